What follows belongs to an exercise in optimizing a design on an open flow for small area and a short achievable clock period; a production flow would make more cautious choices. Where RTL was checked, it was by simulation tests only, not by an equivalence proof against the original. Runs are listed by start time; runs that overlapped did not see each other's results, and the first one shown may already differ from the original design. The series may have gaps, and a smaller design here may also do less where the tests do not look. The RTL of runs 1, 6 and 7 was laid out without a check of its function. Power is estimated from default activity; no workload was simulated.

==> flow/design.v <==
module instr_register_pipe #(
  parameter int DEPTH = 32,
  parameter int OP_W  = 8,
  localparam int AW    = $clog2(DEPTH),
  localparam int RES_W = 2 * OP_W
) (
  input  logic                    clk,
  input  logic                    reset,
  input  logic                    load_en,
  input  logic [AW-1:0]           write_pointer,
  input  logic [2:0]              opcode,
  input  logic [OP_W-1:0]         operand_a,
  input  logic [OP_W-1:0]         operand_b,
  input  logic                    clear_en,
  input  logic                    rd_en,
  input  logic [AW-1:0]           read_pointer,
  output logic                    rd_valid,
  output logic                    rd_hit,
  output logic [2:0]              rd_opcode,
  output logic [OP_W-1:0]         rd_operand_a,
  output logic [OP_W-1:0]         rd_operand_b,
  output logic [RES_W-1:0]        rd_result,
  output logic                    rd_div0,
  output logic [AW:0]             entry_count,
  output logic                    full
);
  logic [OP_W-1:0] in_mag_a, in_mag_b;
  logic [OP_W+1:0] in_mag_b3;
  logic [1:0]      in_q0;
  logic [1:0]      in_r0;
  logic [1:0]      in_top;
  assign in_mag_a  = operand_a[OP_W-1] ? -operand_a : operand_a;
  assign in_mag_b  = operand_b[OP_W-1] ? -operand_b : operand_b;
  assign in_mag_b3 = {2'b00, in_mag_b} + {1'b0, in_mag_b, 1'b0};
  logic b_is1, b_is2;
  assign b_is1  = (operand_b == 8'h01) || (operand_b == 8'hFF);
  assign b_is2  = (operand_b == 8'h02) || (operand_b == 8'hFE);
  assign in_top = (operand_a == 8'h80) ? 2'd2 :
                  ((operand_a[7:6] == 2'b01) || (operand_a[7:6] == 2'b10) || (operand_a == 8'hC0)) ? 2'd1 : 2'd0;
  assign in_q0  = b_is1 ? in_top : (b_is2 && in_top[1]) ? 2'd1 : 2'd0;
  assign in_r0  = (b_is1 || (b_is2 && in_top[1])) ? 2'd0 : in_top;
  logic            s1_valid;
  logic [AW-1:0]   s1_ptr;
  logic [2:0]      s1_opcode;
  logic [OP_W-1:0] s1_a;
  logic [OP_W-1:0] s1_b;
  logic [OP_W-3:0] s1_mag_a;    
  logic [OP_W-1:0] s1_mag_b;
  logic [OP_W+1:0] s1_mag_b3;
  logic [1:0]      s1_q0;
  logic [1:0]      s1_r0;
  always_ff @(posedge clk) begin
    if (reset) s1_valid <= 1'b0;
    else       s1_valid <= load_en;
    s1_ptr    <= write_pointer;
    s1_opcode <= opcode;
    s1_a      <= operand_a;
    s1_b      <= operand_b;
    s1_mag_a  <= in_mag_a[OP_W-3:0];
    s1_mag_b  <= in_mag_b;
    s1_mag_b3 <= in_mag_b3;
    s1_q0     <= in_q0;
    s1_r0     <= in_r0;
  end
  logic signed [RES_W-1:0] a_ext, b_ext;
  assign a_ext = {{(RES_W-OP_W){s1_a[OP_W-1]}}, s1_a};
  assign b_ext = {{(RES_W-OP_W){s1_b[OP_W-1]}}, s1_b};
  function automatic logic [OP_W:0] r4_step(input logic [OP_W:0] r, input logic [OP_W-1:0] mb,
                                            input logic [OP_W+1:0] mb3);
    logic [OP_W+2:0] t1, t2, t3;
    t1 = {2'b00, r} - {3'b000, mb};
    t2 = {2'b00, r} - {2'b00, mb, 1'b0};
    t3 = {2'b00, r} - {1'b0, mb3};
    if (!t3[OP_W+2])      r4_step = {2'd3, t3[OP_W-2:0]};
    else if (!t2[OP_W+2]) r4_step = {2'd2, t2[OP_W-2:0]};
    else if (!t1[OP_W+2]) r4_step = {2'd1, t1[OP_W-2:0]};
    else                  r4_step = {2'd0, r[OP_W-2:0]};
  endfunction
  logic [OP_W:0]   st1, st2;
  logic [OP_W+2:0] last_r;      
  assign st1    = r4_step({5'd0, s1_r0, s1_mag_a[5:4]}, s1_mag_b, s1_mag_b3);
  assign st2    = r4_step({st1[OP_W-2:0], s1_mag_a[3:2]}, s1_mag_b, s1_mag_b3);
  assign last_r = {2'b00, st2[OP_W-2:0], s1_mag_a[1:0]};
  logic [OP_W+2:0] lt1, lt2, lt3, ln0, ln1, ln2, ln3;
  assign lt1 = last_r - {3'b000, s1_mag_b};
  assign lt2 = last_r - {2'b00, s1_mag_b, 1'b0};
  assign lt3 = last_r - {1'b0, s1_mag_b3};
  assign ln0 = -last_r;
  assign ln1 = {3'b000, s1_mag_b} - last_r;
  assign ln2 = {2'b00, s1_mag_b, 1'b0} - last_r;
  assign ln3 = {1'b0, s1_mag_b3} - last_r;
  logic [OP_W-1:0] mod_lo;      
  assign mod_lo = !lt3[OP_W+2] ? (s1_a[OP_W-1] ? ln3[OP_W-1:0] : lt3[OP_W-1:0]) :
                  !lt2[OP_W+2] ? (s1_a[OP_W-1] ? ln2[OP_W-1:0] : lt2[OP_W-1:0]) :
                  !lt1[OP_W+2] ? (s1_a[OP_W-1] ? ln1[OP_W-1:0] : lt1[OP_W-1:0]) :
                                 (s1_a[OP_W-1] ? ln0[OP_W-1:0] : last_r[OP_W-1:0]);
  logic [OP_W-1:0] uq;
  logic [1:0]      q_last;
  assign q_last = !lt3[OP_W+2] ? 2'd3 : !lt2[OP_W+2] ? 2'd2 : !lt1[OP_W+2] ? 2'd1 : 2'd0;
  assign uq     = {s1_q0, st1[OP_W:OP_W-1], st2[OP_W:OP_W-1], q_last};
  logic [RES_W-1:0] div_res, mod_res;
  assign div_res = (s1_a[OP_W-1] ^ s1_b[OP_W-1]) ? -{{(RES_W-OP_W){1'b0}}, uq} : {{(RES_W-OP_W){1'b0}}, uq};
  assign mod_res = {{(RES_W-OP_W){mod_lo[OP_W-1]}}, mod_lo};
  logic b_zero;
  assign b_zero = (s1_b == '0);
  logic [RES_W-1:0] alu_res;
  logic             alu_div0;
  always_comb begin
    alu_res  = '0;
    alu_div0 = 1'b0;
    case (s1_opcode)
      3'd0: alu_res = '0;
      3'd1: alu_res = a_ext;
      3'd2: alu_res = b_ext;
      3'd3: alu_res = a_ext + b_ext;
      3'd4: alu_res = a_ext - b_ext;
      3'd5: alu_res = a_ext * b_ext;
      3'd6: begin
        if (b_zero) alu_div0 = 1'b1;
        else        alu_res  = div_res;
      end
      default: begin
        if (b_zero) alu_div0 = 1'b1;
        else        alu_res  = mod_res;
      end
    endcase
  end
  logic [2:0]       mem_opcode [DEPTH];
  logic [OP_W-1:0]  mem_a      [DEPTH];
  logic [OP_W-1:0]  mem_b      [DEPTH];
  logic [RES_W-1:0] mem_result [DEPTH];
  logic             mem_div0   [DEPTH];
  logic [DEPTH-1:0] valid_q;
  logic [AW:0]      count_q;
  for (genvar e = 0; e < DEPTH; e++) begin : g_mem
    always_ff @(posedge clk) begin
      if (s1_valid && s1_ptr == AW'(e)) begin
        mem_opcode[e] <= s1_opcode;
        mem_a[e]      <= s1_a;
        mem_b[e]      <= s1_b;
        mem_result[e] <= alu_res;
        mem_div0[e]   <= alu_div0;
      end
    end
  end
  always_ff @(posedge clk) begin
    if (reset || clear_en) begin
      valid_q <= '0;
      count_q <= '0;
    end else if (s1_valid) begin
      valid_q[s1_ptr] <= 1'b1;
      if (!valid_q[s1_ptr]) count_q <= count_q + (AW+1)'(1);
    end
  end
  logic [DEPTH-1:0] rsel;
  for (genvar e = 0; e < DEPTH; e++) begin : g_rsel
    assign rsel[e] = !reset && valid_q[e] && (read_pointer == AW'(e));
  end
  logic             rd_hit_d;
  logic [2:0]       rd_opcode_d;
  logic [OP_W-1:0]  rd_a_d, rd_b_d;
  logic [RES_W-1:0] rd_result_d;
  logic             rd_div0_d;
  always_comb begin
    rd_hit_d    = 1'b0;
    rd_opcode_d = '0;
    rd_a_d      = '0;
    rd_b_d      = '0;
    rd_result_d = '0;
    rd_div0_d   = 1'b0;
    for (int e = 0; e < DEPTH; e++) begin
      rd_hit_d    = rd_hit_d    | rsel[e];
      rd_opcode_d = rd_opcode_d | ({3{rsel[e]}} & mem_opcode[e]);
      rd_a_d      = rd_a_d      | ({OP_W{rsel[e]}} & mem_a[e]);
      rd_b_d      = rd_b_d      | ({OP_W{rsel[e]}} & mem_b[e]);
      rd_result_d = rd_result_d | ({RES_W{rsel[e]}} & mem_result[e]);
      rd_div0_d   = rd_div0_d   | (rsel[e] & mem_div0[e]);
    end
  end
  always_ff @(posedge clk) begin
    rd_valid <= rd_en && !reset;
    if (rd_en || reset) begin
      rd_hit       <= rd_hit_d;
      rd_opcode    <= rd_opcode_d;
      rd_operand_a <= rd_a_d;
      rd_operand_b <= rd_b_d;
      rd_result    <= rd_result_d;
      rd_div0      <= rd_div0_d;
    end
  end
  assign entry_count = count_q;
  assign full        = count_q[AW];
endmodule
==> flow/run.sh <==
#!/bin/bash
# synth_recipe.tcl (not shown) runs the flow's synth.tcl, then flattens the netlist and writes it again
# the make line also repeats each setting of config.mk as NAME=value (left out here)
make -C /OpenROAD-flow-scripts/flow DESIGN_CONFIG=/design/flow/config.mk WORK_HOME=/design/flow/orfs CLKGATE_MAP_FILE= SYNTH_SCRIPT=/design/flow/synth_recipe.tcl finish
==> flow/config.mk <==
export PLATFORM = sky130hd
export DESIGN_NAME = instr_register_pipe
export DESIGN_NICKNAME = instr_register_pipe
export VERILOG_FILES = /design/flow/design.v
export SDC_FILE = /design/flow/constraint.sdc
export NUM_CORES = 4
export LEC_CHECK = 0
export CAP_MARGIN = 20
export CORE_MARGIN = 2
export CORE_UTILIZATION = 40
export SLEW_MARGIN = 20
==> flow/constraint.sdc <==
create_clock -name core_clock -period 30.0 [get_ports {clk}]
set_input_delay 6.0000 -clock core_clock [delete_from_list [all_inputs] [get_ports {clk}]]
set_output_delay 6.0000 -clock core_clock [all_outputs]
set_load 0.01 [all_outputs]
==> results.txt, run 1 <==
Status:
- The run finished with no timing, DRC or antenna violations.

Power and ir drop:
- The cell area power density is 75.1 nW/um2.
- The leakage power of the design is 0.0201 uW.
- IR analysis of the VDD net gives a maximum drop of 0.0592 mV.
- The design draws 4550 uW.

Logic synthesis:
- The average size of a mapped cell is 15.4 um2.
- The number of nets in the synthesized netlist is 3699.
- The synthesis-stage register bit count is 1278.
- The number of flops mapped to enable cells by yosys is 1189.
- The count of yosys warnings during synthesis is 6.
- The count of mapped cells out of synthesis is 3447.
- The number of different library cells used by synthesis comes to 77.
- The mapped netlist covers 53100 um2.
- The primary flip-flop cell chosen by synthesis mapping is edfxtp_1.
- The fraction of synthesis flops using an asynchronous set or reset pin is 0%.
- The share of the Yosys chip area taken by registers is 70.6%.

Setup path:
- The critical path goes through inv_1 > fa_1 > and3_1 > o21ai_1 > o22ai_1 > mux2i_1 > ha_1 > a211oi_1 > o21ai_1 > a21oi_2 > nand2_1 > a2111oi_1 > nor3b_2 > ha_1 > a2111o_1 > o21a_1 > nor2_1 > nand4_2 > or3_1 > a31oi_1 > nand3_2.
- The worst setup path startpoint is s1_mag_b[1].
- The critical path data required time is 30280 ps.
- By startpoint and endpoint, the worst setup path is classified as reg -> reg.
- The worst setup path is captured at a flip-flop.
- STA classifies the critical path startpoint as a flip-flop.
- The cell at the slowest stage of the critical path is a2111oi_1.
- For this run, the slowest stage of the critical path takes 780 ps.
- The data arrival time of the worst path is 9780 ps.
- In this run the critical register-to-register path is launched from s1_mag_b[1].
- The critical-path maximum fanout is 32.

CTS:
- TritonCTS built the clock tree.
- Clock tree synthesis inserted a total of 133 buffers.
- Post-CTS timing repair inserted 0 buffers for setup.
- The H-tree level count is 4.
- The number of hold buffers added after CTS was 0.
- The total number of clock tree sinks is 1278.
- The quantity of gates resized following cts is 0.
- In this run the clock root is driven by a clkbuf_16.
- In this run the deepest clock path goes through 3 buffers.
- At the later pin of the worst-skew pair, clock insertion delay measures 770 ps.
- Clock-pin slew was measured on the worst setup and hold paths at 60 ps.

GRT:
- The routing usage on met2 is 42.8%.
- Global routing used 35.0% of the available met1 tracks.
- Global routing used 26.0% of the available tracks.
- The number of antenna violations at the first check in global routing is 1.
- The most used routing layer in global routing is met2.
- The via count of the first global-routing pass is 32243.
- For this run, global-route usage on met3 was measured as 4.74%.
- The first global-routing pass estimated 248000 um of wire.
- Summed over all layers, the global routing overflow is 0.
- Entering global routing, the biggest net connects 71 pins.

Drt:
- The via count is 34290.
- The remaining antenna violation count is 0.
- The first detailed-routing pass took 7 iterations.
- The average wire per standard cell is 32.8 um.
- The number of design rule violations left after detail routing is 0.
- The final wirelength is 179000 um.
- Using the TritonRoute via totals, the vias-per-cell ratio works out to 6.29.
- For this block, the initial DRC count from the detailed router was 5341.

Placed design:
- Once detailed placement completed, the half-perimeter wirelength came to 92400 um.
- At the end of routability-driven placement, the weighted congestion stood at 0.862.
- The number of I/O port buffers is 78.

Floorplanning:
- The number of core rows is 133.
- The area of the core is 132000 um2.
- Measured along the y axis, the die boundary spans 368 um.
- The starting utilization of the core area is 40.3%.
- The horizontal die dimension is 368 um.
- The floorplan step defined a die boundary enclosing 136000 um2.
- The I/O pin count is 79.

Final layout:
- Cells with a size suffix above 1 make up 10.7% of the layout.
- Summing all flip-flop and latch instances after layout gives 37500 um2.
- The number of filler cells placed in the layout is 11395.
- The most common cell after layout, fill and taps aside is edfxtp_1.
- In the final layout, the multi-input gates occupy 14700 um2.
- For this run, the post-layout net count is 3845.
- The library cells used most frequently in the layout, excluding fill and tap cells, are edfxtp_1 (1189), a22oi_1 (382), inv_1 (149).
- Relative to the synthesized area, the layout overhead comes to 14.3%.

Timing:
- The total count of max-transition violations in the final report is 0.
- The worst slew margin relative to its limit is 21.8%.
- The highest achievable clock rate is 105 MHz.
- The final total negative setup slack is 0 ps.
- Setup repair after global routing left no endpoint under its margin.
- Of the available clock period, the critical path in the final layout requires 31.7%.
- The transition at the pin with the smallest max-transition slack is 1170 ps.
- The count of final setup violators is 0.
- The final clock skew is 49.4 ps.
- Subtracting the final worst setup slack from the clock period gives 9500 ps.
- The number of failing hold endpoints at the final stage was 0.

Run:
- The tool flagged a number of max-cap violations equal to 0.

Hold path:
- The class of the worst hold path is reg -> reg.
- The worst hold path begins at count_q[5].
-- routing by layer --
| metal | vias to the layer above | wire length, um |
|---|---|---|
| met5 | - | 0 |
| met4 | 0 | 5840 |
| met3 | 363 | 18700 |
| met2 | 2185 | 85400 |
| met1 | 17684 | 68700 |
| li1 | 14058 | - |
-- worst paths after layout --
path | slack, ps | endpoint | cells past startpoint
worst max-delay path | 20500 | mem_result[31][13] | 21
worst min register to register | 510 | count_q[5] | 2
worst min-delay path | 510 | count_q[5] | 2
worst max register to register | 20500 | mem_result[31][13] | 21
-- through the flow --
stage               utilization (%)  cell area [um2]  hold slack (ps)  std cells  setup slack [ps]
floorplan                         -            53100              445       3447             21830
global placement               42.9            56500              483       5213             19890
detailed placement             42.9            56500              496       5213             19680
CTS                            46.1            60600              508       5451             19700
global route                   46.1            60700              543       5451             19940
finish                         46.1            60700              506       5453             20500
-- Yosys cell counts, drive strengths merged, types with 4 or more instances --
cell type / count / area (um2)
a22oi: 382 / 2870
o221ai: 4 / 35.0
o21ai: 53 / 265
ha: 148 / 1850
xor2: 21 / 184
o21a: 12 / 91.3
mux4: 11 / 248
nand2: 82 / 308
or4: 24 / 180
nor2: 154 / 578
nand4: 95 / 601
nor4: 15 / 109
a2111oi: 6 / 72.6
and2: 27 / 169
a21oi: 73 / 365
clkbuf: 122 / 458
a21boi: 4 / 30.0
mux2i: 13 / 130
a221oi: 107 / 937
nor2b: 23 / 144
a31oi: 36 / 225
o22ai: 8 / 56.3
a21o: 22 / 165
fa: 70 / 1400
buf: 49 / 190
mux2: 5 / 56.3
or2: 6 / 37.5
and3: 40 / 250
nor3b: 4 / 30.0
nand2b: 21 / 131
o2111ai: 4 / 35.0
nand3: 67 / 335
a211oi: 8 / 60.1
dfxtp: 89 / 1780
nor3: 39 / 195
edfxtp: 1189 / 35700
a22o: 103 / 902
or3: 21 / 131
xnor2: 62 / 543
o211ai: 21 / 163
o21bai: 15 / 113
inv: 149 / 559
o31ai: 9 / 67.6
-- state kept, by name, summed over array words and instances, names as in the netlist, 5 cells and up --
name	flops
mem_result	512
mem_opcode	96
s1_mag_b	7
rd_operand_a	8
count_q	6
mem_a	256
rd_result	16
s1_a	7
s1_b	7
s1_mag_b3	10
s1_ptr	5
mem_div0	32
rd_operand_b	8
s1_mag_a	6
mem_b	256
valid_q	32
-- area by class of cell --
cell class	count	area share [%]
clock buffers	153	5.61
inverters	151	0.934
diodes	2	0.00825
repair buffers	182	2.57
well taps	1755	3.62
flip-flops and latches	1278	61.8
clock inverters	85	1.26
multi-input cells	1847	24.2
-- kinds of logic (layout without fill, tap and decap cells) --
logic type | count (synthesis) | after routing | synth area share, %
adder cells (fa/ha/maj) | 218 | 218 | 6.13
XOR/XNOR | 83 | 83 | 1.37
multiplexers | 29 | 29 | 0.818
AND/OR/NAND/NOR | 622 | 622 | 6.09
other | 0 | 2 | 0
AO/OA/AOI/OAI | 895 | 895 | 12.7
flip-flops | 1278 | 1278 | 70.6
buffers and inverters | 322 | 571 | 2.29
-- worst max-delay path, delay by kind of cell, from the launching register on --
kind,cells,cell delay [ps]
adder cells (fa/ha/maj),3,1200
flip-flops,1,690
AND/OR/NAND/NOR,7,2390
AO/OA/AOI/OAI,9,3800
multiplexers,1,550
buffers and inverters,1,380
-- power breakdown --
part | switching (uW) | leakage (uW) | internal [uW] | total [uW]
sequential | 18.7 | 0.0111 | 2110 | 2130
clock | 712 | 0.00201 | 870 | 1580
combinational | 566 | 0.00696 | 275 | 841
==> inputs of run 2 (changes only) <==
--- a/flow/design.v
+++ b/flow/design.v
@@ -103,11 +103,10 @@
   assign mod_res = {{(RES_W-OP_W){mod_lo[OP_W-1]}}, mod_lo};
   logic b_zero;
   assign b_zero = (s1_b == '0);
+  localparam logic [RES_W-1:0] DIV0_CODE = {1'b1, {(RES_W-1){1'b0}}};
   logic [RES_W-1:0] alu_res;
-  logic             alu_div0;
   always_comb begin
     alu_res  = '0;
-    alu_div0 = 1'b0;
     case (s1_opcode)
       3'd0: alu_res = '0;
       3'd1: alu_res = a_ext;
@@ -115,21 +114,14 @@
       3'd3: alu_res = a_ext + b_ext;
       3'd4: alu_res = a_ext - b_ext;
       3'd5: alu_res = a_ext * b_ext;
-      3'd6: begin
-        if (b_zero) alu_div0 = 1'b1;
-        else        alu_res  = div_res;
-      end
-      default: begin
-        if (b_zero) alu_div0 = 1'b1;
-        else        alu_res  = mod_res;
-      end
+      3'd6:    alu_res = b_zero ? DIV0_CODE : div_res;
+      default: alu_res = b_zero ? DIV0_CODE : mod_res;
     endcase
   end
   logic [2:0]       mem_opcode [DEPTH];
   logic [OP_W-1:0]  mem_a      [DEPTH];
   logic [OP_W-1:0]  mem_b      [DEPTH];
   logic [RES_W-1:0] mem_result [DEPTH];
-  logic             mem_div0   [DEPTH];
   logic [DEPTH-1:0] valid_q;
   logic [AW:0]      count_q;
   for (genvar e = 0; e < DEPTH; e++) begin : g_mem
@@ -139,7 +131,6 @@
         mem_a[e]      <= s1_a;
         mem_b[e]      <= s1_b;
         mem_result[e] <= alu_res;
-        mem_div0[e]   <= alu_div0;
       end
     end
   end
@@ -153,8 +144,11 @@
     end
   end
   logic [DEPTH-1:0] rsel;
+  logic             rd_take, rd_hold;
+  assign rd_take = rd_en && !reset;
+  assign rd_hold = !rd_en && !reset;
   for (genvar e = 0; e < DEPTH; e++) begin : g_rsel
-    assign rsel[e] = !reset && valid_q[e] && (read_pointer == AW'(e));
+    assign rsel[e] = rd_take && valid_q[e] && (read_pointer == AW'(e));
   end
   logic             rd_hit_d;
   logic [2:0]       rd_opcode_d;
@@ -162,31 +156,30 @@
   logic [RES_W-1:0] rd_result_d;
   logic             rd_div0_d;
   always_comb begin
-    rd_hit_d    = 1'b0;
-    rd_opcode_d = '0;
-    rd_a_d      = '0;
-    rd_b_d      = '0;
-    rd_result_d = '0;
-    rd_div0_d   = 1'b0;
+    rd_hit_d    = rd_hold & rd_hit;
+    rd_opcode_d = {3{rd_hold}} & rd_opcode;
+    rd_a_d      = {OP_W{rd_hold}} & rd_operand_a;
+    rd_b_d      = {OP_W{rd_hold}} & rd_operand_b;
+    rd_result_d = {RES_W{rd_hold}} & rd_result;
+    rd_div0_d   = rd_hold & rd_div0;
     for (int e = 0; e < DEPTH; e++) begin
       rd_hit_d    = rd_hit_d    | rsel[e];
       rd_opcode_d = rd_opcode_d | ({3{rsel[e]}} & mem_opcode[e]);
       rd_a_d      = rd_a_d      | ({OP_W{rsel[e]}} & mem_a[e]);
       rd_b_d      = rd_b_d      | ({OP_W{rsel[e]}} & mem_b[e]);
-      rd_result_d = rd_result_d | ({RES_W{rsel[e]}} & mem_result[e]);
-      rd_div0_d   = rd_div0_d   | (rsel[e] & mem_div0[e]);
+      rd_result_d = rd_result_d | ({RES_W{rsel[e]}} &
+                                   {mem_result[e][RES_W-1] & mem_result[e][RES_W-2], mem_result[e][RES_W-2:0]});
+      rd_div0_d   = rd_div0_d   | (rsel[e] & mem_result[e][RES_W-1] & !mem_result[e][RES_W-2]);
     end
   end
   always_ff @(posedge clk) begin
-    rd_valid <= rd_en && !reset;
-    if (rd_en || reset) begin
-      rd_hit       <= rd_hit_d;
-      rd_opcode    <= rd_opcode_d;
-      rd_operand_a <= rd_a_d;
-      rd_operand_b <= rd_b_d;
-      rd_result    <= rd_result_d;
-      rd_div0      <= rd_div0_d;
-    end
+    rd_valid     <= rd_take;
+    rd_hit       <= rd_hit_d;
+    rd_opcode    <= rd_opcode_d;
+    rd_operand_a <= rd_a_d;
+    rd_operand_b <= rd_b_d;
+    rd_result    <= rd_result_d;
+    rd_div0      <= rd_div0_d;
   end
   assign entry_count = count_q;
   assign full        = count_q[AW];
==> flow/flow/run.sh (new file) <==
#!/bin/bash
# Standard layout, with timing repair aimed at a setup slack of SETUP_MARGIN ns
# so the achieved period is pushed below the constraint's period.
set -euo pipefail
SETUP_MARGIN=${SETUP_MARGIN:-21.5}
bash standard.sh SETUP_SLACK_MARGIN=$SETUP_MARGIN finish > standard.log 2>&1
==> flow/standard.sh (new file) <==
#!/bin/bash
# synth_recipe.tcl (not shown) runs the flow's synth.tcl, then flattens the netlist and writes it again
# the make line also repeats each setting of config.mk as NAME=value (left out here)
make -C /OpenROAD-flow-scripts/flow DESIGN_CONFIG=/design/flow/config.mk WORK_HOME=/design/flow/orfs CLKGATE_MAP_FILE= SYNTH_SCRIPT=/design/flow/synth_recipe.tcl "${@:-finish}"
--- a/flow/config.mk
+++ b/flow/config.mk
@@ -7,5 +7,6 @@
 export LEC_CHECK = 0
 export CAP_MARGIN = 20
 export CORE_MARGIN = 2
-export CORE_UTILIZATION = 40
+export CORE_UTILIZATION = 65
+export PLACE_DENSITY = 0.75
 export SLEW_MARGIN = 20
removed: flow/run.sh
==> run 2 against run 1 <==
Effect of this change:
- count of clock-buffer cells in the layout increased by 16
- utilization grew 27 points
- sequential power down 3%
- critical path type is now in -> reg
- clock power shrank 8%
- area after synthesis down 1.5%
- first-iteration DRC count up 18%
- synthesized cell count up 2.1%
- non-clock buffer count increased by 8
- routed wire length decreased by 4.5%
- still clean on timing, DRC and antenna
- sequential share of layout area is 0.47 points lower
==> results.txt, run 2 <==
Final layout:
- The area of the multi-input gates was 15400 um2 (+5.0%).
- The area occupied by registers came to 36200 um2 (-3.5%).
- The fraction of final layout cells sized beyond drive strength 1 is 11.1% (+0.44 points).
- The total number of nets in the final design is 3906 (+1.6%).
- The most common cell after layout, fill and taps aside is edfxtp_1.
- Leaving out fill and tap cells, the most frequent cells in the layout are edfxtp_1 (1120), a22oi_1 (250), inv_1 (154).
- The number of filler cells placed in the layout is 4994 (-56%).
- The post-layout instance count excluding filler cells was 4817 (-12%).
- The largest registers in the layout are mem_result (512), mem_a (256), mem_b (256).
- Ranked by flip-flop count, first place goes to mem_result.
- The share of the core filled with cells in the final layout is 73.6% (+27 points).
- The area overhead of the layout relative to synthesis is 12.7%.
- The number of antenna cells inserted came to 0 (-2).
- The flip-flop count of the largest register, all copies and words added is 512 (unchanged).

CTS:
- The H-tree level count was 3 (-1).
- The TritonCTS clock tree is done.
- The count of hold buffers inserted by post-cts repair is 0 (unchanged).
- The maximum clock insertion buffer count is 3 (unchanged).
- The clock-pin slew of the registers on the worst-case setup and hold paths is 60 ps (about the same).
- The number of buffers inserted during clock tree synthesis came to 116 (-13%).
- The clock latency at the later pin of the worst-skew pair is 700 ps (-70 ps).
- The clock tree root driver cell is clkbuf_16.
- The total number of clock tree sinks is 1246 (-2.5%).

Drt:
- The final wirelength is 171000 um (-4.5%).
- The via count is 35733 (+4.2%).
- The number of design rule violations left after detail routing is 0 (unchanged).
- The number of detailed-routing iterations run before antenna repair is 10 (+3).
- The remaining antenna violation count is 0 (unchanged).
- The count of routing violations after the opening detailed-route iteration came to 6292 (+18%).
- The average wire per standard cell is 35.4 um (+8.1%).
- The post-detailed-route via-to-cell ratio is 7.42 (+18%).

Logic synthesis:
- The sequential-to-total area share from yosys stat is 69.1% (-1.5 points).
- The synthesis-stage register bit count is 1246 (-2.5%).
- The synthesized netlist net count is 3770 (+1.9%).
- The most numerous cell in the Yosys netlist is edfxtp_1.
- Ranked by instance count, the synthesized netlist is headed by edfxtp_1 (1120), a22oi_1 (250), nor2_1 (161), inv_1 (154), ha_1 (148).
- The average size of a mapped cell is 14.9 um2 (-3.4%).
- The fraction of synthesis flops using an asynchronous set or reset pin came to 0% (unchanged).
- The count of cell types in the netlist is 84 (+9.1%).
- The area share of the leading cell type in the synthesized netlist is 64.3% (-3.0 points).
- Of all cell types, the one taking the most synthesized area is edfxtp_1.
- Sorting the synthesized cells by area gives the leading types as edfxtp_1 (64%), dfxtp_1 (4.8%), a22oi_1 (3.6%), ha_1 (3.5%), fa_1 (2.7%).
- The most used flip-flop cell after synthesis is edfxtp_1.
- The netlist area before placement is 52300 um2 (-1.5%).
- The count of mapped cells out of synthesis came to 3518 (+2.1%).
- The count of yosys warnings during synthesis is 5 (-1).
- The number of flops mapped to enable cells by yosys is 1120 (-5.8%).

Timing:
- The total count of max-transition violations in the final report was 0 (unchanged).
- The share of the clock period used by the worst path is 28.2% (-3.5 points).
- The final critical delay including setup and external delays is 8460 ps (-1040 ps).
- The worst slew margin relative to its limit was 28.8% (+7.0 points).
- The transition at the pin with the smallest max-transition slack is 1070 ps (-102 ps).
- The highest achievable clock rate came to 118 MHz (+12%).
- The number of failing hold endpoints at the final stage is 0 (unchanged).
- The final clock skew was 29.3 ps (-20.1 ps).
- The final total negative setup slack is 0 ps (unchanged).
- The count of final setup violators is 0 (unchanged).
- Setup repair after global routing left no endpoint under its margin.
- The worst-case hold slack is 465 ps (-41.2 ps).

Setup path:
- The data arrival time of the worst path is 9030 ps (-750 ps).
- The cell at the slowest stage of the critical path is clkdlybuf4s50_1.
- The endpoint of the most critical register-to-register path is mem_result[6][10].
- The critical path data required time was 30570 ps (+290 ps).
- The reg-to-reg critical path startpoint is s1_mag_b[3].
- The critical path's most frequent cell is nand4_1.
- The path depth of the worst reg2reg path is 25 (+19%).
- The setup slack on the worst flop-to-flop path is 21870 ps (+1370 ps).
- The delay contributed by the slowest stage of the critical path is 590 ps (-190 ps).
- The end of the critical path is rd_result[15].
- The startpoint type of the worst setup path is an input port.
- The signal on the critical path passes through clkdlybuf4s50_1 > nor2b_1 > nand2_1 > nor2_1 > and3_2 > buf_4 > nand3_1 > nand4_1 > or4_1 > nor4_1 > nand4_1.
- The endpoint class of the critical path is a flip-flop.
- The critical-path maximum fanout is 37 (+16%).
- The critical path class is in -> reg.
- The worst setup path startpoint is reset.

Power and ir drop:
- The leakage power of the design came to 0.0198 uW (-1.2%).
- The total power of the final layout is 4460 uW (-2.1%).
- The cell area power density is 75.6 nW/um2 (+0.72%).
- The worst supply voltage drop on vdd is 0.0613 mV (+3.6%).

Floorplanning:
- The area of the die came to 82800 um2 (-39%).
- The vertical die dimension is 288 um (-22%).
- The I/O pin count is 79 (unchanged).
- The horizontal die dimension is 288 um (-22%).
- The area of the core was 80200 um2 (-39%).
- The starting utilization of the core area is 65.3% (+25 points).
- The number of core rows came to 104 (-22%).

Placed design:
- The routability-driven placement congestion ratio is 1.03 (+19%).
- The instance count after placement with tap cells included is 4588 (-12%).
- The HPWL after detailed placement is 90100 um (-2.5%).
- The number of I/O port buffers is 78 (unchanged).

GRT:
- The largest net degree at the start of global routing is 77 (+8.5%).
- The global-route congestion overflow total was 0 (unchanged).
- The number of antenna violations at the first check in global routing came to 0 (-1).
- The via count of the first global-routing pass was 34730 (+7.7%).
- The first-pass GRT wire length is 241000 um (-3.1%).
- The overall global routing resource usage came to 41.2% (+15 points).

Hold path:
- The tightest min-delay check is of the reg -> reg type.

Status:
- The run finished with no timing, DRC or antenna violations.

Run:
- The max-cap violation count is 0 (unchanged).
-- run 2: routing by layer --
metal	wire length, um	GRT usage, %	up-vias
met5	0	0	-
met4	11000	20.8	0
met3	25900	10.1	713
met2	78700	66.1	3253
met1	54900	53.0	17489
li1	-	-	14278
-- run 2: cells by family after synthesis --
group                      after synthesis  share of synthesized area (%)
DFF                                   1246                           69.1
AOI/OAI and AO/OA                      884                           13.0
xor gates and xnor gates                83                           1.39
buffers and inverters                  329                           2.38
muxes                                   23                          0.705
adders and majority gates              218                           6.22
and+or+nand+nor                        735                           7.19
-- run 2: report_power, final --
part	leakage [uW]	internal (uW)	switching (uW)	total, uW
clock network	0.00183	826	633	1460
registers	0.0108	2050	16.4	2070
logic	0.00720	297	633	930
-- run 2: timing repair --
action,CTS,global route
cloned,1,0
endpoints found under the setup margin,489,517
resized for setup,22,32
pin swaps,1,3
setup buffers,0,6
-- run 2: worst min path at each step --
| stage | start | end | slack (ps) | cells past startpoint |
|---|---|---|---|---|
| after floorplan | mem_b[8][2] | rd_operand_b[2] | 430 | 2 |
| after global placement | mem_result[11][2] | rd_result[2] | 440 | 2 |
| after detailed placement | mem_b[3][5] | rd_operand_b[5] | 450 | 2 |
| after CTS | mem_b[3][5] | rd_operand_b[5] | 460 | 2 |
| after global routing | mem_b[3][5] | rd_operand_b[5] | 490 | 2 |
| final | mem_b[3][5] | rd_operand_b[5] | 470 | 2 |
-- run 2: worst max-delay path: cells and delay by family --
| family | cells | cell delay, ps |
|---|---|---|
| buffers and inverters | 2 | 990 |
| AND/OR/NAND/NOR | 9 | 2020 |
-- run 2: layout make-up --
type / instances / area share, %
clock inverters: 52 / 0.906
well taps: 1060 / 2.25
multi-input cells: 1944 / 26.2
repair buffers: 190 / 2.83
inverters: 156 / 0.993
flip-flops and latches: 1246 / 61.3
clock buffers: 169 / 5.54
-- run 2: through the flow --
step	setup slack [ps]	instance area [um2]
finish	21540	59000
global route	21480	59000
CTS	21450	58800
detailed placement	20200	54900
global placement	20320	54900
floorplan	21980	52300
==> inputs of run 3 (changes only) <==
==> flow/run.sh (new file) <==
#!/bin/bash
# synth_recipe.tcl (not shown) runs the flow's synth.tcl, then flattens the netlist and writes it again
# the make line also repeats each setting of config.mk as NAME=value (left out here)
make -C /OpenROAD-flow-scripts/flow DESIGN_CONFIG=/design/flow/config.mk WORK_HOME=/design/flow/orfs CLKGATE_MAP_FILE= SYNTH_SCRIPT=/design/flow/synth_recipe.tcl finish
removed: flow/flow/run.sh
removed: flow/standard.sh
==> run 3 against run 2 <==
Effect of this change:
- routed wire length is 0.89% lower
- clock power about the same
- critical endpoint is now mem_result[21][9]
- cell area down 0.44%
- worst setup slack worse by 1000 ps
- area after synthesis unchanged
- final cell count about the same
- via count shrank 0.36%
- sequential share of layout area increased by 0.26 points
- first-iteration DRC count shrank 1.1%
- register-to-register slack worse by 1300 ps
- critical path type is now reg -> reg
- still clean on timing, DRC and antenna
==> results.txt, run 3 <==
Status:
- The run finished with no timing, DRC or antenna violations.

CTS:
- The H-tree level count is 3 (unchanged).
- The root buffer cell chosen for the clock tree is clkbuf_16.
- The quantity of gates resized following cts is 0 (-100%).
- The TritonCTS clock tree is done.
- The number of post-CTS setup repair buffers is 0 (unchanged).
- The total number of clock tree sinks is 1246 (unchanged).
- The maximum clock insertion buffer count was 3 (unchanged).
- The clock-pin slew of the registers on the worst-case setup and hold paths is 60 ps (about the same).
- The clock latency at the later pin of the worst-skew pair came to 720 ps (+20 ps).
- The count of hold buffers inserted by post-cts repair is 0 (unchanged).
- The number of buffers inserted during clock tree synthesis is 117 (+0.86%).

Timing:
- The transition at the pin with the smallest max-transition slack is 1150 ps (+82.8 ps).
- The final critical delay including setup and external delays is 9450 ps (+997 ps).
- The total count of max-transition violations in the final report is 0 (unchanged).
- The number of failing hold endpoints at the final stage is 0 (unchanged).
- The final clock skew is 68.4 ps (+39.1 ps).
- The worst slew margin relative to its limit came to 21.3% (-7.5 points).
- The highest achievable clock rate is 106 MHz (-11%).
- Setup repair after global routing left no endpoint under its margin.
- The share of the clock period used by the worst path came to 31.5% (+3.3 points).
- The count of final setup violators is 0 (unchanged).
- The final total negative setup slack is 0 ps (unchanged).

GRT:
- The global-route met3 utilization is 10.3% (+0.24 points).
- The global-route congestion overflow total is 0 (unchanged).
- The routing usage on met2 is 65.0% (-1.1 points).
- The via count of the first global-routing pass came to 34869 (+0.40%).
- The largest net degree at the start of global routing is 75 (-2.6%).
- The first-pass GRT wire length is 241000 um (about the same).
- The most used routing layer in global routing is met2.
- The overall global routing resource usage was 41.1% (-0.18 points).
- The met1 capacity usage during global routing is 53.6% (+0.67 points).
- The number of antenna violations at the first check in global routing came to 3 (+3).

Hold path:
- The start point of the worst hold path is mem_result[8][3].
- The class of the worst hold path is reg -> reg.
- The worst hold path depth is 2 (unchanged).
- For hold timing, the worst endpoint is rd_result[3].

Placed design:
- The HPWL after detailed placement is 92400 um (+2.6%).
- The number of I/O port buffers is 78 (unchanged).
- The routability-driven placement congestion ratio came to 0.958 (-6.6%).

Logic synthesis:
- The sequential-to-total area share from yosys stat was 69.1% (unchanged).
- The netlist area before placement was 52300 um2 (unchanged).
- The area share of the leading cell type in the synthesized netlist is 64.3% (unchanged).
- Yosys instantiated no cell more often than edfxtp_1.
- Among all flip-flop cells after synthesis, the most frequent one is edfxtp_1.
- After synthesis, the most frequently instantiated cells are edfxtp_1 (1120), a22oi_1 (250), nor2_1 (161), inv_1 (154), ha_1 (148).
- The fraction of synthesis flops using an asynchronous set or reset pin was 0% (unchanged).
- The count of mapped cells out of synthesis is 3518 (unchanged).
- The synthesized netlist net count is 3770 (unchanged).
- The count of yosys warnings during synthesis came to 5 (unchanged).
- The number of flops mapped to enable cells by yosys is 1120 (unchanged).
- The largest area contributor in the synthesized netlist is edfxtp_1.
- The average size of a mapped cell was 14.9 um2 (unchanged).
- The synthesis-stage register bit count is 1246 (unchanged).
- By area the synthesized netlist is led by edfxtp_1 (64%), dfxtp_1 (4.8%), a22oi_1 (3.6%), ha_1 (3.5%), fa_1 (2.7%).
- The count of cell types in the netlist was 84 (unchanged).

Drt:
- The average wire per standard cell is 35.1 um (-0.82%).
- The final wirelength is 169000 um (-0.89%).
- The remaining antenna violation count was 0 (unchanged).
- The number of design rule violations left after detail routing is 0 (unchanged).
- The number of detailed-routing iterations run before antenna repair is 9 (-1).
- The post-detailed-route via-to-cell ratio is 7.40 (-0.30%).
- The via count is 35603 (-0.36%).
- The count of routing violations after the opening detailed-route iteration is 6225 (-1.1%).

Power and ir drop:
- The leakage power of the design came to 0.0198 uW (about the same).
- The share of total power in the clock network was 32.8% (about the same).
- The proportion of power drawn by combinational gates is 20.5% (-0.4 points).
- The switching component of the power is 1270 uW (-0.55%).
- The sequential group share of total power is 46.8% (+0.4 points).
- The internal power contribution was 3150 uW (-0.83%).
- The worst supply voltage drop on vdd came to 0.0558 mV (-9.1%).
- The cell area power density came to 75.4 nW/um2 (-0.31%).
- The switching portion of total power is 28.8% (+0.058 points).

Setup path:
- The endpoint of the most critical register-to-register path is mem_result[21][9].
- On the critical path the largest part of the delay comes from compound AO/OA/AOI/OAI gates.
- The critical-path maximum fanout came to 35 (-5.4%).
- The endpoint class of the critical path is a flip-flop.
- The worst setup path is launched from a flip-flop.
- The reg-to-reg critical path startpoint is s1_mag_b3[0].
- Among the stages of the critical path, the cell type that occurs most often is o21ai_0.
- The cell at the slowest stage of the critical path is o41ai_1.
- The critical path data required time is 30210 ps (-360 ps).
- The setup slack on the worst flop-to-flop path is 20550 ps (-1320 ps).
- The delay contributed by the slowest stage of the critical path came to 810 ps (+220 ps).
- The data arrival time of the worst path was 9660 ps (+630 ps).
- The critical path class is reg -> reg.
- The path depth of the worst reg2reg path came to 29 (+16%).
- The worst path buffer plus inverter count was 5 (+3).

Floorplanning:
- The area of the core was 80200 um2 (unchanged).
- The I/O pin count is 79 (unchanged).
- The horizontal die dimension is 288 um (unchanged).
- The number of core rows is 104 (unchanged).
- The area of the die is 82800 um2 (unchanged).
- The starting utilization of the core area is 65.3% (unchanged).
- The vertical die dimension came to 288 um (unchanged).

Final layout:
- The flip-flop count of the largest register, all copies and words added came to 512 (unchanged).
- Leaving out fill and tap cells, the most frequent cells in the layout are edfxtp_1 (1120), a22oi_1 (250), inv_1 (154).
- In the final layout, the registers with the most flip-flops are mem_result (512), mem_a (256), mem_b (256).
- Leaving out fill and tap cells, the most frequent cell in the layout is edfxtp_1.
- The register with the most flip-flops is mem_result.
- Relative to the synthesized area, the layout overhead comes to 12.2%.
- The share of the core filled with cells in the final layout is 73.2% (-0.32 points).
- The total number of nets in the final design is 3901 (-0.13%).
- The fraction of final layout cells sized beyond drive strength 1 came to 10.8% (-0.33 points).

Run:
- The max-cap violation count came to 0 (unchanged).
## run 3: power groups by stage
stage	clock [uW]	sequential (uW)	combinational [uW]
6_report	1450	2070	906
5_1_grt	1510	2070	978
4_1_cts	1450	2070	881
3_5_place_dp	0	2110	876
3_3_place_gp	0	2110	860
2_1_floorplan	0	2110	560
## run 3: routing by layer
metal | up-vias | share of wire (%)
met5 | - | 0.013
met4 | 4 | 6.0
met3 | 668 | 15
met2 | 3149 | 46
met1 | 17509 | 33
li1 | 14273 | -
## run 3: how the worst max path moves through the flow
stage                             from            endpoint  slack [ps]  cells after the start
after floorplan           s1_mag_b3[0]    mem_result[0][5]       21450                     24
after global placement    s1_mag_b3[0]   mem_result[15][9]       20700                     29
after detailed placement  s1_mag_b3[0]    mem_result[1][9]       20410                     29
after CTS                 s1_mag_b3[0]   mem_result[26][9]       20350                     29
after global routing      s1_mag_b3[0]  mem_result[11][11]       19900                     29
final                     s1_mag_b3[0]   mem_result[21][9]       20550                     29
## run 3: worst min-delay path: cells and delay by family, from the launching register on
family | cells | cell delay (ps)
simple gates | 1 | 60
compound gates | 1 | 70
flops | 1 | 320
## run 3: final cells by class
type / count / area, um2
fill: 4927 / 21500
sequential: 1246 / 36200
clock buffer: 175 / 3370
antenna: 2 / 5.00
clock inverter: 47 / 424
timing repair buffer: 185 / 1580
tap: 1060 / 1330
multi-input combinational: 1943 / 15300
inverter: 156 / 586
## run 3: kinds of logic (layout without fill, tap and decap cells)
| kind of cell | after synthesis | in the layout | share of synthesized area [%] |
|---|---|---|---|
| buffers and inverters | 329 | 563 | 2.38 |
| AO/OA/AOI/OAI | 884 | 884 | 13.0 |
| flip-flops | 1246 | 1246 | 69.1 |
| adder cells (fa/ha/maj) | 218 | 218 | 6.22 |
| XOR/XNOR | 83 | 83 | 1.39 |
| multiplexers | 23 | 23 | 0.705 |
| AND/OR/NAND/NOR | 735 | 735 | 7.19 |
| other | 0 | 2 | 0 |
## run 3: per-stage QoR
stage | hold slack, ps | area (um2) | power (uW) | worst slack (ps) | cells
2_1_floorplan | 431 | 52300 | 2670 | 21450 | 3518
4_1_cts | 459 | 58700 | 4400 | 20350 | 4812
3_3_place_gp | 442 | 54900 | 2970 | 20700 | 4590
6_report | 451 | 58700 | 4420 | 20550 | 4814
5_1_grt | 480 | 58700 | 4560 | 19900 | 4812
3_5_place_dp | 456 | 54900 | 2980 | 20410 | 4590
==> inputs of run 4 (changes only) <==
==> flow/flow/run.sh (new file) <==
#!/bin/bash
# Standard layout, with timing repair aimed at a setup slack of SETUP_MARGIN ns
# so the achieved period is pushed below the constraint's period. The repair
# may pick any cell of the same function (not only the same footprint), and
# the port buffers are buf_4.
set -euo pipefail
SETUP_MARGIN=${SETUP_MARGIN:-22}
bash standard.sh SETUP_SLACK_MARGIN=$SETUP_MARGIN MATCH_CELL_FOOTPRINT=0 \
  "BUFFER_PORTS_ARGS=-buffer_cell sky130_fd_sc_hd__buf_4" finish > standard.log 2>&1
==> flow/standard.sh (new file) <==
#!/bin/bash
# synth_recipe.tcl (not shown) runs the flow's synth.tcl, then flattens the netlist and writes it again
# the make line also repeats each setting of config.mk as NAME=value (left out here)
make -C /OpenROAD-flow-scripts/flow DESIGN_CONFIG=/design/flow/config.mk WORK_HOME=/design/flow/orfs CLKGATE_MAP_FILE= SYNTH_SCRIPT=/design/flow/synth_recipe.tcl "${@:-finish}"
--- a/flow/config.mk
+++ b/flow/config.mk
@@ -8,5 +8,7 @@
 export CAP_MARGIN = 20
 export CORE_MARGIN = 2
 export CORE_UTILIZATION = 65
+export CTS_BUF_LIST = sky130_fd_sc_hd__clkbuf_8
+export CTS_CLUSTER_SIZE = 30
 export PLACE_DENSITY = 0.75
 export SLEW_MARGIN = 20
removed: flow/run.sh
==> run 4 against run 3 <==
Effect of this change:
- still clean
- sequential power about the same
- die area unchanged
- clock power is 9.7% lower
- first-iteration DRC count shrank 2.2%
- utilization fell by 0.067 points
- non-clock buffer count up 25
==> results.txt, run 4 <==
Floorplanning:
- The I/O pin count is 79 (unchanged).
- The area of the die is 82800 um2 (unchanged).
- The starting utilization of the core area is 65.3% (unchanged).
- The area of the core is 80200 um2 (unchanged).
- The number of core rows is 104 (unchanged).
- The vertical die dimension is 288 um (unchanged).
- The horizontal die dimension is 288 um (unchanged).

Status:
- The flow ran to the end and the layout has no timing, DRC or antenna violations.

CTS:
- The count of hold buffers inserted by post-cts repair came to 0 (unchanged).
- The maximum clock insertion buffer count was 3 (unchanged).
- The clock tree root driver cell is clkbuf_8.
- The clock latency at the later pin of the worst-skew pair is 910 ps (+190 ps).
- The clock-pin slew of the registers on the worst-case setup and hold paths is 60 ps (about the same).
- TritonCTS built the clock tree.
- The total number of clock tree sinks came to 1246 (unchanged).
- The H-tree level count is 4 (+1).
- The number of buffers inserted during clock tree synthesis is 185 (+58%).

GRT:
- The number of antenna violations at the first check in global routing is 1 (-2).
- The first-pass GRT wire length is 240000 um (-0.25%).
- The via count of the first global-routing pass is 35029 (+0.46%).
- The largest net degree at the start of global routing is 77 (+2.7%).
- The overall global routing resource usage was 41.3% (+0.30 points).
- The global-route congestion overflow total is 0 (unchanged).

Logic synthesis:
- The netlist area before placement is 52300 um2 (unchanged).
- The fraction of synthesis flops using an asynchronous set or reset pin came to 0% (unchanged).
- The number of flops mapped to enable cells by yosys is 1120 (unchanged).
- The count of cell types in the netlist is 84 (unchanged).
- The commonest cells after synthesis are edfxtp_1 (1120), a22oi_1 (250), nor2_1 (161), inv_1 (154), ha_1 (148).
- The sequential-to-total area share from yosys stat is 69.1% (unchanged).
- The count of yosys warnings during synthesis came to 5 (unchanged).
- The count of mapped cells out of synthesis is 3518 (unchanged).
- The average size of a mapped cell was 14.9 um2 (unchanged).
- Yosys attributes the largest share of cell area to edfxtp_1 (64%), dfxtp_1 (4.8%), a22oi_1 (3.6%), ha_1 (3.5%), fa_1 (2.7%).
- edfxtp_1 is the most common cell in the netlist.
- The synthesized netlist net count is 3770 (unchanged).
- The synthesis-stage register bit count is 1246 (unchanged).
- The primary flip-flop cell chosen by synthesis mapping is edfxtp_1.
- The synthesized design spends more area on one cell type than any other, namely edfxtp_1.
- The area share of the leading cell type in the synthesized netlist is 64.3% (unchanged).

Setup path:
- The critical-path maximum fanout is 37 (+5.7%).
- The gate family responsible for the most delay along the worst path is simple AND/OR/NAND/NOR gates.
- The data arrival time of the worst path was 8780 ps (-880 ps).
- The critical path data required time is 30810 ps (+600 ps).
- The startpoint type of the worst setup path is an input port.
- The worst path buffer plus inverter count came to 2 (-3).
- The critical path's most frequent cell is buf_4.
- The endpoint class of the critical path is a flip-flop.
- Walking the worst path, the cells encountered are buf_4 > nor2b_1 > nand2b_1 > nor3b_1 > and3_2 > buf_4 > a22o_1 > a221oi_1 > nand4_1 > or3_1.
- The delay contributed by the slowest stage of the critical path is 710 ps (-100 ps).
- The cell at the slowest stage of the critical path is buf_4.
- The critical path in this run is classified as in -> reg.

Timing:
- The final total negative setup slack is 0 ps (unchanged).
- The final setup slack of the worst path is 22020 ps (+1480 ps).
- The worst slew margin relative to its limit is 28.5% (+7.2 points).
- The share of the clock period used by the worst path is 26.6% (-4.9 points).
- Setup repair after global routing left no endpoint under its margin.
- The transition at the pin with the smallest max-transition slack was 1070 ps (-84.2 ps).
- The count of final setup violators is 0 (unchanged).
- The final critical delay including setup and external delays is 7980 ps (-1480 ps).
- The total count of max-transition violations in the final report is 0 (unchanged).
- The final clock skew is 50.2 ps (-18.3 ps).
- The highest achievable clock rate is 125 MHz (+19%).
- The number of failing hold endpoints at the final stage was 0 (unchanged).

Power and ir drop:
- The worst supply voltage drop on vdd is 0.0494 mV (-11%).
- The leakage power of the design is 0.0203 uW (+2.3%).
- The cell area power density is 74.2 nW/um2 (-1.6%).

Final layout:
- The area overhead of the layout relative to synthesis came to 12.1% (about the same).
- The fraction of final layout cells sized beyond drive strength 1 is 15.3% (+4.5 points).
- The total number of nets in the final design was 3994 (+2.4%).
- The flip-flop count of the largest register, all copies and words added was 512 (unchanged).
- The top cell types in the final layout, fill and taps aside, are edfxtp_1 (1120), a22oi_1 (250), inv_1 (223).
- In the final layout, the registers with the most flip-flops are mem_result (512), mem_a (256), mem_b (256).
- The most common cell after layout, fill and taps aside is edfxtp_1.
- More flip-flops sit in one register than any other, and that register is mem_result.

Hold path:
- The class of the worst hold path is reg -> reg.

Drt:
- The number of detailed-routing iterations run before antenna repair is 5 (-4).
- The remaining antenna violation count was 0 (unchanged).
- The count of routing violations after the opening detailed-route iteration is 6090 (-2.2%).
- The number of design rule violations left after detail routing came to 0 (unchanged).
- The post-detailed-route via-to-cell ratio is 7.29 (-1.5%).
- The final wirelength is 171000 um (+1.1%).
- The average wire per standard cell was 34.5 um (-1.7%).
- The via count came to 36063 (+1.3%).

Placed design:
- The routability-driven placement congestion ratio is 1.00 (+4.4%).
- The number of I/O port buffers came to 78 (unchanged).
- The worst-case setup slack after placement came to 20610 ps (+196 ps).
- The HPWL after detailed placement is 91800 um (-0.70%).

Run:
- The max-cap violation count is 0 (unchanged).
## run 4: cell counts after synthesis
No cell type changed its count.
## run 4: kinds of logic after synthesis
logic type      synth area share [%]
flops                           69.1
compound gates                  13.0
xor+xnor                        1.39
simple gates                    7.19
fa+ha+maj                       6.22
buf+inv                         2.38
mux                            0.705
## run 4: final timing paths
kind | startpoint | to | slack (ps) | cells after the start
worst max-delay path | reset | rd_operand_a[6] | 22020 | 10
worst min-delay path | mem_b[6][0] | rd_operand_b[0] | 460 | 2
worst max register to register | s1_mag_a[5] | mem_result[0][4] | 22170 | 32
worst min register to register | mem_b[6][0] | rd_operand_b[0] | 460 | 2
## run 4: power breakdown
group	switching (uW)	internal [uW]	total (uW)	leakage, uW
Sequential	13.8	2050	2070	0.0108
Combinational	641	330	972	0.00742
Clock	661	651	1310	0.00207
Total	1320	3030	4350	0.0203
## run 4: repair_timing
action	4_1_cts	5_1_grt
pin swaps	2	3
endpoints found under the setup margin	480	505
setup buffers	4	21
gates resized for setup	23	27
## run 4: layer usage
metal | vias up | global-route usage (%) | share of wire, %
met5 | - | 0 | 0.030
met4 | 2 | 24.0 | 6.9
met3 | 726 | 10.0 | 15
met2 | 3302 | 64.3 | 45
met1 | 17545 | 53.7 | 33
li1 | 14488 | - | -
## run 4: area by class of cell
class / instances / area, um2
clock buffer: 201 / 2770
inverter: 156 / 589
timing repair buffer: 210 / 1620
antenna: 3 / 7.51
multi-input combinational: 1943 / 15400
clock inverter: 130 / 751
fill: 4980 / 21500
sequential: 1246 / 36200
tap: 1060 / 1330
## run 4: worst min-delay path: stages (launching register included)
cell and delay (ps):
edfxtp_1 330, a222oi_1 80, nand2_1 60
## run 4: per-stage QoR
stage          instance area (um2)  total power, uW  std cells  hold WS (ps)  utilization [%]
6_report                     58700             4350       4949           462             73.2
5_1_grt                      58600             4480       4947           484             73.2
4_1_cts                      58400             4280       4925           461             72.8
3_5_place_dp                 54700             2970       4590           454             68.2
3_3_place_gp                 54700             2940       4588           439             68.2
2_1_floorplan                52300             2670       3518           431                -
==> inputs of run 5 (changes only) <==
--- a/flow/config.mk
+++ b/flow/config.mk
@@ -8,7 +8,5 @@
 export CAP_MARGIN = 20
 export CORE_MARGIN = 2
 export CORE_UTILIZATION = 65
-export CTS_BUF_LIST = sky130_fd_sc_hd__clkbuf_8
-export CTS_CLUSTER_SIZE = 30
 export PLACE_DENSITY = 0.75
 export SLEW_MARGIN = 20
==> run 5 against run 4 <==
Effect of this change:
- global-route usage fell by 0.062 points
- combinational power up 0.7%
- clock skew up 14 ps
- final cell count down 2.2%
- register-to-register slack got worse by 170 ps
- utilization rose by 0.73 points
- hold slack got worse by 25 ps
- still clean on timing, DRC and antenna
- cell area up 1.0%
- critical path depth decreased by 1
- via count fell by 0.50%
- count of clock-buffer cells in the layout down 45
- flip-flop and latch count is the same
==> results.txt, run 5 <==
CTS:
- The count of hold buffers inserted by post-cts repair is 0 (unchanged).
- The maximum clock insertion buffer count is 3 (unchanged).
- The number of buffers inserted during clock tree synthesis is 116 (-37%).
- TritonCTS built the clock tree.
- The H-tree level count is 3 (-1).
- The clock tree root driver cell is clkbuf_16.
- The clock latency at the later pin of the worst-skew pair was 710 ps (-200 ps).
- The total number of clock tree sinks is 1246 (unchanged).
- The clock-pin slew of the registers on the worst-case setup and hold paths is 70 ps (about the same).

Final layout:
- The flip-flop count of the largest register, all copies and words added was 512 (unchanged).
- The area of all placed cells without fillers is 59200 um2 (+1.0%).
- In the final layout, the registers with the most flip-flops are mem_result (512), mem_a (256), mem_b (256).
- The post-layout instance count excluding filler cells came to 4839 (-2.2%).
- The fraction of final layout cells sized beyond drive strength 1 is 13.9% (-1.3 points).
- Compared with the post-synthesis result, the final layout area differs by 13.2%.
- In the layout the commonest cells are edfxtp_1 (1120), a22oi_1 (250), buf_4 (182).
- The total number of nets in the final design is 3928 (-1.7%).
- Leaving out fill and tap cells, the most frequent cell in the layout is edfxtp_1.
- The number of antenna cells inserted is 0 (-3).
- The register with the most flip-flops in the final layout is mem_result.

Logic synthesis:
- Yosys instantiated no cell more often than edfxtp_1.
- The complex-gate fraction of the synthesized area is 13.0% (unchanged).
- The post-synthesis simple-gate area fraction is 7.19% (unchanged).
- The share of synthesized area spent on multiplexers is 0.705% (unchanged).
- The xor and xnor fraction of the mapped netlist area is 1.39% (unchanged).
- The synthesized netlist net count was 3770 (unchanged).
- By area the synthesized netlist is led by edfxtp_1 (64%), dfxtp_1 (4.8%), a22oi_1 (3.6%), ha_1 (3.5%), fa_1 (2.7%).
- The netlist area before placement was 52300 um2 (unchanged).
- The count of cell types in the netlist is 84 (unchanged).
- The primary flip-flop cell chosen by synthesis mapping is edfxtp_1.
- After synthesis, the most frequently instantiated cells are edfxtp_1 (1120), a22oi_1 (250), nor2_1 (161), inv_1 (154), ha_1 (148).
- After synthesis, the largest family of logic cells by area is compound AO/OA/AOI/OAI gates.
- The fraction of synthesis flops using an asynchronous set or reset pin is 0% (unchanged).
- The largest area contributor in the synthesized netlist is edfxtp_1.
- The synthesis-stage register bit count came to 1246 (unchanged).
- The count of yosys warnings during synthesis is 5 (unchanged).
- The sequential-to-total area share from yosys stat came to 69.1% (unchanged).
- The number of flops mapped to enable cells by yosys is 1120 (unchanged).
- The average size of a mapped cell was 14.9 um2 (unchanged).
- The area share of the leading cell type in the synthesized netlist is 64.3% (unchanged).
- The count of mapped cells out of synthesis is 3518 (unchanged).
- The fraction of the mapped netlist area in adder cells was 6.22% (unchanged).

Power and ir drop:
- The total power of the final layout came to 4550 uW (+4.6%).
- The cell area power density is 76.8 nW/um2 (+3.6%).
- The worst supply voltage drop on vdd is 0.0642 mV (+30%).
- The leakage power of the design is 0.0202 uW (-0.66%).

Setup path:
- The path depth of the worst reg2reg path was 30 (-6.3%).
- The logic depth of the worst setup path including buffers was 9 (-1).
- The worst path buffer plus inverter count came to 1 (-1).
- For this design, the slowest cell found on the critical path is and3_2.
- The critical path data required time is 30640 ps (-170 ps).
- The startpoint type of the worst setup path is an input port.
- STA classifies the critical path endpoint as a flip-flop.
- The delay contributed by the slowest stage of the critical path is 1070 ps (+360 ps).
- The critical-path maximum fanout is 18 (-51%).
- The data arrival time of the worst path was 8770 ps (about the same).
- The critical path goes through buf_4 > nor2b_1 > nand2_2 > nor3_4 > and3_2 > a22oi_1 > nand4_1 > nor3_1 > nand2_1.
- By startpoint and endpoint, the worst setup path is classified as in -> reg.
- The gate family responsible for the most delay along the worst path is simple AND/OR/NAND/NOR gates.

Drt:
- The number of detailed-routing iterations run before antenna repair is 7 (+2).
- The remaining antenna violation count is 0 (unchanged).
- The average wire per standard cell is 35.8 um (+3.7%).
- The final wirelength was 173000 um (+1.4%).
- The post-detailed-route via-to-cell ratio is 7.42 (+1.8%).
- The via count is 35883 (-0.50%).
- The number of design rule violations left after detail routing was 0 (unchanged).
- The count of routing violations after the opening detailed-route iteration is 6252 (+2.7%).

GRT:
- The via count of the first global-routing pass is 34650 (-1.1%).
- The largest net degree at the start of global routing was 77 (unchanged).
- The number of antenna violations at the first check in global routing is 3 (+2).
- The first-pass GRT wire length was 241000 um (+0.27%).
- The global-route congestion overflow total is 0 (unchanged).
- The overall global routing resource usage is 41.3% (-0.062 points).

Floorplanning:
- The area of the core came to 80200 um2 (unchanged).
- The I/O pin count is 79 (unchanged).
- The starting utilization of the core area was 65.3% (unchanged).
- The vertical die dimension is 288 um (unchanged).
- The number of core rows was 104 (unchanged).
- The area of the die is 82800 um2 (unchanged).
- The horizontal die dimension came to 288 um (unchanged).

Timing:
- The worst slew margin relative to its limit came to 26.1% (-2.4 points).
- The final total negative setup slack is 0 ps (unchanged).
- The share of the clock period used by the worst path is 27.1% (+0.51 points).
- The final critical delay including setup and external delays is 8130 ps (+152 ps).
- The highest achievable clock rate is 123 MHz (-1.9%).
- The final clock skew is 63.7 ps (+13.5 ps).
- The transition at the pin with the smallest max-transition slack was 1110 ps (+41.8 ps).
- The number of failing hold endpoints at the final stage is 0 (unchanged).
- The worst-case hold slack is 437 ps (-25.3 ps).
- The total count of max-transition violations in the final report is 0 (unchanged).
- The count of final setup violators is 0 (unchanged).
- Setup repair after global routing could not meet its margin everywhere.

Placed design:
- The number of I/O port buffers is 78 (unchanged).
- The routability-driven placement congestion ratio is 1.00 (unchanged).
- The area after detailed placement was 54700 um2 (unchanged).
- The instance count after placement with tap cells included is 4590 (unchanged).
- The HPWL after detailed placement is 91800 um (unchanged).

Hold path:
- The worst hold path depth was 2 (unchanged).
- The min-delay analysis places its worst path in the category reg -> reg.

Run:
- The max-cap violation count is 0 (unchanged).

Status:
- The run finished with no timing, DRC or antenna violations.
==> run 5: cell count changes in the layout (fill, tap and decap cells not counted), moves of 8 or more <==
cell / delta
bufinv_16: +12
inv_1: -70
buf_6: +17
clkbuf_1: +33
clkinv_2: -8
buf_4: -19
clkbuf_16: +116
clkbuf_8: -193
==> run 5: layout make-up <==
type | instances | area [um2]
Multi-Input combinational cell | 1945 | 15500
Fill cell | 4868 | 20900
Sequential cell | 1246 | 36200
Tap cell | 1060 | 1330
Clock buffer | 156 | 3120
Timing Repair Buffer | 211 | 1720
Inverter | 156 | 589
Clock inverter | 65 | 793
==> run 5: routing by layer <==
layer | up-vias | global-route usage, % | wire length, um
li1 | 14335 | - | -
met1 | 17399 | 53.8 | 54900
met2 | 3404 | 64.9 | 78200
met3 | 739 | 9.57 | 27500
met4 | 6 | 22.7 | 12700
met5 | - | 0 | 35
==> run 5: tightest hold or removal path: stages (launching register included) <==
cell and delay (ps):
edfxtp_1 320, a222oi_1 70, nand2_1 60
==> run 5: final timing paths <==
kind,start,endpoint,slack (ps)
setup / recovery,reset,rd_operand_b[3],21870
hold reg to reg,mem_b[15][3],rd_operand_b[3],440
setup reg to reg,s1_mag_b[3],mem_result[2][6],22000
hold / removal,mem_b[15][3],rd_operand_b[3],440
==> run 5: kinds of logic after synthesis <==
| kind of cell | after synthesis |
|---|---|
| AOI/OAI and AO/OA | 884 |
| xor gates and xnor gates | 83 |
| DFF | 1246 |
| adders and majority gates | 218 |
| muxes | 23 |
| buffers and inverters | 329 |
| and+or+nand+nor | 735 |
==> run 5: through the flow <==
stage / worst slack (ps) / util, %
CTS: 21860 / 73.4
global route: 21860 / 73.9
global placement: 20850 / 68.2
detailed placement: 20610 / 68.2
finish: 21870 / 73.9
floorplan: 22020 / -
==> run 5: power by group <==
group / switching (uW) / internal [uW]
clock: 644 / 863
sequential: 14.0 / 2050
combinational: 643 / 336
==> run 5: repair_timing <==
action                                  in CTS  in global routing
endpoints found under the setup margin     516                516
gates cloned                                 0                  2
pin swaps                                    1                  7
setup buffers                                2                 24
gates resized for setup                     41                 54
==> inputs of run 6 (changes only) <==
--- a/flow/design.v
+++ b/flow/design.v
@@ -124,14 +124,30 @@
   logic [RES_W-1:0] mem_result [DEPTH];
   logic [DEPTH-1:0] valid_q;
   logic [AW:0]      count_q;
+  logic             s2_valid, s2_live;
+  logic [AW-1:0]    s2_ptr;
+  logic [RES_W-1:0] s2_res;
+  always_ff @(posedge clk) begin
+    if (reset) begin
+      s2_valid <= 1'b0;
+      s2_live  <= 1'b0;
+    end else begin
+      s2_valid <= s1_valid;
+      s2_live  <= s1_valid && !clear_en;
+    end
+    s2_ptr <= s1_ptr;
+    s2_res <= alu_res;
+  end
+  logic [DEPTH-1:0] pend;       
   for (genvar e = 0; e < DEPTH; e++) begin : g_mem
+    assign pend[e] = s2_valid && s2_ptr == AW'(e);
     always_ff @(posedge clk) begin
       if (s1_valid && s1_ptr == AW'(e)) begin
         mem_opcode[e] <= s1_opcode;
         mem_a[e]      <= s1_a;
         mem_b[e]      <= s1_b;
-        mem_result[e] <= alu_res;
       end
+      if (pend[e]) mem_result[e] <= s2_res;
     end
   end
   always_ff @(posedge clk) begin
@@ -143,12 +159,14 @@
       if (!valid_q[s1_ptr]) count_q <= count_q + (AW+1)'(1);
     end
   end
-  logic [DEPTH-1:0] rsel;
-  logic             rd_take, rd_hold;
+  logic [DEPTH-1:0] rsel, rsel_res;
+  logic             rd_take, rd_hold, rd_byp;
   assign rd_take = rd_en && !reset;
   assign rd_hold = !rd_en && !reset;
+  assign rd_byp  = rd_take && s2_live && (read_pointer == s2_ptr);
   for (genvar e = 0; e < DEPTH; e++) begin : g_rsel
-    assign rsel[e] = rd_take && valid_q[e] && (read_pointer == AW'(e));
+    assign rsel[e]     = rd_take && valid_q[e] && (read_pointer == AW'(e));
+    assign rsel_res[e] = rd_take && valid_q[e] && !pend[e] && (read_pointer == AW'(e));
   end
   logic             rd_hit_d;
   logic [2:0]       rd_opcode_d;
@@ -160,16 +178,17 @@
     rd_opcode_d = {3{rd_hold}} & rd_opcode;
     rd_a_d      = {OP_W{rd_hold}} & rd_operand_a;
     rd_b_d      = {OP_W{rd_hold}} & rd_operand_b;
-    rd_result_d = {RES_W{rd_hold}} & rd_result;
-    rd_div0_d   = rd_hold & rd_div0;
+    rd_result_d = ({RES_W{rd_hold}} & rd_result) |
+                  ({RES_W{rd_byp}} & {s2_res[RES_W-1] & s2_res[RES_W-2], s2_res[RES_W-2:0]});
+    rd_div0_d   = (rd_hold & rd_div0) | (rd_byp & s2_res[RES_W-1] & !s2_res[RES_W-2]);
     for (int e = 0; e < DEPTH; e++) begin
       rd_hit_d    = rd_hit_d    | rsel[e];
       rd_opcode_d = rd_opcode_d | ({3{rsel[e]}} & mem_opcode[e]);
       rd_a_d      = rd_a_d      | ({OP_W{rsel[e]}} & mem_a[e]);
       rd_b_d      = rd_b_d      | ({OP_W{rsel[e]}} & mem_b[e]);
-      rd_result_d = rd_result_d | ({RES_W{rsel[e]}} &
+      rd_result_d = rd_result_d | ({RES_W{rsel_res[e]}} &
                                    {mem_result[e][RES_W-1] & mem_result[e][RES_W-2], mem_result[e][RES_W-2:0]});
-      rd_div0_d   = rd_div0_d   | (rsel[e] & mem_result[e][RES_W-1] & !mem_result[e][RES_W-2]);
+      rd_div0_d   = rd_div0_d   | (rsel_res[e] & mem_result[e][RES_W-1] & !mem_result[e][RES_W-2]);
     end
   end
   always_ff @(posedge clk) begin
--- a/flow/config.mk
+++ b/flow/config.mk
@@ -8,5 +8,7 @@
 export CAP_MARGIN = 20
 export CORE_MARGIN = 2
 export CORE_UTILIZATION = 65
+export CTS_BUF_LIST = sky130_fd_sc_hd__clkbuf_8
+export CTS_CLUSTER_SIZE = 30
 export PLACE_DENSITY = 0.75
 export SLEW_MARGIN = 20
==> run 6 against run 5 <==
Effect of this change:
- clock power shrank 13%
- first-iteration DRC count rose by 12%
- critical path depth increased by 3
- critical endpoint is now rd_result[15]
==> results.txt, run 6 <==
Floorplanning:
- The starting utilization of the core area came to 65.9% (+0.64 points).
- The vertical die dimension is 290 um (+0.88%).
- The area of the core is 80800 um2 (+0.81%).
- The I/O pin count is 79 (unchanged).
- The number of core rows is 104 (unchanged).
- The area of the die came to 84200 um2 (+1.8%).
- The horizontal die dimension is 290 um (+0.88%).

Setup path:
- In this run the critical register-to-register path is launched from s1_mag_b[3].
- The setup slack on the worst flop-to-flop path is 22250 ps (+250 ps).
- The critical path goes through buf_4 > nor2b_2 > and3_1 > and3_1 > buf_4 > nor2b_2 > buf_6 > nand3_1 > nand4_1 > or4_1 > nor4_1 > nand4_1.
- In this run the critical register-to-register path is captured at s2_res[7].
- The path depth of the worst reg2reg path was 29 (-3.3%).
- The worst setup path is captured at a flip-flop.
- The critical path data required time came to 30740 ps (+100 ps).
- The data arrival time of the worst path was 8740 ps (-30 ps).
- The critical-path maximum fanout came to 21 (+3).
- The startpoint type of the worst setup path is an input port.
- By startpoint and endpoint, the worst setup path is classified as in -> reg.
- The largest individual stage delay along the critical path comes from the cell or4_1.
- The delay contributed by the slowest stage of the critical path is 560 ps (-510 ps).

Placed design:
- The worst-case setup slack after placement came to 20990 ps (+382 ps).
- The routability-driven placement congestion ratio is 0.965 (-3.6%).
- The HPWL after detailed placement is 97700 um (+6.4%).
- The area after detailed placement is 55900 um2 (+2.2%).
- The number of I/O port buffers is 78 (unchanged).
- The instance count after placement with tap cells included came to 4754 (+3.6%).

Timing:
- The final critical delay including setup and external delays is 8000 ps (-129 ps).
- The number of failing hold endpoints at the final stage is 0 (unchanged).
- The share of the clock period used by the worst path is 26.7% (-0.43 points).
- The final total negative setup slack came to 0 ps (unchanged).
- Setup repair after global routing could not meet its margin everywhere.
- The final clock skew is 55.8 ps (-7.86 ps).
- The transition at the pin with the smallest max-transition slack is 1200 ps (+92.5 ps).
- The worst slew margin relative to its limit came to 19.9% (-6.3 points).
- The total count of max-transition violations in the final report is 0 (unchanged).
- The count of final setup violators came to 0 (unchanged).
- The final setup slack of the worst path was 22000 ps (+129 ps).
- The highest achievable clock rate came to 125 MHz (+1.6%).

Final layout:
- The area overhead of the layout relative to synthesis is 11.9%.
- The flip-flop count of the largest register, all copies and words added is 512 (unchanged).
- The largest registers in the layout are mem_result (512), mem_a (256), mem_b (256).
- The area of all placed cells without fillers is 59600 um2 (+0.65%).
- The post-layout instance count excluding filler cells is 5108 (+5.6%).
- More flip-flops sit in one register than any other, and that register is mem_result.
- In the layout the commonest cells are edfxtp_1 (1120), a22oi_1 (317), buf_4 (224).
- The fraction of final layout cells sized beyond drive strength 1 is 15.4% (+1.4 points).
- The most common cell after layout, fill and taps aside is edfxtp_1.
- The total number of nets in the final design is 4139 (+5.4%).

Hold path:
- The worst hold path begins at mem_result[14][4].
- The worst hold path depth is 2 (unchanged).
- The endpoint of the worst hold path is rd_result[4].
- In this run the worst hold path is classified as reg -> reg.

Power and ir drop:
- The sequential group share of total power is 50.1% (+4.7 points).
- The internal power contribution is 2960 uW (-9.0%).
- The share of total power in the clock network is 31.6% (-1.5 points).
- The cell area power density is 70.2 nW/um2 (-8.6%).
- The total power of the final layout came to 4190 uW (-8.0%).
- The worst supply voltage drop on vdd is 0.0529 mV (-18%).
- The switching portion of total power was 29.4% (+0.81 points).
- The switching component of the power is 1230 uW (-5.4%).
- The proportion of power drawn by combinational gates is 18.4% (-3.1 points).
- The leakage power of the design came to 0.0215 uW (+6.5%).

GRT:
- The via count of the first global-routing pass is 35829 (+3.4%).
- The global-route congestion overflow total is 0 (unchanged).
- The first-pass GRT wire length came to 244000 um (+1.5%).
- The number of antenna violations at the first check in global routing is 3 (unchanged).
- The largest net degree at the start of global routing came to 76 (-1.3%).
- The overall global routing resource usage came to 40.5% (-0.75 points).

Logic synthesis:
- In the post-synthesis netlist, the biggest area contributors are edfxtp_1 (63%), dfxtp_1 (5.6%), a22oi_1 (4.5%), ha_1 (3.5%), fa_1 (2.6%).
- The largest area contributor in the synthesized netlist is edfxtp_1.
- By count the netlist is led by edfxtp_1 (1120), a22oi_1 (317), nor2_1 (206), clkbuf_1 (163), dfxtp_1 (149).
- The sequential-to-total area share from yosys stat was 68.7% (-0.36 points).
- The average size of a mapped cell is 14.6 um2 (-1.7%).
- The count of mapped cells out of synthesis is 3645 (+3.6%).
- The count of yosys warnings during synthesis is 5 (unchanged).
- The number of flops mapped to enable cells by yosys is 1120 (unchanged).
- Among all flip-flop cells after synthesis, the most frequent one is edfxtp_1.
- The synthesized netlist net count was 3896 (+3.3%).
- The count of cell types in the netlist is 76 (-9.5%).
- The area share of the leading cell type in the synthesized netlist was 63.1% (-1.1 points).
- The fraction of synthesis flops using an asynchronous set or reset pin is 0% (unchanged).
- The netlist area before placement is 53300 um2 (+1.8%).
- The synthesis-stage register bit count is 1269 (+1.8%).
- The most numerous cell in the Yosys netlist is edfxtp_1.

Drt:
- The via count is 36952 (+3.0%).
- The remaining antenna violation count came to 0 (unchanged).
- The number of detailed-routing iterations run before antenna repair is 8 (+1).
- The post-detailed-route via-to-cell ratio came to 7.23 (-2.4%).
- The count of routing violations after the opening detailed-route iteration is 6996 (+12%).
- The number of design rule violations left after detail routing is 0 (unchanged).
- The average wire per standard cell was 33.6 um (-6.1%).
- The final wirelength is 172000 um (-0.90%).

CTS:
- CTS placed an instance of clkbuf_8 at the clock tree root.
- TritonCTS built the clock tree.
- The total number of clock tree sinks is 1269 (+1.8%).
- The maximum clock insertion buffer count is 3 (unchanged).
- The number of buffers inserted during clock tree synthesis is 189 (+63%).
- The H-tree level count was 4 (+1).
- The clock latency at the later pin of the worst-skew pair is 900 ps (+190 ps).
- The clock-pin slew of the registers on the worst-case setup and hold paths came to 60 ps (about the same).

Run:
- The max-cap violation count is 0 (unchanged).

Status:
- The flow ran to the end and the layout has no timing, DRC or antenna violations.
[run 6: kinds of logic after synthesis]
logic type / count (synthesis) / synth area share, %
AOI/OAI and AO/OA: 910 / 12.9
xor gates and xnor gates: 82 / 1.35
adders and majority gates: 217 / 6.08
buffers and inverters: 328 / 2.34
DFF: 1269 / 68.7
muxes: 32 / 0.879
and+or+nand+nor: 807 / 7.70
[run 6: layer usage]
layer / vias up / GRT usage (%) / wire [um]
met3: 692 / 13.1 / 29300
met2: 3557 / 60.8 / 75600
met1: 17772 / 54.8 / 58000
met4: 0 / 18.2 / 8930
li1: 14931 / - / -
met5: - / 0 / 0
[run 6: what timing repair did]
action | in CTS | in global routing
gates resized for setup | 9 | 24
pin swaps | 0 | 1
setup buffers | 2 | 1
setup endpoints to repair | 22 | 33
hold buffers | 0 | 0
endpoints found under the hold margin | 0 | 0
[run 6: how the worst max path moves through the flow]
stage | from | to | slack (ps) | cells past startpoint
final | rd_en | rd_result[15] | 22000 | 12
after global routing | s1_mag_b3[0] | s2_res[7] | 21940 | 30
after CTS | s1_mag_b3[0] | s2_res[7] | 21990 | 30
after detailed placement | reset | rd_result[15] | 20990 | 12
after global placement | reset | rd_result[1] | 20760 | 12
after floorplan | operand_b[0] | s1_mag_b3[8] | 22020 | 13
[run 6: critical path, delay by kind of cell]
family / cells / cell delay [ps]
and+or+nand+nor: 9 / 2030
buffers and inverters: 3 / 680
[run 6: layout make-up]
class                      instances  area (um2)
clock inverter                   153         851
timing repair buffer             232        1780
sequential                      1269       36600
clock buffer                     196        2700
multi-input combinational       2048       15800
tap                             1060        1330
fill                            4990       21200
inverter                         148         561
antenna                            2        5.00
[run 6: metrics by stage]
step,util (%),hold slack (ps)
final,73.8,462
after global routing,73.8,477
after CTS,73.6,461
after detailed placement,69.2,464
after global placement,69.2,449
after floorplan,-,329
[run 6: power groups by stage]
stage          Sequential (uW)  Clock, uW  Combinational (uW)
6_report                  2100       1320                 770
5_1_grt                   2100       1400                 833
4_1_cts                   2090       1320                 747
3_5_place_dp              2130          0                 741
3_3_place_gp              2120          0                 723
2_1_floorplan             2120          0                 510
==> inputs of run 7 (changes only) <==
--- a/flow/config.mk
+++ b/flow/config.mk
@@ -5,6 +5,7 @@
 export SDC_FILE = /design/flow/constraint.sdc
 export NUM_CORES = 4
 export LEC_CHECK = 0
+export ABC_AREA = 1
 export CAP_MARGIN = 20
 export CORE_MARGIN = 2
 export CORE_UTILIZATION = 65
==> run 7 against run 6 <==
Effect of this change:
- flip-flop and latch count did not move
- register-to-register slack improved by 250 ps
- clock power is 3% higher
- cell area is 2.7% higher
- fmax fell by 0.66%
- first-iteration DRC count fell by 32%
==> results.txt, run 7 <==
Power and ir drop:
- The worst supply voltage drop on vdd was 0.0460 mV (-13%).
- The share of total power in the clock network is 32.1% (+0.5 points).
- The sequential group share of total power is 49.0% (-1.1 points).
- The switching component of the power came to 1230 uW (+0.30%).
- The proportion of power drawn by combinational gates is 18.9% (+0.5 points).
- The switching portion of total power came to 29.1% (-0.27 points).
- The leakage power of the design is 0.0237 uW (+10%).
- The cell area power density is 69.2 nW/um2 (-1.4%).
- The internal power contribution is 3000 uW (+1.6%).

Setup path:
- The data arrival time of the worst path is 8720 ps (-20 ps).
- In this run the worst setup path begins at read_pointer[4].
- The startpoint type of the worst setup path is an input port.
- The critical path data required time came to 30670 ps (-70 ps).
- The reg-to-reg critical path startpoint is s1_mag_b3[0].
- The endpoint class of the critical path is a flip-flop.
- The critical-path maximum fanout is 20 (-4.8%).
- The worst setup path is of the in -> reg kind.

CTS:
- The H-tree level count is 4 (unchanged).
- The total number of clock tree sinks is 1269 (unchanged).
- The clock latency at the later pin of the worst-skew pair is 880 ps (-20 ps).
- The number of buffers inserted during clock tree synthesis is 188 (-0.53%).
- The count of hold buffers inserted by post-cts repair was 0 (unchanged).
- The clock tree root driver cell is clkbuf_8.
- The clock-pin slew of the registers on the worst-case setup and hold paths is 70 ps (about the same).
- The maximum clock insertion buffer count was 3 (unchanged).
- The TritonCTS clock tree is done.

Final layout:
- The post-layout instance count excluding filler cells was 6058 (+19%).
- Leaving out fill and tap cells, the most frequent cells in the layout are edfxtp_1 (1120), nand2_1 (1001), inv_1 (501).
- The area overhead of the layout relative to synthesis is 11.8%.
- The flip-flop count of the largest register, all copies and words added is 512 (unchanged).
- Ranked by flip-flop count, first place goes to mem_result.
- The most common cell after layout, fill and taps aside is edfxtp_1.
- In the final layout, the registers with the most flip-flops are mem_result (512), mem_a (256), mem_b (256).
- The total number of nets in the final design is 5067 (+22%).
- The fraction of final layout cells sized beyond drive strength 1 was 12.9% (-2.5 points).
- The number of filler cells placed in the layout is 5502 (+10%).

GRT:
- The largest net degree at the start of global routing came to 69 (-9.2%).
- The number of antenna violations at the first check in global routing is 4 (+1).
- The via count of the first global-routing pass came to 35232 (-1.7%).
- The global-route congestion overflow total is 0 (unchanged).
- The overall global routing resource usage came to 33.3% (-7.2 points).
- The first-pass GRT wire length is 214000 um (-12%).

Logic synthesis:
- The netlist area before placement is 54800 um2 (+2.8%).
- The most numerous cell in the Yosys netlist is edfxtp_1.
- The average size of a mapped cell came to 12.1 um2 (-17%).
- The largest area contributor in the synthesized netlist is edfxtp_1.
- The commonest cells after synthesis are edfxtp_1 (1120), nand2_1 (1002), inv_1 (426), nor2_1 (274), nand3_1 (202).
- The synthesized netlist net count is 4793 (+23%).
- The area share of the leading cell type in the synthesized netlist is 61.4% (-1.7 points).
- The primary flip-flop cell chosen by synthesis mapping is edfxtp_1.
- The sequential-to-total area share from yosys stat is 66.9% (-1.9 points).
- The number of flops mapped to enable cells by yosys is 1120 (unchanged).
- The fraction of synthesis flops using an asynchronous set or reset pin is 0% (unchanged).
- The count of yosys warnings during synthesis is 5 (unchanged).
- The count of cell types in the netlist is 72 (-5.3%).
- The synthesis-stage register bit count is 1269 (unchanged).
- Yosys attributes the largest share of cell area to edfxtp_1 (61%), nand2_1 (6.9%), dfxtp_1 (5.4%), ha_1 (3.4%), inv_1 (2.9%).
- The count of mapped cells out of synthesis came to 4542 (+25%).

Drt:
- The count of routing violations after the opening detailed-route iteration came to 4756 (-32%).
- The final wirelength was 143000 um (-16%).
- The number of detailed-routing iterations run before antenna repair is 8 (unchanged).
- The post-detailed-route via-to-cell ratio is 6.12 (-15%).
- The remaining antenna violation count is 0 (unchanged).
- The average wire per standard cell is 23.7 um (-30%).
- The number of design rule violations left after detail routing is 0 (unchanged).
- The via count is 37082 (+0.35%).

Timing:
- The transition at the pin with the smallest max-transition slack came to 1150 ps (-55.5 ps).
- The highest achievable clock rate is 124 MHz (-0.66%).
- The total count of max-transition violations in the final report is 0 (unchanged).
- The final critical delay including setup and external delays came to 8050 ps (+52.7 ps).
- The final clock skew is 52.7 ps (-3.10 ps).
- The final total negative setup slack is 0 ps (unchanged).
- The worst slew margin relative to its limit was 23.6% (+3.7 points).
- The share of the clock period used by the worst path is 26.8% (+0.18 points).
- Setup repair after global routing could not meet its margin everywhere.
- The number of failing hold endpoints at the final stage is 0 (unchanged).
- The count of final setup violators is 0 (unchanged).

Status:
- The run finished with no timing, DRC or antenna violations.

Floorplanning:
- The starting utilization of the core area is 65.5% (-0.38 points).
- The area of the die is 86600 um2 (+2.8%).
- The number of core rows is 106 (+1.9%).
- The horizontal die dimension is 294 um (+1.4%).
- The vertical die dimension was 294 um (+1.4%).
- The I/O pin count is 79 (unchanged).
- The area of the core is 83600 um2 (+3.4%).

Hold path:
- The class of the worst hold path is reg -> reg.
- The start point of the worst hold path is valid_q[28].

Run:
- The max-cap violation count is 0 (unchanged).

Placed design:
- The routability-driven placement congestion ratio is 0.960 (-0.43%).
- The instance count after placement with tap cells included came to 5694 (+20%).
- The number of I/O port buffers is 78 (unchanged).
- The HPWL after detailed placement is 93400 um (-4.4%).
## run 7: final timing paths
kind,to,depth (start not counted),slack (ps)
setup / recovery,rd_operand_b[7],9,21950
hold / removal,valid_q[28],2,470
setup reg to reg,s2_res[7],40,22500
hold reg to reg,valid_q[28],2,470
## run 7: final cells by class
class,instances,area [um2],area share (%)
Inverter,471,1800,2.94
Multi-Input combinational cell,2678,16100,26.3
Clock inverter,137,785,1.28
Tap cell,1080,1350,2.21
Timing Repair Buffer,207,1590,2.60
Antenna cell,2,5.00,0.00817
Timing Repair inverter,1,5.00,0.00817
Sequential cell,1269,36600,59.8
Clock buffer,213,2930,4.79
## run 7: routing by layer
layer,vias up,track usage (%),part of all wire [%]
li1,16795,-,-
met1,17814,49.1,40
met2,2208,49.8,45
met3,261,8.29,13
met4,4,9.44,2.4
met5,-,0,0.016
## run 7: what timing repair did
item,in CTS,in global routing
gates cloned,0,1
endpoints found under the setup margin,2,24
setup buffers,0,10
pin swaps,0,3
resized for setup,2,23
endpoints found under the hold margin,0,0
## run 7: power groups by stage
stage	Sequential, uW	Combinational [uW]	Clock (uW)
finish	2080	802	1360
global route	2080	900	1440
CTS	2080	790	1370
detailed placement	2110	786	0
global placement	2110	771	0
floorplan	2140	534	0
## run 7: worst max-delay path: stages
cell      delay (ps)
buf_4            250
inv_2            230
nand4_1          190
inv_1            430
nand2_1          200
nand2_1           70
a221oi_1         330
nand4_1          300
or4_1            700
## run 7: stage by stage
step	worst slack, ps	power, uW	utilization (%)	cell area [um2]	hold slack, ps
2_1_floorplan	22020	2680	-	54800	368
3_3_place_gp	20970	2880	68.5	57200	455
3_5_place_dp	20990	2900	68.5	57300	456
4_1_cts	22040	4240	73.0	61000	466
5_1_grt	21960	4420	73.3	61200	486
6_report	21950	4240	73.3	61200	468
## run 7: cells by family after synthesis
family / count (synthesis) / synth area share, %
simple gates: 1775 / 14.1
compound gates: 631 / 7.96
flops: 1269 / 66.9
fa+ha+maj: 217 / 5.92
xor+xnor: 53 / 0.848
buf+inv: 595 / 4.23
mux: 2 / 0.0366
==> inputs of run 8 (changes only) <==
==> flow/design.v: back to that of run 2 <==
==> flow/config.mk (replaced) <==
export PLATFORM = sky130hd
export DESIGN_NAME = instr_register_pipe
export DESIGN_NICKNAME = instr_register_pipe
export VERILOG_FILES = /design/flow/design.v
export SDC_FILE = /design/flow/constraint.sdc
export NUM_CORES = 4
export LEC_CHECK = 0
export CAP_MARGIN = 20
export CORE_MARGIN = 2
export CORE_UTILIZATION = 65
export CTS_BUF_LIST = sky130_fd_sc_hd__clkbuf_4
export CTS_CLUSTER_DIAMETER = 40
export CTS_CLUSTER_SIZE = 10
export PLACE_DENSITY = 0.75
export SLEW_MARGIN = 20
==> run 8 against run 7 <==
Effect of this change:
- sequential share of layout area up 3.4 points
- global-route usage up 7.8 points
- count of clock-buffer cells in the layout is 21 higher
- critical path depth up 1
- flip-flop and latch count is 23 lower
- routed wire length rose by 18%
- total power shrank 5.6%
- hold slack better by 9.2 ps
- largest cell class unchanged
- largest power group unchanged
- highest routed layer unchanged
==> results.txt, run 8 <==
CTS:
- The H-tree level count was 4 (unchanged).
- The tree is rooted in a clkbuf_4.
- The count of hold buffers inserted by post-cts repair is 0 (unchanged).
- The total number of clock tree sinks is 1246 (-1.8%).
- TritonCTS built the clock tree.
- The clock latency at the later pin of the worst-skew pair was 1070 ps (+190 ps).
- The maximum clock insertion buffer count is 3 (unchanged).
- The number of buffers inserted during clock tree synthesis is 156 (-17%).
- The clock-pin slew of the registers on the worst-case setup and hold paths is 110 ps (+40 ps).

Logic synthesis:
- The synthesis-stage register bit count came to 1246 (-1.8%).
- By instance count, the leading cell after synthesis is edfxtp_1.
- The count of cell types in the netlist is 84 (+17%).
- The number of flops mapped to enable cells by yosys is 1120 (unchanged).
- The largest area contributor in the synthesized netlist is edfxtp_1.
- Ranked by instance count, the synthesized netlist is headed by edfxtp_1 (1120), a22oi_1 (250), nor2_1 (161), inv_1 (154), ha_1 (148).
- The netlist area before placement was 52300 um2 (-4.4%).
- The fraction of synthesis flops using an asynchronous set or reset pin is 0% (unchanged).
- The sequential-to-total area share from yosys stat is 69.1% (+2.2 points).
- The most used flip-flop cell after synthesis is edfxtp_1.
- The average size of a mapped cell is 14.9 um2 (+23%).
- The count of mapped cells out of synthesis is 3518 (-23%).
- The count of yosys warnings during synthesis is 5 (unchanged).
- Sorting the synthesized cells by area gives the leading types as edfxtp_1 (64%), dfxtp_1 (4.8%), a22oi_1 (3.6%), ha_1 (3.5%), fa_1 (2.7%).
- The area share of the leading cell type in the synthesized netlist is 64.3% (+2.9 points).
- The synthesized netlist net count is 3770 (-21%).

Placed design:
- The HPWL after detailed placement came to 91800 um (-1.7%).
- The worst-case setup slack after placement is 20610 ps (-380 ps).
- The routability-driven placement congestion ratio is 1.00 (+4.2%).
- The area after detailed placement is 54700 um2 (-4.5%).
- The number of I/O port buffers is 78 (unchanged).
- The instance count after placement with tap cells included is 4590 (-19%).

Setup path:
- The critical path data required time is 30960 ps (+290 ps).
- The endpoint class of the critical path is a flip-flop.
- The data arrival time of the worst path came to 8930 ps (+210 ps).
- The critical path class is in -> reg.
- The worst setup path is launched from an input port.
- The critical-path maximum fanout is 28 (+40%).

Floorplanning:
- The horizontal die dimension is 288 um (-2.2%).
- The vertical die dimension came to 288 um (-2.2%).
- The starting utilization of the core area came to 65.3% (-0.26 points).
- The area of the core is 80200 um2 (-4.1%).
- The number of core rows is 104 (-1.9%).
- The area of the die is 82800 um2 (-4.4%).
- The I/O pin count is 79 (unchanged).

Timing:
- The final critical delay including setup and external delays came to 7970 ps (-81.4 ps).
- The highest achievable clock rate is 125 MHz (+1.0%).
- The share of the clock period used by the worst path is 26.6% (-0.27 points).
- Setup repair after global routing left no endpoint under its margin.
- The final setup slack of the worst path was 22030 ps (+81.4 ps).
- The transition at the pin with the smallest max-transition slack came to 1120 ps (-28.8 ps).
- The final total negative setup slack is 0 ps (unchanged).
- The worst slew margin relative to its limit was 25.2% (+1.6 points).
- The final clock skew is 76.1 ps (+23.4 ps).
- The count of final setup violators is 0 (unchanged).
- The total count of max-transition violations in the final report is 0 (unchanged).
- The number of failing hold endpoints at the final stage was 0 (unchanged).

Final layout:
- Leaving out fill and tap cells, the most frequent cells in the layout are edfxtp_1 (1120), a22oi_1 (250), clkbuf_4 (234).
- The total number of nets in the final design is 3965 (-22%).
- The area of all placed cells without fillers was 57200 um2 (-6.5%).
- The area overhead of the layout relative to synthesis is 9.37%.
- The area occupied by registers came to 36200 um2 (-1.3%).
- The most common cell after layout, fill and taps aside is edfxtp_1.
- The number of filler cells placed in the layout is 5240 (-4.8%).
- The post-layout instance count excluding filler cells was 4894 (-19%).
- In the final layout, the registers with the most flip-flops are mem_result (512), mem_a (256), mem_b (256).
- The area of the multi-input gates is 15400 um2 (-4.4%).
- The flip-flop count of the largest register, all copies and words added is 512 (unchanged).
- The share of the core filled with cells in the final layout is 71.4% (-1.9 points).
- Counting flops per register, the top entry is mem_result.
- The fraction of final layout cells sized beyond drive strength 1 came to 16.2% (+3.3 points).

Power and ir drop:
- The leakage power of the design is 0.0195 uW (-18%).
- The worst supply voltage drop on vdd was 0.0430 mV (-6.4%).
- The cell area power density is 70.0 nW/um2 (+1.1%).

GRT:
- The via count of the first global-routing pass came to 34682 (-1.6%).
- The number of antenna violations at the first check in global routing was 3 (-1).
- The global-route congestion overflow total is 0 (unchanged).
- The first-pass GRT wire length is 239000 um (+12%).
- The overall global routing resource usage is 41.1% (+7.8 points).
- The largest net degree at the start of global routing is 77 (+12%).

Drt:
- The via count is 35863 (-3.3%).
- The final wirelength is 170000 um (+18%).
- The count of routing violations after the opening detailed-route iteration is 5890 (+24%).
- The post-detailed-route via-to-cell ratio was 7.33 (+20%).
- The number of design rule violations left after detail routing is 0 (unchanged).
- The average wire per standard cell is 34.6 um (+46%).
- The number of detailed-routing iterations run before antenna repair is 6 (-2).
- The remaining antenna violation count came to 0 (unchanged).

Hold path:
- The worst hold path belongs to the class reg -> reg.

Status:
- The run finished with no timing, DRC or antenna violations.

Run:
- The max-cap violation count is 0 (unchanged).
## run 8: changes by cell type after synthesis, moves of 43 or more
cell,before,now
nand2_1,1002,121
inv_1,426,154
a22oi_1,8,250
a21oi_1,201,75
nor2_1,274,161
nand3_1,202,110
nand4_1,142,79
clkbuf_1,66,124
xnor2_1,13,56
## run 8: layout make-up
cell class / count / share of cell area [%]
timing repair buffer: 210 / 2.79
multi-input combinational: 1943 / 26.9
tap: 1060 / 2.32
sequential: 1246 / 63.2
clock buffer: 234 / 3.07
clock inverter: 44 / 0.660
inverter: 156 / 1.03
antenna: 1 / 0.00437
## run 8: final timing paths
| kind | startpoint | endpoint | slack (ps) | cells after the start |
|---|---|---|---|---|
| setup reg to reg | s1_mag_a[5] | mem_result[26][4] | 22170 | 32 |
| hold reg to reg | mem_result[3][13] | rd_result[13] | 480 | 2 |
| hold / removal | mem_result[3][13] | rd_result[13] | 480 | 2 |
| setup / recovery | reset | rd_operand_a[6] | 22030 | 10 |
## run 8: logic make-up (layout without fill, tap and decap cells)
family / count (synthesis) / count (layout) / share of synthesized area [%]
adders and majority gates: 218 / 218 / 6.22
and+or+nand+nor: 735 / 735 / 7.19
buffers and inverters: 329 / 644 / 2.38
muxes: 23 / 23 / 0.705
other: 0 / 1 / 0
AOI/OAI and AO/OA: 884 / 884 / 13.0
DFF: 1246 / 1246 / 69.1
xor gates and xnor gates: 83 / 83 / 1.39
## run 8: worst max-delay path: stages
cell,delay (ps)
buf_4,130
nor2b_1,280
nand2b_1,170
nor3b_1,410
and3_2,560
buf_4,710
a22o_1,250
a221oi_1,60
nand4_1,210
or3_1,120
## run 8: timing repair
| item | CTS | global route |
|---|---|---|
| resized for setup | 23 | 16 |
| pin swaps | 2 | 3 |
| setup buffers | 4 | 21 |
| setup endpoints to repair | 480 | 480 |
## run 8: stage by stage
step	hold slack [ps]	power (uW)
4_1_cts	454	3930
6_report	477	4000
5_1_grt	493	4140
3_5_place_dp	454	2970
3_3_place_gp	439	2940
2_1_floorplan	431	2670
## run 8: routing by layer
layer	global-route usage, %	vias up	wire length, um
met5	0	-	25
met3	9.88	737	25700
met4	23.5	4	11700
met2	64.0	3282	77000
met1	53.4	17393	55000
li1	-	14447	-
## run 8: power by group
group          switching (uW)  internal [uW]  leakage [uW]
Sequential               13.6           2050        0.0108
Combinational             640            329       0.00741
Clock                     573            400       0.00124
==> inputs of run 9 (changes only) <==
==> flow/flow/run.sh (replaced) <==
#!/bin/bash
# Standard layout, with timing repair aimed at a setup slack of SETUP_MARGIN ns
# so the achieved period is pushed below the constraint's period. The repair
# may pick any cell of the same function (not only the same footprint), the
# port buffers are buf_4, and early gate sizing sizes drivers for their loads.
set -euo pipefail
SETUP_MARGIN=${SETUP_MARGIN:-22}
bash standard.sh SETUP_SLACK_MARGIN=$SETUP_MARGIN MATCH_CELL_FOOTPRINT=0 EARLY_SIZING_CAP_RATIO=6 \
  "BUFFER_PORTS_ARGS=-buffer_cell sky130_fd_sc_hd__buf_4" finish > standard.log 2>&1
==> run 9 against run 8 <==
Effect of this change:
- still clean on timing, DRC and antenna
- die area stayed put
- utilization unchanged
- area after synthesis is the same
- critical endpoint unchanged
==> results.txt, run 9 <==
Status:
- The run finished with no timing, DRC or antenna violations.

Power and ir drop:
- The internal power contribution is 2780 uW (unchanged).
- The switching component of the power was 1230 uW (unchanged).
- The worst supply voltage drop on vdd is 0.0430 mV (unchanged).
- The cell area power density was 70.0 nW/um2 (unchanged).
- The sequential group share of total power is 51.5% (about the same).
- The share of total power in the clock network is 24.3% (about the same).
- The switching portion of total power is 30.6% (unchanged).
- The leakage power of the design came to 0.0195 uW (unchanged).
- The proportion of power drawn by combinational gates came to 24.2% (about the same).

Timing:
- The total count of max-transition violations in the final report is 0 (unchanged).
- The worst slew margin relative to its limit was 25.2% (unchanged).
- The final clock skew was 76.1 ps (unchanged).
- The final critical delay including setup and external delays is 7970 ps (unchanged).
- The final setup slack of the worst path is 22030 ps (unchanged).
- Setup repair after global routing left no endpoint under its margin.
- The number of failing hold endpoints at the final stage is 0 (unchanged).
- The final total negative setup slack is 0 ps (unchanged).
- The share of the clock period used by the worst path is 26.6% (unchanged).
- The transition at the pin with the smallest max-transition slack is 1120 ps (unchanged).
- The highest achievable clock rate is 125 MHz (unchanged).
- The count of final setup violators is 0 (unchanged).

GRT:
- The overall global routing resource usage is 41.1% (unchanged).
- The via count of the first global-routing pass is 34682 (unchanged).
- The global-route congestion overflow total is 0 (unchanged).
- The largest net degree at the start of global routing is 77 (unchanged).
- The first-pass GRT wire length was 239000 um (unchanged).
- The number of antenna violations at the first check in global routing is 3 (unchanged).

Logic synthesis:
- The fraction of synthesis flops using an asynchronous set or reset pin is 0% (unchanged).
- After synthesis, the most frequently instantiated cells are edfxtp_1 (1120), a22oi_1 (250), nor2_1 (161), inv_1 (154), ha_1 (148).
- For this run, the leading register cell type out of synthesis is edfxtp_1.
- The netlist area before placement is 52300 um2 (unchanged).
- The largest area contributor in the synthesized netlist is edfxtp_1.
- The average size of a mapped cell is 14.9 um2 (unchanged).
- The area share of the leading cell type in the synthesized netlist is 64.3% (unchanged).
- The synthesized netlist net count is 3770 (unchanged).
- The count of mapped cells out of synthesis is 3518 (unchanged).
- The count of cell types in the netlist is 84 (unchanged).
- edfxtp_1 is the most common cell in the netlist.
- The sequential-to-total area share from yosys stat was 69.1% (unchanged).
- The number of flops mapped to enable cells by yosys is 1120 (unchanged).
- In the post-synthesis netlist, the biggest area contributors are edfxtp_1 (64%), dfxtp_1 (4.8%), a22oi_1 (3.6%), ha_1 (3.5%), fa_1 (2.7%).
- The synthesis-stage register bit count was 1246 (unchanged).
- The count of yosys warnings during synthesis is 5 (unchanged).

Final layout:
- Counting flops per register, the top entry is mem_result.
- The total number of nets in the final design is 3965 (unchanged).
- The area occupied by registers is 36200 um2 (unchanged).
- The most common cell after layout, fill and taps aside is edfxtp_1.
- The area overhead of the layout relative to synthesis is 9.37% (unchanged).
- The flip-flop count of the largest register, all copies and words added was 512 (unchanged).
- The fraction of final layout cells sized beyond drive strength 1 is 16.2% (unchanged).
- The number of filler cells placed in the layout is 5240 (unchanged).
- The largest registers in the layout are mem_result (512), mem_a (256), mem_b (256).
- The post-layout instance count excluding filler cells is 4894 (unchanged).
- The area of the multi-input gates was 15400 um2 (unchanged).
- The library cells used most frequently in the layout, excluding fill and tap cells, are edfxtp_1 (1120), a22oi_1 (250), clkbuf_4 (234).

Hold path:
- The path class of the tightest hold or removal check is reg -> reg.

CTS:
- The clock-pin slew of the registers on the worst-case setup and hold paths is 110 ps (about the same).
- The maximum clock insertion buffer count came to 3 (unchanged).
- TritonCTS built the clock tree.
- The clock latency at the later pin of the worst-skew pair came to 1070 ps (about the same).
- The H-tree level count came to 4 (unchanged).
- The number of buffers inserted during clock tree synthesis is 156 (unchanged).
- The total number of clock tree sinks was 1246 (unchanged).
- CTS placed an instance of clkbuf_4 at the clock tree root.

Setup path:
- The critical path data required time is 30960 ps (about the same).
- The endpoint class of the critical path is a flip-flop.
- The data arrival time of the worst path is 8930 ps (about the same).
- The critical-path maximum fanout is 28 (unchanged).
- The setup path with the least slack is of type in -> reg.
- The startpoint type of the worst setup path is an input port.

Drt:
- The number of design rule violations left after detail routing came to 0 (unchanged).
- The via count is 35863 (unchanged).
- The post-detailed-route via-to-cell ratio is 7.33 (unchanged).
- The final wirelength is 170000 um (unchanged).
- The remaining antenna violation count came to 0 (unchanged).
- The count of routing violations after the opening detailed-route iteration is 5890 (unchanged).
- The number of detailed-routing iterations run before antenna repair was 6 (unchanged).
- The average wire per standard cell is 34.6 um (unchanged).

Run:
- The max-cap violation count is 0 (unchanged).

Floorplanning:
- The horizontal die dimension came to 288 um (unchanged).
- The area of the die is 82800 um2 (unchanged).
- The vertical die dimension is 288 um (unchanged).
- The I/O pin count was 79 (unchanged).
- The starting utilization of the core area is 65.3% (unchanged).
- The area of the core is 80200 um2 (unchanged).
- The number of core rows was 104 (unchanged).

Placed design:
- The HPWL after detailed placement is 91800 um (unchanged).
- The worst-case setup slack after placement is 20610 ps (unchanged).
- The routability-driven placement congestion ratio is 1.00 (unchanged).
- The instance count after placement with tap cells included is 4590 (unchanged).
- The number of I/O port buffers is 78 (unchanged).
run 9: cell counts after synthesis:
Identical to the previous run, type by type.
run 9: final timing paths:
kind	from	endpoint	slack, ps	depth (start not counted)
worst max-delay path	reset	rd_operand_a[6]	22030	10
worst min-delay path	mem_result[3][13]	rd_result[13]	480	2
worst max register to register	s1_mag_a[5]	mem_result[26][4]	22170	32
worst min register to register	mem_result[3][13]	rd_result[13]	480	2
run 9: cell type report:
cell class	count	share of cell area [%]
clock buffer	234	3.07
clock inverter	44	0.660
sequential	1246	63.2
tap	1060	2.32
antenna	1	0.00437
timing repair buffer	210	2.79
multi-input combinational	1943	26.9
inverter	156	1.03
run 9: layer usage:
layer,vias to the layer above,routed length (um),GRT usage [%]
met2,3282,77000,64.0
met3,737,25700,9.88
met5,-,25,0
met1,17393,55000,53.4
li1,14447,-,-
met4,4,11700,23.5
run 9: kinds of logic (layout without fill, tap and decap cells):
logic type / after synthesis / after routing / share of synthesized area [%]
adders and majority gates: 218 / 218 / 6.22
xor gates and xnor gates: 83 / 83 / 1.39
DFF: 1246 / 1246 / 69.1
AOI/OAI and AO/OA: 884 / 884 / 13.0
and+or+nand+nor: 735 / 735 / 7.19
muxes: 23 / 23 / 0.705
other: 0 / 1 / 0
buffers and inverters: 329 / 644 / 2.38
run 9: through the flow:
| stage | util [%] | hold WS, ps | total power (uW) | area, um2 |
|---|---|---|---|---|
| global placement | 68.2 | 439 | 2940 | 54700 |
| floorplan | - | 431 | 2670 | 52300 |
| finish | 71.4 | 477 | 4000 | 57200 |
| detailed placement | 68.2 | 454 | 2970 | 54700 |
| CTS | 71.1 | 454 | 3930 | 57000 |
| global route | 71.4 | 493 | 4140 | 57200 |
run 9: worst max-delay path: stages:
cell and delay, ps:
buf_4 130, nor2b_1 280, nand2b_1 170, nor3b_1 410, and3_2 560, buf_4 710
a22o_1 250, a221oi_1 60, nand4_1 210, or3_1 120
run 9: power groups by stage:
stage | Clock [uW] | Combinational, uW | Sequential [uW]
finish | 972 | 969 | 2060
global route | 1040 | 1040 | 2070
CTS | 973 | 899 | 2060
detailed placement | 0 | 865 | 2110
global placement | 0 | 841 | 2100
floorplan | 0 | 560 | 2110
run 9: timing repair:
item	4_1_cts	5_1_grt
setup buffers	4	21
endpoints found under the setup margin	480	480
gates resized for setup	23	16
pin swaps	2	3
hold buffers	0	0
==> inputs of run 10 (changes only) <==
==> flow/flow/run.sh (replaced) <==
#!/bin/bash
# Standard layout, with timing repair aimed at a setup slack of SETUP_MARGIN ns
# so the achieved period is pushed below the constraint's period. The repair
# may pick any cell of the same function (not only the same footprint), and
# the port buffers are buf_4.
set -euo pipefail
SETUP_MARGIN=${SETUP_MARGIN:-22.5}
bash standard.sh SETUP_SLACK_MARGIN=$SETUP_MARGIN MATCH_CELL_FOOTPRINT=0 \
  "BUFFER_PORTS_ARGS=-buffer_cell sky130_fd_sc_hd__buf_4" finish > standard.log 2>&1
==> run 10 against run 9 <==
Effect of this change:
- critical path depth decreased by 9
- cell area increased by 2.2%
- worst setup slack improved by 360 ps
- count of clock-buffer cells in the layout decreased by 13
- largest power group unchanged
- highest routed layer unchanged
- register-to-register slack improved by 610 ps
==> results.txt, run 10 <==
Status:
- The flow ran to the end and the layout has no timing, DRC or antenna violations.

Final layout:
- The flip-flop count of the largest register, all copies and words added was 512 (unchanged).
- The fraction of final layout cells sized beyond drive strength 1 is 20.7% (+4.5 points).
- The most common cell after layout, fill and taps aside is edfxtp_1.
- The number of filler cells placed in the layout is 5066 (-3.3%).
- The largest registers in the layout are mem_result (512), mem_a (256), mem_b (256).
- From synthesis to final layout, the design area changed by 11.8%.
- The total number of nets in the final design is 3976 (+0.28%).
- The post-layout instance count excluding filler cells is 4895 (+0.020%).
- The library cells used most frequently in the layout, excluding fill and tap cells, are edfxtp_1 (1120), a22oi_1 (248), clkbuf_4 (221).
- The register with the most flip-flops is mem_result.

Floorplanning:
- The I/O pin count is 79 (unchanged).
- The area of the die is 82800 um2 (unchanged).
- The vertical die dimension is 288 um (unchanged).
- The starting utilization of the core area is 65.3% (unchanged).
- The number of core rows is 104 (unchanged).
- The area of the core is 80200 um2 (unchanged).
- The horizontal die dimension is 288 um (unchanged).

Setup path:
- The worst setup path is of the reg -> out kind.
- STA classifies the critical path startpoint as a flip-flop.
- The delay contributed by the slowest stage of the critical path is 460 ps (-250 ps).
- Broken down by cell family, the worst path's largest delay share belongs to flip-flops.
- The critical path goes through buf_6.
- The critical path data required time is 24000 ps (-6960 ps).
- The data arrival time of the worst path came to 1610 ps (-7320 ps).
- The slowest stage of the critical path belongs to the cell dfxtp_4.
- The worst path buffer plus inverter count was 1 (-1).
- The worst setup path is captured at an output port.
- The critical-path maximum fanout is 3 (-89%).

CTS:
- The TritonCTS clock tree is done.
- In this run the clock root is driven by a clkbuf_4.
- The maximum clock insertion buffer count is 3 (unchanged).
- The total number of clock tree sinks is 1246 (unchanged).
- The count of hold buffers inserted by post-cts repair came to 0 (unchanged).
- The number of buffers inserted during clock tree synthesis is 151 (-3.2%).
- The clock-pin slew of the registers on the worst-case setup and hold paths is 100 ps (about the same).
- The clock latency at the later pin of the worst-skew pair is 1100 ps (+30 ps).
- The H-tree level count is 4 (unchanged).

Timing:
- The final total negative setup slack is 0 ps (unchanged).
- The final setup slack of the worst path is 22390 ps (+363 ps).
- The share of the clock period used by the worst path is 25.4% (-1.2 points).
- Setup repair after global routing could not meet its margin everywhere.
- The transition at the pin with the smallest max-transition slack is 1320 ps (+205 ps).
- The number of failing hold endpoints at the final stage is 0 (unchanged).
- The highest achievable clock rate was 131 MHz (+4.8%).
- The worst slew margin relative to its limit came to 11.9% (-13 points).
- The final critical delay including setup and external delays is 7610 ps (-363 ps).
- The count of final setup violators is 0 (unchanged).
- The final clock skew is 122 ps (+45.4 ps).
- The total count of max-transition violations in the final report was 0 (unchanged).

Logic synthesis:
- Among all flip-flop cells after synthesis, the most frequent one is edfxtp_1.
- The count of mapped cells out of synthesis is 3518 (unchanged).
- The count of cell types in the netlist is 84 (unchanged).
- The fraction of synthesis flops using an asynchronous set or reset pin came to 0% (unchanged).
- The sequential-to-total area share from yosys stat is 69.1% (unchanged).
- Sorting the synthesized cells by how often they occur yields edfxtp_1 (1120), a22oi_1 (250), nor2_1 (161), inv_1 (154), ha_1 (148).
- The netlist area before placement is 52300 um2 (unchanged).
- The most numerous cell in the Yosys netlist is edfxtp_1.
- The number of flops mapped to enable cells by yosys came to 1120 (unchanged).
- The count of yosys warnings during synthesis was 5 (unchanged).
- The largest area contributor in the synthesized netlist is edfxtp_1.
- The average size of a mapped cell is 14.9 um2 (unchanged).
- By area the synthesized netlist is led by edfxtp_1 (64%), dfxtp_1 (4.8%), a22oi_1 (3.6%), ha_1 (3.5%), fa_1 (2.7%).
- The area share of the leading cell type in the synthesized netlist is 64.3% (unchanged).
- The synthesized netlist net count came to 3770 (unchanged).
- The synthesis-stage register bit count is 1246 (unchanged).

GRT:
- The via count of the first global-routing pass is 35337 (+1.9%).
- The overall global routing resource usage is 42.9% (+1.8 points).
- The first-pass GRT wire length is 248000 um (+3.8%).
- The largest net degree at the start of global routing is 59 (-23%).
- The global-route congestion overflow total is 0 (unchanged).
- The number of antenna violations at the first check in global routing was 6 (+3).

Placed design:
- The number of I/O port buffers is 78 (unchanged).
- The HPWL after detailed placement came to 94400 um (+2.8%).
- The routability-driven placement congestion ratio is 0.950 (-5.1%).
- The instance count after placement with tap cells included was 4582 (-0.17%).
- The worst-case setup slack after placement is 20110 ps (-505 ps).

Drt:
- The average wire per standard cell is 36.0 um (+4.0%).
- The final wirelength came to 176000 um (+4.1%).
- The via count was 36003 (+0.39%).
- The post-detailed-route via-to-cell ratio is 7.36 (+0.37%).
- The number of detailed-routing iterations run before antenna repair came to 6 (unchanged).
- The number of design rule violations left after detail routing is 0 (unchanged).
- The remaining antenna violation count was 0 (unchanged).
- The count of routing violations after the opening detailed-route iteration is 6356 (+7.9%).

Run:
- The max-cap violation count is 0 (unchanged).

Power and ir drop:
- The total power of the final layout is 3990 uW (-0.27%).
- The worst supply voltage drop on vdd was 0.0409 mV (-5.0%).
- The cell area power density is 68.3 nW/um2 (-2.4%).
- The leakage power of the design is 0.0198 uW (+1.8%).

Hold path:
- The class of the worst hold path is reg -> reg.
[run 10: cell types whose count changed in the layout (fill, tap and decap cells not counted), sizes merged]
cell and delta:
inv -2, clkinvlp -2, diode +4, o21ai +1, clkbuf -13, bufinv -2
nand3 +1, buf +14
[run 10: kinds of logic (layout without fill, tap and decap cells)]
group / after synthesis / in the layout / share of synthesized area (%)
flops: 1246 / 1246 / 69.1
compound gates: 884 / 885 / 13.0
simple gates: 735 / 736 / 7.19
buf+inv: 329 / 639 / 2.38
fa+ha+maj: 218 / 218 / 6.22
xor+xnor: 83 / 83 / 1.39
mux: 23 / 23 / 0.705
other cells: 0 / 5 / 0
[run 10: final cells by class]
cell class                      count  area [um2]  share of cell area, %
Clock inverter                     38         294                  0.503
Antenna cell                        5        12.5                 0.0214
Inverter                          156         619                   1.06
Clock buffer                      221        1660                   2.84
Multi-Input combinational cell   1945       16300                   27.9
Sequential cell                  1246       36300                   62.0
Tap cell                         1060        1330                   2.27
Timing Repair Buffer              224        1980                   3.39
[run 10: final timing paths]
path | to | startpoint | slack [ps] | cells after the start
setup reg to reg | mem_result[18][4] | s1_mag_a[5] | 22780 | 34
hold / removal | rd_operand_b[3] | mem_b[15][3] | 430 | 2
hold reg to reg | rd_operand_b[3] | mem_b[15][3] | 430 | 2
setup / recovery | rd_operand_a[0] | rd_operand_a[0] | 22390 | 1
[run 10: metal layers]
layer / GRT usage, % / routed length [um]
met2: 66.0 / 80000
met3: 12.6 / 28300
met4: 19.8 / 9670
met1: 56.9 / 58400
met5: 0 / 35
[run 10: power by group]
part,switching (uW),internal (uW)
clock network,565,362
logic,659,341
registers,19.1,2050
[run 10: through the flow]
| step | instance area [um2] | hold slack, ps | utilization, % |
|---|---|---|---|
| detailed placement | 55300 | 447 | 69.0 |
| CTS | 58100 | 432 | 72.4 |
| global placement | 55200 | 447 | 68.9 |
| finish | 58500 | 431 | 72.9 |
| floorplan | 53600 | 431 | - |
| global route | 58500 | 437 | 72.9 |
[run 10: timing repair]
action / 4_1_cts / 5_1_grt
setup buffers: 32 / 15
gates cloned: 2 / 0
gates resized for setup: 161 / 61
setup endpoints to repair: 580 / 552
pin swaps: 7 / 11
==> inputs of run 11 (changes only) <==
--- a/flow/config.mk
+++ b/flow/config.mk
@@ -13,3 +13,4 @@
 export CTS_CLUSTER_SIZE = 10
 export PLACE_DENSITY = 0.75
 export SLEW_MARGIN = 20
+export TNS_END_PERCENT = 5
==> run 11 against run 10 <==
Effect of this change:
- area after synthesis unchanged
- critical path type unchanged
- routed wire length down 3.3%
- combinational power about the same
- total power rose by 2.5%
- register-to-register slack got worse by 130 ps
- critical path depth unchanged
- synthesized cell count unchanged
==> results.txt, run 11 <==
Final layout:
- The number of filler cells placed in the layout came to 5099 (+0.65%).
- The area of the multi-input gates is 15600 um2 (-4.1%).
- The total number of nets in the final design came to 3978 (+0.050%).
- The area overhead of the layout relative to synthesis is 10.7%.
- The area occupied by registers is 36200 um2 (-0.17%).
- The flip-flop count of the largest register, all copies and words added was 512 (unchanged).
- Ranked by flip-flop count, first place goes to mem_result.
- In the layout the commonest cells are edfxtp_1 (1120), a22oi_1 (250), clkbuf_4 (233).
- The most common cell after layout, fill and taps aside is edfxtp_1.
- The largest registers in the layout are mem_result (512), mem_a (256), mem_b (256).
- The area of all placed cells without fillers is 57900 um2 (-0.98%).
- The fraction of final layout cells sized beyond drive strength 1 is 17.7% (-2.9 points).

Timing:
- The number of failing hold endpoints at the final stage is 0 (unchanged).
- The worst slew margin relative to its limit came to 22.3% (+10 points).
- The final clock skew is 87.2 ps (-34.4 ps).
- The final total negative setup slack came to 0 ps (unchanged).
- The highest achievable clock rate came to 130 MHz (-0.91%).
- The count of final setup violators came to 0 (unchanged).
- The final critical delay including setup and external delays is 7680 ps (+70.1 ps).
- The transition at the pin with the smallest max-transition slack is 1160 ps (-163 ps).
- The share of the clock period used by the worst path is 25.6% (+0.23 points).
- Setup repair after global routing could not meet its margin everywhere.
- The total count of max-transition violations in the final report is 0 (unchanged).

Setup path:
- The endpoint of the most critical register-to-register path is mem_result[1][5].
- The most critical setup path has its startpoint at rd_result[11].
- The startpoint type of the worst setup path is a flip-flop.
- In this run the critical register-to-register path is launched from s1_mag_b3[0].
- The worst setup path is captured at an output port.
- The critical path in this run is classified as reg -> out.
- The delay contributed by the slowest stage of the critical path is 390 ps (-70 ps).
- The kind of cell with the highest combined delay along the critical path is flip-flops.
- The setup slack on the worst flop-to-flop path is 22650 ps (-130 ps).
- In this run the worst setup path terminates at rd_result[11].
- The worst path buffer plus inverter count is 1 (unchanged).
- The signal on the critical path passes through buf_4.
- The data arrival time of the worst path is 1680 ps (+70 ps).
- The logic depth of the worst setup path including buffers came to 1 (unchanged).
- The critical path data required time came to 24000 ps (about the same).
- The path depth of the worst reg2reg path was 28 (-18%).
- For this design, the slowest cell found on the critical path is dfxtp_4.
- The critical-path maximum fanout is 2 (-1).

GRT:
- The first-pass GRT wire length is 241000 um (-2.9%).
- The overall global routing resource usage is 41.4% (-1.5 points).
- The via count of the first global-routing pass is 34688 (-1.8%).
- The largest net degree at the start of global routing is 59 (unchanged).
- In this run the most used layer during global routing was met2.
- The global-route congestion overflow total is 0 (unchanged).
- The number of antenna violations at the first check in global routing is 2 (-4).
- The met1 capacity usage during global routing is 54.1% (-2.8 points).
- The global-route met3 utilization is 10.0% (-2.6 points).
- The routing usage on met2 came to 65.3% (-0.79 points).

Logic synthesis:
- The area share of the leading cell type in the synthesized netlist is 64.3% (unchanged).
- The primary flip-flop cell chosen by synthesis mapping is edfxtp_1.
- The biggest area contributor in the post-synthesis netlist is edfxtp_1.
- The synthesized netlist net count is 3770 (unchanged).
- The sequential-to-total area share from yosys stat is 69.1% (unchanged).
- The number of flops mapped to enable cells by yosys was 1120 (unchanged).
- The count of yosys warnings during synthesis was 5 (unchanged).
- The netlist area before placement is 52300 um2 (unchanged).
- The count of cell types in the netlist is 84 (unchanged).
- The fraction of synthesis flops using an asynchronous set or reset pin is 0% (unchanged).
- By count the netlist is led by edfxtp_1 (1120), a22oi_1 (250), nor2_1 (161), inv_1 (154), ha_1 (148).
- Yosys attributes the largest share of cell area to edfxtp_1 (64%), dfxtp_1 (4.8%), a22oi_1 (3.6%), ha_1 (3.5%), fa_1 (2.7%).
- The most numerous cell in the Yosys netlist is edfxtp_1.
- The synthesis-stage register bit count is 1246 (unchanged).
- The average size of a mapped cell is 14.9 um2 (unchanged).
- The count of mapped cells out of synthesis is 3518 (unchanged).

Power and ir drop:
- The cell area power density came to 70.7 nW/um2 (+3.5%).
- The share of total power in the clock network came to 25.6% (+2.4 points).
- The switching portion of total power is 30.0% (-1.1 points).
- The internal power contribution is 2860 uW (+4.1%).
- The total power of the final layout is 4090 uW (+2.5%).
- The switching component of the power is 1230 uW (-1.1%).
- The worst supply voltage drop on vdd is 0.0515 mV (+26%).
- The leakage power of the design is 0.0197 uW (-0.44%).
- The sequential group share of total power is 50.5% (-1.3 points).
- The proportion of power drawn by combinational gates is 23.9% (-1.1 points).

CTS:
- The clock-pin slew of the registers on the worst-case setup and hold paths is 110 ps (about the same).
- The number of buffers inserted during clock tree synthesis is 154 (+2.0%).
- The H-tree level count is 4 (unchanged).
- The TritonCTS clock tree is done.
- The clock latency at the later pin of the worst-skew pair is 1160 ps (+60 ps).
- The maximum clock insertion buffer count was 3 (unchanged).
- The clock tree root driver cell is clkbuf_4.
- The total number of clock tree sinks is 1246 (unchanged).

Drt:
- The average wire per standard cell was 34.7 um (-3.7%).
- The final wirelength is 171000 um (-3.3%).
- The via count is 35747 (-0.71%).
- The number of design rule violations left after detail routing is 0 (unchanged).
- The post-detailed-route via-to-cell ratio is 7.27 (-1.1%).
- The count of routing violations after the opening detailed-route iteration is 6025 (-5.2%).
- The number of detailed-routing iterations run before antenna repair was 9 (+3).
- The remaining antenna violation count is 0 (unchanged).

Floorplanning:
- The starting utilization of the core area is 65.3% (unchanged).
- The I/O pin count is 79 (unchanged).
- The horizontal die dimension is 288 um (unchanged).
- The area of the core is 80200 um2 (unchanged).
- The number of core rows is 104 (unchanged).
- The vertical die dimension is 288 um (unchanged).
- The area of the die came to 82800 um2 (unchanged).

Hold path:
- The tightest min-delay check is of the reg -> reg type.

Placed design:
- The HPWL after detailed placement came to 93200 um (-1.3%).
- The number of I/O port buffers came to 78 (unchanged).
- The routability-driven placement congestion ratio came to 0.984 (+3.6%).
- The area after detailed placement came to 54700 um2 (-0.98%).

Status:
- The run finished with no timing, DRC or antenna violations.

Run:
- The max-cap violation count is 0 (unchanged).
-- run 11: cell counts after synthesis --
No cell type changed its count.
-- run 11: power by group through the flow --
stage                     Sequential, uW  Clock [uW]  Combinational, uW
after floorplan                     2110           0                563
after detailed placement            2110           0                872
after CTS                           2060        1050                924
after global placement              2110           0                849
after global routing                2070        1110               1050
final                               2060        1050                980
-- run 11: through the flow --
step                hold WS [ps]  utilization [%]  std cells  setup slack, ps
floorplan                    431                -       3518            22180
global placement             441             68.2       4591            20270
detailed placement           451             68.3       4593            20130
CTS                          469             71.7       4892            22330
finish                       459             72.2       4916            22320
global route                 495             72.2       4912            22350
-- run 11: final cells by class --
cell class	count	share of cell area, %
antenna	5	0.0216
timing repair buffer	225	3.09
sequential	1246	62.5
inverter	156	1.03
clock buffer	233	3.02
tap	1060	2.29
multi-input combinational	1943	27.0
clock inverter	48	1.01
-- run 11: logic make-up (layout without fill, tap and decap cells) --
logic type,Yosys count,in the layout,share of synthesized area (%)
DFF,1246,1246,69.1
other,0,5,0
buffers and inverters,329,662,2.38
adders and majority gates,218,218,6.22
and+or+nand+nor,735,735,7.19
AOI/OAI and AO/OA,884,884,13.0
muxes,23,23,0.705
xor gates and xnor gates,83,83,1.39
-- run 11: worst min path at each step --
stage / endpoint / cells after the start / startpoint / slack [ps]
finish: rd_operand_b[2] / 2 / mem_b[8][2] / 460
global route: rd_operand_b[0] / 2 / mem_b[6][0] / 500
CTS: rd_operand_b[2] / 2 / mem_b[8][2] / 470
detailed placement: rd_operand_b[3] / 2 / mem_b[15][3] / 450
global placement: rd_result[7] / 2 / mem_result[18][7] / 440
floorplan: rd_operand_b[2] / 2 / mem_b[8][2] / 430
-- run 11: per-layer routing --
metal  vias to the layer above  wire length (um)
met5                         -                55
met4                         4             10800
met3                       710             25700
met2                      3178             78100
met1                     17359             56000
li1                      14496                 -
-- run 11: timing repair --
action,in CTS,in global routing
cloned,0,1
hold buffers,0,0
setup buffers,18,18
hold endpoints to repair,0,0
resized for setup,68,67
pin swaps,7,12
endpoints found under the setup margin,591,562
==> inputs of run 12 (changes only) <==
--- a/flow/config.mk
+++ b/flow/config.mk
@@ -13,4 +13,4 @@
 export CTS_CLUSTER_SIZE = 10
 export PLACE_DENSITY = 0.75
 export SLEW_MARGIN = 20
-export TNS_END_PERCENT = 5
+export TNS_END_PERCENT = 1
==> run 12 against run 11 <==
Effect of this change:
- still clean
- utilization did not move
- register-to-register slack barely moved
- worst setup slack did not move
- sequential power barely moved
- clock skew did not move
- die area did not move
- sequential share of layout area did not move
- via count did not move
- final cell count did not move
- synthesized cell count did not move
- routed wire length did not move
- critical endpoint unchanged
- largest power group unchanged
==> results.txt, run 12 <==
Timing:
- The final clock skew is 87.2 ps (unchanged).
- The total count of max-transition violations in the final report was 0 (unchanged).
- The count of final setup violators came to 0 (unchanged).
- The number of failing hold endpoints at the final stage was 0 (unchanged).
- The share of the clock period used by the worst path came to 25.6% (unchanged).
- The final total negative setup slack was 0 ps (unchanged).
- The highest achievable clock rate is 130 MHz (unchanged).
- The final setup slack of the worst path is 22320 ps (unchanged).
- The final critical delay including setup and external delays is 7680 ps (unchanged).
- The transition at the pin with the smallest max-transition slack is 1160 ps (unchanged).
- The worst slew margin relative to its limit was 22.3% (unchanged).
- Setup repair after global routing could not meet its margin everywhere.

Drt:
- The number of detailed-routing iterations run before antenna repair came to 9 (unchanged).
- The post-detailed-route via-to-cell ratio came to 7.27 (unchanged).
- The remaining antenna violation count was 0 (unchanged).
- The via count is 35747 (unchanged).
- The average wire per standard cell is 34.7 um (unchanged).
- The final wirelength is 171000 um (unchanged).
- The count of routing violations after the opening detailed-route iteration is 6025 (unchanged).
- The number of design rule violations left after detail routing is 0 (unchanged).

Placed design:
- The HPWL after detailed placement is 93200 um (unchanged).
- The routability-driven placement congestion ratio is 0.984 (unchanged).
- The number of I/O port buffers is 78 (unchanged).
- The instance count after placement with tap cells included is 4593 (unchanged).
- The worst-case setup slack after placement came to 20130 ps (unchanged).

Logic synthesis:
- The share of synthesized area spent on multiplexers is 0.705% (unchanged).
- The count of yosys warnings during synthesis came to 5 (unchanged).
- By area the synthesized netlist is led by edfxtp_1 (64%), dfxtp_1 (4.8%), a22oi_1 (3.6%), ha_1 (3.5%), fa_1 (2.7%).
- The most numerous cell in the Yosys netlist is edfxtp_1.
- The netlist area before placement is 52300 um2 (unchanged).
- The average size of a mapped cell was 14.9 um2 (unchanged).
- The synthesis-stage register bit count is 1246 (unchanged).
- The count of mapped cells out of synthesis is 3518 (unchanged).
- The sequential-to-total area share from yosys stat is 69.1% (unchanged).
- Sorting the synthesized cells by how often they occur yields edfxtp_1 (1120), a22oi_1 (250), nor2_1 (161), inv_1 (154), ha_1 (148).
- The complex-gate fraction of the synthesized area was 13.0% (unchanged).
- The fraction of the mapped netlist area in adder cells came to 6.22% (unchanged).
- The fraction of synthesis flops using an asynchronous set or reset pin came to 0% (unchanged).
- The most used flip-flop cell after synthesis is edfxtp_1.
- The number of flops mapped to enable cells by yosys was 1120 (unchanged).
- The synthesized netlist net count is 3770 (unchanged).
- The post-synthesis simple-gate area fraction came to 7.19% (unchanged).
- The area share of the leading cell type in the synthesized netlist was 64.3% (unchanged).
- The largest family of logic cells by synthesized area is compound AO/OA/AOI/OAI gates.
- The count of cell types in the netlist is 84 (unchanged).
- The xor and xnor fraction of the mapped netlist area came to 1.39% (unchanged).
- The largest area contributor in the synthesized netlist is edfxtp_1.

Setup path:
- The path depth of the worst reg2reg path is 28 (unchanged).
- The cell at the slowest stage of the critical path is dfxtp_4.
- The delay contributed by the slowest stage of the critical path is 390 ps (about the same).
- The critical-path maximum fanout is 2 (unchanged).
- The data arrival time of the worst path came to 1680 ps (about the same).
- The critical path goes through buf_4.
- STA classifies the critical path endpoint as an output port.
- The setup slack on the worst flop-to-flop path is 22650 ps (about the same).
- The worst path buffer plus inverter count is 1 (unchanged).
- By startpoint and endpoint, the worst setup path is classified as reg -> out.
- In this design, the largest share of critical-path delay is due to flip-flops.
- The endpoint of the most critical register-to-register path is mem_result[1][5].
- In this run the critical register-to-register path is launched from s1_mag_b3[0].
- The critical path data required time is 24000 ps (about the same).
- The startpoint type of the worst setup path is a flip-flop.

CTS:
- The total number of clock tree sinks is 1246 (unchanged).
- The H-tree level count is 4 (unchanged).
- The clock latency at the later pin of the worst-skew pair is 1160 ps (about the same).
- The number of buffers inserted during clock tree synthesis came to 154 (unchanged).
- The count of hold buffers inserted by post-cts repair is 0 (unchanged).
- The clock tree root driver cell is clkbuf_4.
- The clock-pin slew of the registers on the worst-case setup and hold paths is 110 ps (about the same).
- The maximum clock insertion buffer count is 3 (unchanged).
- TritonCTS built the clock tree.

Power and ir drop:
- The switching portion of total power was 30.0% (unchanged).
- The leakage power of the design is 0.0197 uW (unchanged).
- The internal power contribution was 2860 uW (unchanged).
- The proportion of power drawn by combinational gates is 23.9% (about the same).
- The total power of the final layout is 4090 uW (unchanged).
- The switching component of the power is 1230 uW (unchanged).
- The share of total power in the clock network is 25.6% (about the same).
- The worst supply voltage drop on vdd was 0.0515 mV (unchanged).
- The cell area power density came to 70.7 nW/um2 (unchanged).
- The sequential group share of total power was 50.5% (about the same).

Final layout:
- The area overhead of the layout relative to synthesis was 10.7% (unchanged).
- The share of the core filled with cells in the final layout is 72.2% (unchanged).
- The most common cell after layout, fill and taps aside is edfxtp_1.
- The total number of nets in the final design came to 3978 (unchanged).
- The post-layout instance count excluding filler cells came to 4916 (unchanged).
- The library cells used most frequently in the layout, excluding fill and tap cells, are edfxtp_1 (1120), a22oi_1 (250), clkbuf_4 (233).
- The fraction of final layout cells sized beyond drive strength 1 came to 17.7% (unchanged).
- Ranked by flip-flop count, first place goes to mem_result.
- The flip-flop count of the largest register, all copies and words added was 512 (unchanged).
- In the final layout, the registers with the most flip-flops are mem_result (512), mem_a (256), mem_b (256).

GRT:
- After global routing, the most crowded layer is met2.
- The overall global routing resource usage is 41.4% (unchanged).
- The via count of the first global-routing pass was 34688 (unchanged).
- The routing usage on met2 is 65.3% (unchanged).
- The met1 capacity usage during global routing is 54.1% (unchanged).
- The largest net degree at the start of global routing is 59 (unchanged).
- The first-pass GRT wire length is 241000 um (unchanged).
- The number of antenna violations at the first check in global routing is 2 (unchanged).
- The global-route congestion overflow total came to 0 (unchanged).
- The global-route met3 utilization is 10.0% (unchanged).

Floorplanning:
- The starting utilization of the core area came to 65.3% (unchanged).
- The vertical die dimension is 288 um (unchanged).
- The area of the core came to 80200 um2 (unchanged).
- The horizontal die dimension is 288 um (unchanged).
- The area of the die is 82800 um2 (unchanged).
- The I/O pin count was 79 (unchanged).
- The number of core rows is 104 (unchanged).

Hold path:
- The worst hold path depth is 2 (unchanged).
- The path with the worst hold slack has its endpoint at rd_operand_b[2].
- The start point of the worst hold path is mem_b[8][2].
- The class of the worst hold path is reg -> reg.

Status:
- The flow ran to the end and the layout has no timing, DRC or antenna violations.

Run:
- The max-cap violation count is 0 (unchanged).
-- run 12: cell counts after synthesis --
No cell type changed its count.
-- run 12: layout make-up --
cell class | instances | area (um2)
Fill cell | 5099 | 22300
Timing Repair Buffer | 225 | 1790
Multi-Input combinational cell | 1943 | 15600
Inverter | 156 | 597
Clock inverter | 48 | 583
Tap cell | 1060 | 1330
Antenna cell | 5 | 12.5
Sequential cell | 1246 | 36200
Clock buffer | 233 | 1750
-- run 12: per-layer routing --
layer	up-vias	wire length, um	part of all wire [%]
met4	4	10800	6.3
met3	710	25700	15
met5	-	55	0.032
met2	3178	78100	46
li1	14496	-	-
met1	17359	56000	33
-- run 12: how the worst max path moves through the flow --
stage                          startpoint                end  slack (ps)  depth (start not counted)
final                       rd_result[11]      rd_result[11]       22320                          1
after CTS                 rd_operand_a[5]    rd_operand_a[5]       22330                          1
after global placement        s1_mag_b[1]  mem_result[0][13]       20270                         27
after floorplan              operand_b[1]       s1_mag_b3[7]       22180                         13
after global routing                rd_en      rd_result[15]       22350                         11
after detailed placement      s1_mag_b[1]  mem_result[22][9]       20130                         27
-- run 12: through the flow --
stage / hold slack (ps) / area (um2)
floorplan: 431 / 52400
global placement: 441 / 54700
detailed placement: 451 / 54700
CTS: 469 / 57400
global route: 495 / 57900
finish: 459 / 57900
-- run 12: cells by family after synthesis --
family	count (synthesis)
DFF	1246
AOI/OAI and AO/OA	884
and+or+nand+nor	735
buffers and inverters	329
adders and majority gates	218
xor gates and xnor gates	83
muxes	23
-- run 12: power groups by stage --
| stage | logic [uW] | registers (uW) | clock network (uW) |
|---|---|---|---|
| finish | 980 | 2060 | 1050 |
| global route | 1050 | 2070 | 1110 |
| CTS | 924 | 2060 | 1050 |
| detailed placement | 872 | 2110 | 0 |
| global placement | 849 | 2110 | 0 |
| floorplan | 563 | 2110 | 0 |
-- run 12: timing repair --
| action | in CTS | in global routing |
|---|---|---|
| resized for setup | 68 | 67 |
| cloned | 0 | 1 |
| pin swaps | 7 | 12 |
| endpoints found under the setup margin | 591 | 562 |
| setup buffers | 18 | 18 |

re-timing with driven ports:
The results above use ideal ports. As a check the final layouts listed here were re-extracted and re-timed, cells and wires unchanged.
Step 1 sets driving cells, clkbuf_16 on the clock port and buf_2 on the other inputs (assumed; they add their load-dependent delay and slew).
Step 2 moves the port delays by t, midway between the first and last clock arrival at a register: inputs arrive t later, outputs are due t later. That takes back most of the time a late clock gives input paths.
a / b / c = ideal ports / drivers / drivers and shift; a / b = the first two.
run | t, ns | slack for setup (ns) | worst hold slack (ns) | cell pins on the clock port's net
run 1 | 0.825 | 20.503 / 20.503 / 20.503 | 0.506 / 0.506 / 0.506 | 1
run 2 | 0.752 | 21.545 / 21.586 / 20.834 | 0.465 / 0.465 / 0.465 | 1
run 3 | 0.756 | 20.548 / 20.548 / 20.531 | 0.451 / 0.451 / 0.451 | 1
run 4 | 0.950 | 22.025 / 22.062 / 21.112 | 0.462 / 0.462 / 0.462 | 1
run 5 | 0.756 | 21.873 / 21.917 / 21.161 | 0.437 / 0.437 / 0.437 | 1
run 6 | 0.942 | 22.002 / 22.028 / 21.087 | 0.462 / 0.462 / 0.462 | 1
run 7 | 0.910 | 21.949 / 21.985 / 21.075 | 0.468 / 0.468 / 0.468 | 1
run 8 | 1.099 | 22.031 / 22.070 / 20.972 | 0.477 / 0.477 / 0.477 | 1
run 9 | 1.099 | 22.031 / 22.070 / 20.972 | 0.477 / 0.477 / 0.477 | 1
run 10 | 1.111 | 22.394 / 22.324 / 21.399 | 0.431 / 0.431 / 0.431 | 1
run 11 | 1.178 | 22.324 / 22.262 / 21.179 | 0.459 / 0.459 / 0.459 | 1
run 12 | 1.178 | 22.324 / 22.262 / 21.179 | 0.459 / 0.459 / 0.459 | 1
After both steps every run listed still meets setup and hold.
